Background: an optimization exercise with open tools, aiming at small area, a short achievable clock period and few clock cycles per item. Do not read the settings as production practice.
Function was checked by simulation only, so behaviour that the tests miss may differ from the original.
The runs stand in the order in which they began. Some may have run side by side, so a run need not build on the results above it, and the first need not be the original design.
The series may have gaps, and a smaller design here may also do less where the tests do not look.
Power figures rest on the tool's default switching activity, not on a simulated workload.

**design/flow/design.v**
```verilog
package cpack_pkg;
  localparam int CACHE_LINE = 128;           
  localparam int WORD_SIZE  = 64;            
  localparam int WORD_BITS  = 32;            
  localparam int CODE_W     = WORD_BITS + 2;  
  localparam int LEN_W      = 6;             
  localparam int TOTAL_W    = 7;             
  localparam int LINE_LEN_W = 8;             
  typedef enum logic [2:0] {
    ZZZZ = 3'd0,  
    MMMM = 3'd1,  
    ZZZX = 3'd2,  
    MMMX = 3'd3,  
    MMXX = 3'd4,  
    XXXX = 3'd5   
  } cpack_pat_e;
  localparam logic [1:0] PFX_ZZZZ = 2'b00;
  localparam logic [1:0] PFX_XXXX = 2'b01;
  localparam logic [1:0] PFX_MMMM = 2'b10;
  localparam logic [3:0] PFX_MMXX = 4'b1100;
  localparam logic [3:0] PFX_ZZZX = 4'b1101;
  localparam logic [3:0] PFX_MMMX = 4'b1110;
  localparam logic [LEN_W-1:0] LEN_ZZZZ = 6'd2;
  localparam logic [LEN_W-1:0] LEN_XXXX = 6'd34;
  localparam logic [LEN_W-1:0] LEN_MMMM = 6'd3;
  localparam logic [LEN_W-1:0] LEN_MMXX = 6'd21;
  localparam logic [LEN_W-1:0] LEN_ZZZX = 6'd12;
  localparam logic [LEN_W-1:0] LEN_MMMX = 6'd13;
  typedef struct packed {
    cpack_pat_e             pat;
    logic                   idx;   
    logic [WORD_BITS-1:0]   word;
  } word_match_t;
  typedef struct packed {
    word_match_t w0;
    word_match_t w1;
    logic        first;  
    logic        last;   
  } pair_match_t;
  typedef struct packed {
    logic [CODE_W-1:0] bits;
    logic [LEN_W-1:0]  len;
  } word_code_t;
  typedef struct packed {
    logic                   compressed;
    logic [LINE_LEN_W-1:0]  len;
    logic [CACHE_LINE-1:0]  payload;
  } cline_out_t;
endpackage
module pattern_matcher (
  input  logic                          i_clk,
  input  logic                          i_rst_n,
  input  logic                          i_pair_valid,
  input  logic                          i_first,
  input  logic                          i_last,
  input  logic [cpack_pkg::WORD_SIZE-1:0] i_words,  
  output logic                          o_match_valid,
  output cpack_pkg::pair_match_t        o_match
);
  localparam int WB = cpack_pkg::WORD_BITS;
  logic [WB-1:0] dict_q [2];  
  logic [1:0]    dict_v_q;
  logic [1:0]    dict_use;    
  logic [WB-1:0] word0;
  logic [WB-1:0] word1;
  cpack_pkg::word_match_t m0;
  cpack_pkg::word_match_t m1;
  function automatic cpack_pkg::word_match_t classify(
    input logic [WB-1:0] w,
    input logic [1:0]    v,
    input logic [WB-1:0] d0,
    input logic [WB-1:0] d1
  );
    cpack_pkg::word_match_t m;
    logic [1:0] full;
    logic [1:0] hi24;
    logic [1:0] hi16;
    full = {v[1] & (d1 == w), v[0] & (d0 == w)};
    hi24 = {v[1] & (d1[WB-1:8] == w[WB-1:8]), v[0] & (d0[WB-1:8] == w[WB-1:8])};
    hi16 = {v[1] & (d1[WB-1:16] == w[WB-1:16]), v[0] & (d0[WB-1:16] == w[WB-1:16])};
    m.word = w;
    m.idx  = 1'b0;
    m.pat  = cpack_pkg::XXXX;
    if (w == '0) begin
      m.pat = cpack_pkg::ZZZZ;
    end else if (|full) begin
      m.pat = cpack_pkg::MMMM;
      m.idx = ~full[0];            
    end else if (w[WB-1:8] == '0) begin
      m.pat = cpack_pkg::ZZZX;
    end else if (|hi24) begin
      m.pat = cpack_pkg::MMMX;
      m.idx = ~hi24[0];
    end else if (|hi16) begin
      m.pat = cpack_pkg::MMXX;
      m.idx = ~hi16[0];
    end
    classify = m;
  endfunction
  assign word0    = i_words[cpack_pkg::WORD_SIZE-1 -: WB];
  assign word1    = i_words[WB-1:0];
  assign dict_use = dict_v_q & {2{~i_first}};  
  assign m0 = classify(word0, dict_use, dict_q[0], dict_q[1]);
  assign m1 = classify(word1, dict_use, dict_q[0], dict_q[1]);
  always_ff @(posedge i_clk) begin
    if (!i_rst_n) begin
      dict_v_q      <= 2'b00;
      o_match_valid <= 1'b0;
    end else begin
      o_match_valid <= i_pair_valid;
      if (i_pair_valid && i_first) begin
        dict_v_q <= 2'b11;
      end else if (i_pair_valid && i_last) begin
        dict_v_q <= 2'b00;  
      end
    end
  end
  always_ff @(posedge i_clk) begin
    if (i_pair_valid) begin
      o_match <= {m0, m1, i_first, i_last};  
      if (i_first) begin
        dict_q[0] <= word0;
        dict_q[1] <= word1;
      end
    end
  end
endmodule
module word_length_generator (
  input  cpack_pkg::word_match_t i_match,
  output cpack_pkg::word_code_t  o_code
);
  localparam int CW = cpack_pkg::CODE_W;
  always_comb begin
    case (i_match.pat)
      cpack_pkg::ZZZZ: begin
        o_code.bits = {cpack_pkg::PFX_ZZZZ, {(CW-2){1'b0}}};
        o_code.len  = cpack_pkg::LEN_ZZZZ;
      end
      cpack_pkg::MMMM: begin
        o_code.bits = {cpack_pkg::PFX_MMMM, i_match.idx, {(CW-3){1'b0}}};
        o_code.len  = cpack_pkg::LEN_MMMM;
      end
      cpack_pkg::ZZZX: begin
        o_code.bits = {cpack_pkg::PFX_ZZZX, i_match.word[7:0], {(CW-12){1'b0}}};
        o_code.len  = cpack_pkg::LEN_ZZZX;
      end
      cpack_pkg::MMMX: begin
        o_code.bits = {cpack_pkg::PFX_MMMX, i_match.idx, i_match.word[7:0],
                       {(CW-13){1'b0}}};
        o_code.len  = cpack_pkg::LEN_MMMX;
      end
      cpack_pkg::MMXX: begin
        o_code.bits = {cpack_pkg::PFX_MMXX, i_match.idx, i_match.word[15:0],
                       {(CW-21){1'b0}}};
        o_code.len  = cpack_pkg::LEN_MMXX;
      end
      default: begin  
        o_code.bits = {cpack_pkg::PFX_XXXX, i_match.word};
        o_code.len  = cpack_pkg::LEN_XXXX;
      end
    endcase
  end
endmodule
module length_accumulator #(
  parameter int CACHE_LINE = 128,
  parameter int WORD_SIZE  = 64
) (
  input  logic                               i_clk,
  input  logic                               i_rst_n,
  input  logic                               i_valid,
  input  logic                               i_first,
  input  logic                               i_last,
  input  logic [cpack_pkg::TOTAL_W-1:0]      i_total_length,
  output logic [cpack_pkg::LINE_LEN_W-1:0]   o_shift_amount,
  output logic                               o_stop_flag,
  output logic                               o_output_flag,
  output logic                               o_compressed_flag
);
  localparam int CNT_W = $clog2(CACHE_LINE + WORD_SIZE + 5);
  logic [CNT_W-1:0] count_q;     
  logic             stop_q;      
  logic [CNT_W-1:0] base;
  logic [CNT_W-1:0] next_count;
  assign base       = i_first ? '0 : count_q;  
  assign next_count = base + CNT_W'(i_total_length);
  assign o_shift_amount    = cpack_pkg::LINE_LEN_W'(base);
  assign o_stop_flag       = i_valid & ~i_first & stop_q;
  assign o_output_flag     = i_valid & i_last;
  assign o_compressed_flag = i_valid & i_last & (next_count < CNT_W'(CACHE_LINE));
  always_ff @(posedge i_clk) begin
    if (!i_rst_n) begin
      count_q <= '0;
      stop_q  <= 1'b0;
    end else if (i_valid) begin
      count_q <= next_count;
      stop_q  <= (next_count >= CNT_W'(CACHE_LINE));
    end
  end
endmodule
module length_generation #(
  parameter int CACHE_LINE = 128,
  parameter int WORD_SIZE  = 64
) (
  input  logic                               i_clk,
  input  logic                               i_rst_n,
  input  logic                               i_match_valid,
  input  cpack_pkg::pair_match_t             i_match,
  output cpack_pkg::word_code_t              o_code1,
  output cpack_pkg::word_code_t              o_code2,
  output logic [cpack_pkg::TOTAL_W-1:0]      o_total_length,
  output logic [cpack_pkg::LINE_LEN_W-1:0]   o_shift_amount,
  output logic                               o_stop_flag,
  output logic                               o_output_flag,
  output logic                               o_compressed_flag
);
  word_length_generator u_word_length_generator1 (
    .i_match (i_match.w0),
    .o_code  (o_code1)
  );
  word_length_generator u_word_length_generator2 (
    .i_match (i_match.w1),
    .o_code  (o_code2)
  );
  assign o_total_length = cpack_pkg::TOTAL_W'(o_code1.len)
                        + cpack_pkg::TOTAL_W'(o_code2.len);
  length_accumulator #(
    .CACHE_LINE (CACHE_LINE),
    .WORD_SIZE  (WORD_SIZE)
  ) u_length_accumulator (
    .i_clk             (i_clk),
    .i_rst_n           (i_rst_n),
    .i_valid           (i_match_valid),
    .i_first           (i_match.first),
    .i_last            (i_match.last),
    .i_total_length    (o_total_length),
    .o_shift_amount    (o_shift_amount),
    .o_stop_flag       (o_stop_flag),
    .o_output_flag     (o_output_flag),
    .o_compressed_flag (o_compressed_flag)
  );
endmodule
module code_packer #(
  parameter int CACHE_LINE = 128,
  parameter int WORD_SIZE  = 64
) (
  input  logic                               i_clk,
  input  logic                               i_rst_n,
  input  logic                               i_valid,
  input  logic                               i_first,
  input  logic                               i_last,
  input  logic [CACHE_LINE-1:0]              i_raw_line,
  input  cpack_pkg::word_code_t              i_code1,
  input  cpack_pkg::word_code_t              i_code2,
  input  logic [cpack_pkg::LINE_LEN_W-1:0]   i_shift_amount,
  input  logic                               i_stop_flag,
  input  logic                               i_output_flag,
  input  logic                               i_compressed_flag,
  output logic                               o_valid,
  output cpack_pkg::cline_out_t              o_line
);
  localparam int BUF_W = CACHE_LINE + WORD_SIZE + 4;  
  localparam int CW    = cpack_pkg::CODE_W;
  localparam int LW    = cpack_pkg::LINE_LEN_W;
  logic [BUF_W-1:0]      acc_q;      
  logic [CACHE_LINE-1:0] raw_q;
  logic [BUF_W-1:0]      base;
  logic [BUF_W-1:0]      ext1;
  logic [BUF_W-1:0]      ext2;
  logic [BUF_W-1:0]      pack_buf;
  logic [LW-1:0]         pos2;       
  logic [LW-1:0]         final_len;
  logic [CACHE_LINE-1:0] raw_sel;
  assign base = i_first ? '0 : acc_q;
  assign pos2 = i_shift_amount + LW'(i_code1.len);
  assign ext1 = {i_code1.bits, {(BUF_W-CW){1'b0}}} >> i_shift_amount;
  assign ext2 = {i_code2.bits, {(BUF_W-CW){1'b0}}} >> pos2;
  assign pack_buf  = i_stop_flag ? base : (base | ext1 | ext2);
  assign final_len = pos2 + LW'(i_code2.len);
  assign raw_sel   = i_first ? i_raw_line : raw_q;
  always_ff @(posedge i_clk) begin
    if (!i_rst_n) begin
      o_valid <= 1'b0;
    end else begin
      o_valid <= i_valid & i_output_flag;
    end
  end
  always_ff @(posedge i_clk) begin
    if (i_valid && !i_last) begin
      acc_q <= pack_buf;
    end
    if (i_valid && i_first) begin
      raw_q <= i_raw_line;  
    end
    if (i_valid && i_output_flag) begin
      o_line.compressed <= i_compressed_flag;
      if (i_compressed_flag) begin
        o_line.len     <= final_len;
        o_line.payload <= pack_buf[BUF_W-1 -: CACHE_LINE];
      end else begin
        o_line.len     <= LW'(CACHE_LINE);
        o_line.payload <= raw_sel;
      end
    end
  end
endmodule
module cpack_compressor #(
  parameter int CACHE_LINE = cpack_pkg::CACHE_LINE,
  parameter int WORD_SIZE  = cpack_pkg::WORD_SIZE,
  parameter int CREDITS    = 2
) (
  input  logic                   i_clk,
  input  logic                   i_rst_n,
  input  logic                   i_valid,
  input  logic [CACHE_LINE-1:0]  i_line,    
  output logic                   o_ready,
  output logic                   o_valid,
  output logic [136:0]           o_line,    
  input  logic                   i_credit
);
  localparam int CRD_W = $clog2(CREDITS + 1);
  logic                  accept;
  logic [CACHE_LINE-1:0] line_q;
  logic                  pair0_q;    
  logic                  pair1_q;    
  logic [CRD_W-1:0]      crd_q;
  logic [CRD_W-1:0]      crd_next;
  logic                  pair_valid;
  logic [WORD_SIZE-1:0]  pair_words;
  logic                                  match_valid;
  cpack_pkg::pair_match_t                match;
  cpack_pkg::word_code_t                 code1;
  cpack_pkg::word_code_t                 code2;
  logic [cpack_pkg::LINE_LEN_W-1:0]      shift_amount;
  logic                                  stop_flag;
  logic                                  output_flag;
  logic                                  compressed_flag;
  logic                                  pk_valid;
  cpack_pkg::cline_out_t                 pk_line;
  assign accept   = i_valid & o_ready;
  assign crd_next = crd_q + CRD_W'(i_credit) - CRD_W'(accept);  
  always_ff @(posedge i_clk) begin
    if (!i_rst_n) begin
      crd_q   <= CRD_W'(CREDITS);
      o_ready <= 1'b0;
      pair0_q <= 1'b0;
      pair1_q <= 1'b0;
      o_valid <= 1'b0;
    end else begin
      crd_q   <= crd_next;
      o_ready <= ~accept & (crd_next != '0);  
      pair0_q <= accept;
      pair1_q <= pair0_q;
      o_valid <= pk_valid;
    end
  end
  always_ff @(posedge i_clk) begin
    if (accept) begin
      line_q <= i_line;
    end
    if (pk_valid) begin
      o_line <= pk_line;
    end
  end
  assign pair_valid = pair0_q | pair1_q;
  assign pair_words = pair0_q ? line_q[CACHE_LINE-1 -: WORD_SIZE]
                              : line_q[CACHE_LINE-WORD_SIZE-1 -: WORD_SIZE];
  pattern_matcher u_pattern_matcher (
    .i_clk         (i_clk),
    .i_rst_n       (i_rst_n),
    .i_pair_valid  (pair_valid),
    .i_first       (pair0_q),
    .i_last        (pair1_q),
    .i_words       (pair_words),
    .o_match_valid (match_valid),
    .o_match       (match)
  );
  length_generation #(
    .CACHE_LINE (CACHE_LINE),
    .WORD_SIZE  (WORD_SIZE)
  ) u_length_generation (
    .i_clk             (i_clk),
    .i_rst_n           (i_rst_n),
    .i_match_valid     (match_valid),
    .i_match           (match),
    .o_code1           (code1),
    .o_code2           (code2),
    .o_total_length    (),              
    .o_shift_amount    (shift_amount),
    .o_stop_flag       (stop_flag),
    .o_output_flag     (output_flag),
    .o_compressed_flag (compressed_flag)
  );
  code_packer #(
    .CACHE_LINE (CACHE_LINE),
    .WORD_SIZE  (WORD_SIZE)
  ) u_code_packer (
    .i_clk             (i_clk),
    .i_rst_n           (i_rst_n),
    .i_valid           (match_valid),
    .i_first           (match.first),
    .i_last            (match.last),
    .i_raw_line        (line_q),
    .i_code1           (code1),
    .i_code2           (code2),
    .i_shift_amount    (shift_amount),
    .i_stop_flag       (stop_flag),
    .i_output_flag     (output_flag),
    .i_compressed_flag (compressed_flag),
    .o_valid           (pk_valid),
    .o_line            (pk_line)
  );
endmodule
```
**design/flow/run.sh**
```bash
#!/bin/bash
# synth_recipe.tcl (not shown) runs the flow's synth.tcl, then flattens the netlist and writes it again
# the make line also repeats each setting of config.mk as NAME=value (left out here)
make -C /OpenROAD-flow-scripts/flow DESIGN_CONFIG=/design/flow/config.mk WORK_HOME=/design/flow/orfs CLKGATE_MAP_FILE= SYNTH_SCRIPT=/design/flow/synth_recipe.tcl finish
```
**design/flow/config.mk**
```make
export PLATFORM = sky130hd
export DESIGN_NAME = cpack_compressor
export DESIGN_NICKNAME = cpack_compressor
export VERILOG_FILES = /design/flow/design.v
export SDC_FILE = /design/flow/constraint.sdc
export NUM_CORES = 4
export LEC_CHECK = 0
export CAP_MARGIN = 20
export CORE_MARGIN = 2
export CORE_UTILIZATION = 25
export PLACE_DENSITY = 0.5
export SLEW_MARGIN = 20
```
**design/flow/constraint.sdc**
```tcl
create_clock -name core_clock -period 6.0 [get_ports {i_clk}]
set_input_delay 1.2000 -clock core_clock [delete_from_list [all_inputs] [get_ports {i_clk}]]
set_output_delay 1.2000 -clock core_clock [all_outputs]
set_load 0.01 [all_outputs]
```
==> results of run 1 <==
[state kept, by name, summed over array words and instances, names as in the netlist]
register	cells
o_line	137
u_code_packer.o_line	137
line_q	128
u_code_packer.acc_q	128
u_code_packer.raw_q	128
u_pattern_matcher.o_match	74
u_pattern_matcher.dict_q	64
u_length_generation.u_length_accumulator.count_q	8
crd_q	2
o_ready	1
o_valid	1
pair0_q	1
pair1_q	1
u_code_packer.o_valid	1
u_pattern_matcher.dict_v_q	1
u_pattern_matcher.o_match_valid	1
[path summary, 6_finish.rpt]
kind | startpoint | endpoint | slack [ps] | cells past startpoint
setup reg to reg | u_pattern_matcher.o_match[36] | u_code_packer.o_line[67] | 490 | 18
setup / recovery | u_pattern_matcher.o_match[36] | u_code_packer.o_line[67] | 490 | 18
hold reg to reg | u_code_packer.o_line[131] | o_line[131] | 410 | 0
hold / removal | u_code_packer.o_line[131] | o_line[131] | 410 | 0
[critical path: stages (launching register included)]
cell      delay, ps
edfxtp_1        430
nor2_2          300
and2_1          410
nor2_1          200
fa_1            520
ha_1            230
fa_1            480
a21oi_1         200
o211ai_1        140
a21oi_1         220
buf_4           160
xnor2_1         180
nand2_4         150
inv_4           200
nand2_1         210
buf_4           240
nor2_1          550
o21ai_0         190
o211ai_1        250
[logic make-up (layout without fill, tap and decap cells)]
group	count (synthesis)	after routing
compound gates	1163	1163
xor+xnor	144	144
fa+ha+maj	29	29
buf+inv	384	857
flops	813	813
mux	240	240
other cells	0	7
simple gates	1005	1005
[layer usage]
layer,GRT usage,up-vias,part of all wire
li1,-,15500,-
met1,0.358,18900,0.42
met2,0.379,2319,0.42
met3,0.0549,421,0.094
met4,0.139,12,0.062
met5,0,-,0.00032
[per-stage QoR]
stage	worst slack, ps	std cells	utilization	cell area [sq um]	total power, W
2_1_floorplan	406	3778	-	43000	0.00877
3_3_place_gp	610	6310	0.291	49900	0.0108
6_report	492	6491	0.310	53000	0.0168
3_5_place_dp	560	6310	0.291	49900	0.0108
4_1_cts	573	6484	0.310	53000	0.0168
5_1_grt	312	6484	0.310	53000	0.0172
[synth_stat cells, drive strengths merged, types with 38 or more instances]
cell / number
nor3: 57
edfxtp: 796
o21ai: 235
o22ai: 57
nand4: 41
a31oi: 91
xor2: 55
a21oi: 193
a22oi: 57
clkbuf: 177
buf: 81
a211oi: 38
mux2i: 194
nand3: 67
nand2: 376
o221ai: 59
o2bb2ai: 47
nor2: 268
nor4: 43
o211ai: 46
a21o: 44
inv: 121
xnor2: 89
[area by class of cell]
class	count	area [sq um]
well taps	2233	2790
multi-input cells	2581	17300
diodes	7	17.5
flip-flops and latches	813	24300
repair buffers	557	5080
fillers	17600	118000
clock buffers	111	2390
clock inverters	63	761
inverters	126	482
[report_power, final]
group	internal, W	switching, W	total (W)
Sequential	0.00678	0.000431	0.00721
Clock	0.00337	0.00259	0.00596
Combinational	0.00111	0.00255	0.00366
Total	0.0113	0.00557	0.0168
==> flow_metrics.tcl, run 1 <==
set metrics [dict create \
    status "complete, no violations" \
    yosysSeqAreaShare 0.565 \
    avgSynthCellArea_sq_um 11.4 \
    finalSetupTns_ps 0 \
    core_sq_um 171000 \
    clk_path_buf_depth 3 \
    rsz0062_at_grt "no" \
    crit_required_ps 6470 \
    worst_slew_pin_slew_ps 1210 \
    cts_resized 0 \
    startpoint_type "flip-flop" \
    endpoint_kind "flip-flop" \
    wl_per_cell_um 36.1 \
    hp-class "flip-flop to flip-flop" \
    clk_pin_slew_ps 60 \
    synthArstFlopShare 0 \
    synth_fp_nets 3937 \
    postCtsSetupBuffers 0 \
    synth_ff_type "edfxtp_1" \
    ys_ff_latch 813 \
    die-area_sq_um 175000 \
    wirelength_um 234000 \
    relSlewSlack 0.172 \
    critPathKind "flip-flop to flip-flop" \
    maxCapViolations 0 \
    period_minus_slack_ps 5510 \
    synth-edff-count 796 \
    postSynthCellCount 3778 \
    drive_gt1_frac 0.128 \
    synth-simple-area-share 0.108 \
    fin_worst_skew_ps 62.6 \
    cts_sinks 813 \
    grt.overflow.total 0 \
    via_count 37100 \
    synth_area_leaders "edfxtp_1 (56%), mux2i_1 (4.5%), nand2_1 (3.3%)" \
    drt_iter0_drc 5472 \
    grt_pass1_wl_um 311000 \
    ios 271 \
    drv_slew 0 \
    grt_pass1_vias 34800 \
    cts_buffers 93 \
    holdWs_ps 412 \
    timing.fmax_mhz 182 \
    synth_area_sq_um 42900 \
    setup_viol 0 \
    antenna_found_initial 17 \
    timing.final.crit_share 0.918 \
    synth.largest_area_cell "edfxtp_1" \
    p_per_area_nw_per_um2 317 \
    io_buffers 270 \
    final_cell_mix "edfxtp_1 (796), nand2_1 (375), clkdlybuf4s50_1 (270), buf_4 (269), nor2_1 (261)" \
    htreeDepth 3 \
    firstDrtPassIters 7 \
    grt_max_degree 129 \
    grt_usage 0.260 \
    synth-compound-area-share 0.188 \
    dieHeight_um 418 \
    layout_commonest_cell "edfxtp_1" \
    yosysWarningCount 6 \
    synth_mux_area_frac 0.0640 \
    p_leak_nw 18.4 \
    finalHoldViolations 0 \
    ant_nets 0 \
    ir_worst_vdd_mv 0.248 \
    clk_latency_ps 750 \
    synth_top_area_frac 0.557 \
    die_w_um 418 \
    cp_max_fo 6 \
    initial_core_util 0.251 \
    cts_tree "built" \
    std_cell_rows 152 \
    hpwl_um 181000 \
    yosys.area_share.adder 0.00991 \
    area_growth_pct 23.5 \
    ctsRootBufferMaster "clkbuf_16" \
    synth_xor_area_frac 0.0294 \
    cts-hold-fix-buffers 0 \
    drc 0 \
    vias_per_cell 5.72 \
    synth_comb_area_leader "compound AO/OA/AOI/OAI gates" \
    nets 4331 \
    globalplace.congestion 1.04 \
    synth_cell_type_count 96 \
    critPathArrivalTime_ps 5980 \
]
Testbench counts, summed over its fixed seeds: cycles 9,600, lines 2,400.
==> inputs of run 2 (changes only) <==
==> design/flow/design.v (replaced) <==
package cpack_pkg;
  localparam int CACHE_LINE = 128;           
  localparam int WORD_SIZE  = 64;            
  localparam int WORD_BITS  = 32;            
  localparam int CODE_W     = WORD_BITS + 2;  
  localparam int LEN_W      = 6;             
  localparam int TOTAL_W    = 7;             
  localparam int LINE_LEN_W = 8;             
  typedef enum logic [2:0] {
    ZZZZ = 3'd0,  
    MMMM = 3'd1,  
    ZZZX = 3'd2,  
    MMMX = 3'd3,  
    MMXX = 3'd4,  
    XXXX = 3'd5   
  } cpack_pat_e;
  localparam logic [1:0] PFX_ZZZZ = 2'b00;
  localparam logic [1:0] PFX_XXXX = 2'b01;
  localparam logic [1:0] PFX_MMMM = 2'b10;
  localparam logic [3:0] PFX_MMXX = 4'b1100;
  localparam logic [3:0] PFX_ZZZX = 4'b1101;
  localparam logic [3:0] PFX_MMMX = 4'b1110;
  localparam logic [LEN_W-1:0] LEN_ZZZZ = 6'd2;
  localparam logic [LEN_W-1:0] LEN_XXXX = 6'd34;
  localparam logic [LEN_W-1:0] LEN_MMMM = 6'd3;
  localparam logic [LEN_W-1:0] LEN_MMXX = 6'd21;
  localparam logic [LEN_W-1:0] LEN_ZZZX = 6'd12;
  localparam logic [LEN_W-1:0] LEN_MMMX = 6'd13;
  typedef struct packed {
    cpack_pat_e             pat;
    logic                   idx;   
    logic [WORD_BITS-1:0]   word;
  } word_match_t;
  typedef struct packed {
    word_match_t w0;
    word_match_t w1;
    logic        first;  
    logic        last;   
  } pair_match_t;
  typedef struct packed {
    logic [CODE_W-1:0] bits;
    logic [LEN_W-1:0]  len;
  } word_code_t;
  typedef struct packed {
    logic                   compressed;
    logic [LINE_LEN_W-1:0]  len;
    logic [CACHE_LINE-1:0]  payload;
  } cline_out_t;
endpackage
module cpack_compressor #(
  parameter int CACHE_LINE = cpack_pkg::CACHE_LINE,
  parameter int WORD_SIZE  = cpack_pkg::WORD_SIZE,
  parameter int CREDITS    = 2
) (
  input  logic                   i_clk,
  input  logic                   i_rst_n,
  input  logic                   i_valid,
  input  logic [CACHE_LINE-1:0]  i_line,    
  output logic                   o_ready,
  output logic                   o_valid,
  output logic [136:0]           o_line,    
  input  logic                   i_credit
);
  localparam int CRD_W = $clog2(CREDITS + 1);
  logic [CRD_W-1:0] crd_q;
  logic             accept;
  assign o_ready = (crd_q != '0);
  assign accept  = i_valid & o_ready;
  always_ff @(posedge i_clk) begin
    if (!i_rst_n) begin
      crd_q   <= CRD_W'(CREDITS);
      o_valid <= 1'b0;
    end else begin
      crd_q   <= crd_q + CRD_W'(i_credit) - CRD_W'(accept);
      o_valid <= accept;                  
    end
  end
  localparam int P_ZZZZ = 0, P_MMMM = 1, P_ZZZX = 2, P_MMMX = 3, P_MMXX = 4, P_XXXX = 5;
  logic [3:0][31:0] w;
  logic [3:0][5:0]  pat;
  logic [3:0]       idx;
  logic [3:0][33:0] code;    
  assign w[0] = i_line[127:96];
  assign w[1] = i_line[95:64];
  assign w[2] = i_line[63:32];
  assign w[3] = i_line[31:0];
  for (genvar k = 0; k < 2; k++) begin : g_nodict
    logic zhi, zlo;
    assign zhi = (w[k][31:8] == '0);
    assign zlo = (w[k][7:0] == '0);
    assign pat[k] = {~zhi, 2'b00, zhi & ~zlo, 1'b0, zhi & zlo};
    assign idx[k] = 1'b0;
  end
  for (genvar k = 2; k < 4; k++) begin : g_dict
    logic zhi, zlo;
    logic [1:0] e16, e8a, e8b, full, h24, h16;
    assign zhi = (w[k][31:8] == '0);
    assign zlo = (w[k][7:0] == '0);
    for (genvar d = 0; d < 2; d++) begin : g_d
      assign e16[d]  = (w[k][31:16] == w[d][31:16]);
      assign e8a[d]  = (w[k][15:8]  == w[d][15:8]);
      assign e8b[d]  = (w[k][7:0]   == w[d][7:0]);
      assign h16[d]  = e16[d];
      assign h24[d]  = e16[d] & e8a[d];
      assign full[d] = h24[d] & e8b[d];
    end
    assign pat[k][P_ZZZZ] = zhi & zlo;
    assign pat[k][P_MMMM] = ~(zhi & zlo) & (|full);
    assign pat[k][P_ZZZX] = ~(zhi & zlo) & ~(|full) & zhi;
    assign pat[k][P_MMMX] = ~zhi & ~(|full) & (|h24);
    assign pat[k][P_MMXX] = ~zhi & ~(|h24) & (|h16);
    assign pat[k][P_XXXX] = ~zhi & ~(|h16);
    assign idx[k] = (|full) ? ~full[0] : (|h24) ? ~h24[0] : ~h16[0];
  end
  for (genvar k = 1; k < 4; k++) begin : g_code
    assign code[k] = ({34{pat[k][P_MMMM]}} & {2'b10, idx[k], 31'b0})
                   | ({34{pat[k][P_ZZZX]}} & {4'b1101, w[k][7:0], 22'b0})
                   | ({34{pat[k][P_MMMX]}} & {4'b1110, idx[k], w[k][7:0], 21'b0})
                   | ({34{pat[k][P_MMXX]}} & {4'b1100, idx[k], w[k][15:0], 13'b0})
                   | ({34{pat[k][P_XXXX]}} & {2'b01, w[k]});
  end
  assign code[0] = ({34{pat[0][P_ZZZX]}} & {4'b1101, w[0][7:0], 22'b0})
                 | ({34{pat[0][P_XXXX]}} & {2'b01, w[0]});
  logic [67:0] hi, lo;
  logic [5:0]  len_hi;      
  logic [7:0]  total;
  logic [127:0] packed_bits;
  logic        comp;
  always_comb begin
    hi = {code[0], 34'b0};
    if (pat[0][P_ZZZZ]) hi = hi | ({code[1], 34'b0} >> 2);
    if (pat[0][P_ZZZX]) hi = hi | ({code[1], 34'b0} >> 12);
    if (pat[0][P_XXXX]) hi = hi | ({code[1], 34'b0} >> 34);
  end
  function automatic int LP(input int p);
    case (p)
      0: LP = 2;  1: LP = 3;  2: LP = 12;
      3: LP = 13; 4: LP = 21; default: LP = 34;
    endcase
  endfunction
  function automatic int LA(input int a);
    case (a)
      0: LA = 4;  1: LA = 14; 2: LA = 24;
      3: LA = 36; 4: LA = 46; default: LA = 68;
    endcase
  endfunction
  assign len_hi[0] = pat[0][P_ZZZZ] & pat[1][P_ZZZZ];                                        
  assign len_hi[1] = (pat[0][P_ZZZZ] & pat[1][P_ZZZX]) | (pat[0][P_ZZZX] & pat[1][P_ZZZZ]);  
  assign len_hi[2] = pat[0][P_ZZZX] & pat[1][P_ZZZX];                                        
  assign len_hi[3] = (pat[0][P_ZZZZ] & pat[1][P_XXXX]) | (pat[0][P_XXXX] & pat[1][P_ZZZZ]);  
  assign len_hi[4] = (pat[0][P_ZZZX] & pat[1][P_XXXX]) | (pat[0][P_XXXX] & pat[1][P_ZZZX]);  
  assign len_hi[5] = pat[0][P_XXXX] & pat[1][P_XXXX];                                        
  assign comp = ~(len_hi[5] & pat[2][P_XXXX] & pat[3][P_XXXX]);
  logic [7:0] len_lo;
  always_comb begin
    len_lo = '0;
    for (int p = 0; p < 6; p++)
      for (int q = 0; q < 6; q++)
        if (pat[2][p] & pat[3][q]) len_lo = len_lo | 8'(LP(p) + LP(q));
  end
  logic [67:0] hi_q;
  logic [33:0] code2_q, code3_q;
  logic [5:0]  pat2_q;
  logic [5:0]  sel_q;
  logic        comp_q;
  logic [6:0]  len_lo_q;
  always_ff @(posedge i_clk) begin
    hi_q     <= hi;
    code2_q  <= code[2];
    code3_q  <= code[3];
    pat2_q   <= pat[2];
    sel_q    <= {len_hi[5] & comp, len_hi[4:0]};
    comp_q   <= comp;
    len_lo_q <= len_lo[6:0];
  end
  always_comb begin
    lo = {code2_q, 34'b0};
    if (pat2_q[P_ZZZZ]) lo = lo | ({code3_q, 34'b0} >> 2);
    if (pat2_q[P_MMMM]) lo = lo | ({code3_q, 34'b0} >> 3);
    if (pat2_q[P_ZZZX]) lo = lo | ({code3_q, 34'b0} >> 12);
    if (pat2_q[P_MMMX]) lo = lo | ({code3_q, 34'b0} >> 13);
    if (pat2_q[P_MMXX]) lo = lo | ({code3_q, 34'b0} >> 21);
    if (pat2_q[P_XXXX]) lo = lo | ({code3_q, 34'b0} >> 34);
  end
  logic [7:0] sum;
  always_comb begin
    sum = '0;
    for (int a = 0; a < 6; a++)
      if (sel_q[a]) sum = sum | (8'(len_lo_q) + 8'(LA(a)));
    if (!comp_q) sum = 8'd128;
  end
  assign total = sum;
  always_comb begin
    packed_bits = {hi_q, 60'b0} & {128{comp_q}};
    if (sel_q[0]) packed_bits = packed_bits | ({lo, 60'b0} >> 4);
    if (sel_q[1]) packed_bits = packed_bits | ({lo, 60'b0} >> 14);
    if (sel_q[2]) packed_bits = packed_bits | ({lo, 60'b0} >> 24);
    if (sel_q[3]) packed_bits = packed_bits | ({lo, 60'b0} >> 36);
    if (sel_q[4]) packed_bits = packed_bits | ({lo, 60'b0} >> 46);
    if (sel_q[5]) packed_bits = packed_bits | ({lo, 60'b0} >> 68);
    if (!comp_q)  packed_bits = packed_bits | {hi_q[65:34], hi_q[31:0], code2_q[31:0], code3_q[31:0]};
  end
  assign o_line = {comp_q, total, packed_bits};
endmodule
--- a/design/flow/config.mk
+++ b/design/flow/config.mk
@@ -8,5 +8,6 @@
 export CAP_MARGIN = 20
 export CORE_MARGIN = 2
-export CORE_UTILIZATION = 25
-export PLACE_DENSITY = 0.5
+export CORE_UTILIZATION = 40
+export PLACE_DENSITY = 0.6
+export SETUP_SLACK_MARGIN = 2.5
 export SLEW_MARGIN = 20
==> run 2 against run 1 <==
Net effect:
- still clean
- count of clock-buffer cells in the layout is 93 lower
- sequential share of layout area is 27 points lower
- die area is 82% lower
- critical path type is now flip-flop to primary output
==> flow_metrics.tcl, run 2 <==
set metrics [dict create \
    postSynthCellCount 1509 \
    globalplace.congestion 1.04 \
    final_cell_mix "nand2_1 (175), dfxtp_1 (130), buf_4 (115), dlygate4sd2_1 (96), a221o_1 (85)" \
    grt_pass1_vias 14100 \
    synth_ff_type "dfxtp_1" \
    grt_pass1_wl_um 101000 \
    critPathKind "flip-flop to primary output" \
    layout_commonest_cell "nand2_1" \
    drt_iter0_drc 3381 \
    timing.final.crit_share 0.607 \
    synth_cell_type_count 62 \
    crit_required_ps 4800 \
    core_sq_um 29700 \
    grt_busiest_layer "met2" \
    antenna_found_initial 4 \
    synth.largest_area_cell "dfxtp_1" \
    reg2regPathDepth 8 \
    relSlewSlack 0.273 \
    setup.worst_path.start "pat2_q[0]" \
    avgSynthCellArea_sq_um 8.02 \
    final_area_sq_um 17200 \
    cts_sinks 159 \
    yosysMostFrequentCell "nand2_1" \
    initial_core_util 0.407 \
    nets 1946 \
    worstPathCellList "buf_4 -> a22oi_1 -> nand2_2 -> a221o_1 -> a221o_1 -> clkdlybuf4s50_1" \
    critPathArrivalTime_ps 2440 \
    crit_path_frequent_cell "a221o_1" \
    worstHoldStart "crd_q[1]" \
    timing.fmax_mhz 275 \
    yosysSeqAreaShare 0.263 \
    grt.overflow.total 0 \
    clk_path_buf_depth 2 \
    vias_per_cell 7.17 \
    worst_slew_pin_slew_ps 1090 \
    largest_reg_flops 68 \
    fin_worst_skew_ps 0.265 \
    clk_latency_ps 420 \
    cpMaxStageDelayCell "clkdlybuf4s50_1" \
    synth_area_leaders "dfxtp_1 (26%), a221o_1 (7.8%), nand2_1 (6.0%)" \
    reg_top3 "hi_q x68, code2_q x34, code3_q x34" \
    die_w_um 178 \
    die-area_sq_um 31700 \
    hpwl_um 50900 \
    std_cell_rows 63 \
    drv_slew 0 \
    maxCapViolations 0 \
    regArea_sq_um 3250 \
    ios 271 \
    diodes 0 \
    min_delay_path_depth 2 \
    period_minus_slack_ps 3640 \
    endpoint_kind "primary output" \
    startpoint_type "flip-flop" \
    synth_fp_nets 1650 \
    wirelength_um 73900 \
    regMostFlops "hi_q" \
    area_growth_pct 42.4 \
    htreeDepth 4 \
    ctsRootBufferMaster "clkbuf_16" \
    ir_worst_vdd_mv 0.151 \
    dieHeight_um 178 \
    grt_usage 0.446 \
    grt_max_degree 58 \
    grt_use_met2 0.638 \
    p_leak_nw 7.38 \
    hp-class "flip-flop to flip-flop" \
    setup_viol 0 \
    status "complete, no violations" \
    clk_pin_slew_ps 70 \
    ant_nets 0 \
    fill_cells 2680 \
    ys_ff_latch 159 \
    synth-edff-count 0 \
    use_met3 0.132 \
    drive_gt1_frac 0.254 \
    grt_util_met1 0.590 \
    synth_area_sq_um 12100 \
    timing.rr.start "crd_q[0]" \
    via_count 15800 \
    wl_per_cell_um 33.5 \
    max_stage_delay_ps 500 \
    cts_buffers 17 \
    synth_commonest_cells "nand2_1 (195), dfxtp_1 (159), clkbuf_1 (120), a221o_1 (94), a22oi_1 (93)" \
    multi_input_area_sq_um 8840 \
    yosysWarningCount 1 \
    drc 0 \
    firstDrtPassIters 14 \
    synth_top_area_frac 0.263 \
    cts_tree "built" \
    io_buffers 270 \
    finalHoldViolations 0 \
    finalSetupTns_ps 0 \
    synthArstFlopShare 0 \
    rsz0062_at_grt "yes" \
    p_total_w 0.00302 \
    p_per_area_nw_per_um2 175 \
    dpl_cell_area_sq_um 14900 \
    cp_max_fo 7 \
]
## run 2: changes by cell type after synthesis, moves of 136 or more
cell      before  now
a21oi_1      193   57
dfxtp_1       17  159
edfxtp_1     796    0
mux2i_1      193   13
nand2_1      376  195
nor2_1       266   42
o21ai_0      218   25
## run 2: worst paths after layout
| path | to | slack (ps) |
|---|---|---|
| max | o_line[91] | 2360 |
| min | crd_q[1] | 510 |
| max reg2reg | crd_q[1] | 4250 |
| min reg2reg | crd_q[1] | 510 |
## run 2: critical path: cells and delay by family, from the launching register on
kind            cells  cell delay (ps)
compound gates      3              800
buf+inv             2              650
flops               1              390
simple gates        1              180
## run 2: timing repair
item / 4_1_cts / 5_1_grt
hold buffers: 0 / 0
endpoints found under the setup margin: 194 / 102
setup buffers: 81 / 46
gates resized for setup: 347 / 215
pin swaps: 49 / 63
cloned: 2 / 2
## run 2: power by group
part,switching [W],total [W],internal [W],leakage (nW)
clock network,0.000464,0.00110,0.000631,0.292
logic,0.000420,0.000742,0.000322,5.75
registers,0.0000784,0.00118,0.00110,1.34
## run 2: metrics by stage
| stage | instances | setup slack (ps) | hold WS [ps] | utilization |
|---|---|---|---|---|
| 2_1_floorplan | 1509 | 2810 | 456 | - |
| 3_3_place_gp | 2044 | 1290 | 474 | 0.501 |
| 3_5_place_dp | 2044 | 1250 | 499 | 0.501 |
| 4_1_cts | 2159 | 2300 | 517 | 0.556 |
| 5_1_grt | 2208 | 2310 | 562 | 0.580 |
| 6_report | 2208 | 2360 | 510 | 0.580 |
## run 2: routing by layer
metal,part of all wire,vias to the layer above
li1,-,6386
met1,0.38,7340
met2,0.39,1683
met3,0.14,428
met4,0.081,2
met5,0.00014,-
## run 2: final cells by class
cell class              instances  area share
multi-input cells            1180       0.513
flip-flops and latches        159       0.189
repair buffers                425       0.230
clock buffers                  18      0.0255
well taps                     390      0.0283
inverters                      22     0.00552
clock inverters                14     0.00886
## run 2: cell families after synthesis
family                   synth area share
XOR/XNOR                            0.101
multiplexers                       0.0452
AO/OA/AOI/OAI                       0.309
adder cells (fa/ha/maj)           0.00931
flip-flops                          0.263
buffers and inverters              0.0557
AND/OR/NAND/NOR                     0.216
Testbench counts for the RTL of run 2, summed over its fixed seeds: cycles 4,792, lines 2,400.
==> inputs of run 3 (changes only) <==
==> design/flow/flow/run.sh (new file) <==
#!/bin/bash
# Standard layout, with the port buffers made from plain buffers (buf_2)
# instead of the delay cells buffer_ports picks by default.
set -euo pipefail
export BUFFER_PORTS_ARGS="-buffer_cell sky130_fd_sc_hd__buf_2"
bash standard.sh > standard.log 2>&1
==> design/flow/standard.sh (new file) <==
#!/bin/bash
# synth_recipe.tcl (not shown) runs the flow's synth.tcl, then flattens the netlist and writes it again
# the make line also repeats each setting of config.mk as NAME=value (left out here)
make -C /OpenROAD-flow-scripts/flow DESIGN_CONFIG=/design/flow/config.mk WORK_HOME=/design/flow/orfs CLKGATE_MAP_FILE= SYNTH_SCRIPT=/design/flow/synth_recipe.tcl "${@:-finish}"
--- a/design/flow/config.mk
+++ b/design/flow/config.mk
@@ -8,6 +8,7 @@
 export CAP_MARGIN = 20
 export CORE_MARGIN = 2
-export CORE_UTILIZATION = 40
-export PLACE_DENSITY = 0.6
+export CORE_UTILIZATION = 55
+export CTS_BUF_LIST = sky130_fd_sc_hd__clkbuf_4 sky130_fd_sc_hd__clkbuf_8
+export PLACE_DENSITY = 0.75
 export SETUP_SLACK_MARGIN = 2.5
 export SLEW_MARGIN = 20
removed: design/flow/run.sh
==> run 3 against run 2 <==
Net effect:
- wire length is 16% lower
- total power is 15% lower
- clock power is about 30% lower
- global-route usage is 4.8 points higher
- count of clock-buffer cells in the layout is 1 lower
- utilization is 7.3 points higher
- combinational power is 18% lower
- register-to-register slack hardly changed
- critical path type unchanged
- largest cell class unchanged
==> flow_metrics.tcl, run 3 <==
set metrics [dict create \
    status "complete, no violations" \
    postSynthCellCount 1509 \
    fill_cells 1913 \
    antenna_found_initial 2 \
    initial_core_util 0.558 \
    fin_worst_skew_ps 0.210 \
    cts_sinks 159 \
    yosysWarningCount 1 \
    relSlewSlack 0.277 \
    ys_ff_latch 159 \
    p_total_w 0.00255 \
    synth.largest_area_cell "dfxtp_1" \
    worst_slew_pin_slew_ps 1080 \
    ir_worst_vdd_mv 0.152 \
    via_count 15000 \
    hp-class "flip-flop to flip-flop" \
    grt_max_degree 79 \
    setup_viol 0 \
    area_growth_pct 17.0 \
    clk_pin_slew_ps 110 \
    placed_cells 1924 \
    ant_nets 0 \
    drt_iter0_drc 3356 \
    cts_tree "built" \
    wirelength_um 61800 \
    hpwl_um 44600 \
    dieHeight_um 152 \
    wl_per_cell_um 31.3 \
    die_w_um 152 \
    layout_commonest_cell "buf_2" \
    grt.overflow.total 0 \
    firstDrtPassIters 13 \
    drv_slew 0 \
    nets 1819 \
    core_sq_um 21700 \
    synth_top_area_frac 0.263 \
    vias_per_cell 7.58 \
    p_per_area_nw_per_um2 180 \
    max_stage_delay_ps 440 \
    globalplace.congestion 1.14 \
    grt_usage 0.494 \
    maxCapViolations 0 \
    clk_path_buf_depth 2 \
    startpoint_type "flip-flop" \
    timing.final.crit_share 0.585 \
    io_buffers 270 \
    clk_latency_ps 470 \
    std_cell_rows 54 \
    avgSynthCellArea_sq_um 8.02 \
    synthArstFlopShare 0 \
    cp_max_fo 18 \
    cpMaxStageDelayCell "dfxtp_4" \
    reg_top3 "hi_q x68, code2_q x34, code3_q x34" \
    finalHoldViolations 0 \
    crit_required_ps 4800 \
    rsz0062_at_grt "yes" \
    critPathKind "flip-flop to primary output" \
    htreeDepth 4 \
    cp_num_buf_inv 2 \
    critPathArrivalTime_ps 2310 \
    finalSetupTns_ps 0 \
    synth-edff-count 0 \
    yosysMostFrequentCell "nand2_1" \
    synth_ff_type "dfxtp_1" \
    period_minus_slack_ps 3510 \
    finalNonFillerCells 1973 \
    synth_area_leaders "dfxtp_1 (26%), a221o_1 (7.8%), nand2_1 (6.0%)" \
    yosysSeqAreaShare 0.263 \
    worstPathCellList "buf_6 -> a222oi_1 -> nand2_2 -> a221o_1 -> buf_2" \
    endpoint_kind "primary output" \
    grt_pass1_vias 13200 \
    synth_area_sq_um 12100 \
    synth_cell_type_count 62 \
    final_cell_mix "buf_2 (270), nand2_1 (183), dfxtp_1 (143), a22oi_1 (92), a221o_1 (87)" \
    drive_gt1_frac 0.266 \
    timing.fmax_mhz 285 \
    regMostFlops "hi_q" \
    grt_pass1_wl_um 87100 \
    drc 0 \
    synth_fp_nets 1650 \
    p_leak_nw 5.95 \
    worst_path_dominant_cell_family "compound AO/OA/AOI/OAI gates" \
    die-area_sq_um 23200 \
    largest_reg_flops 68 \
    ios 271 \
    ctsRootBufferMaster "clkbuf_8" \
    cts_buffers 17 \
    synth_commonest_cells "nand2_1 (195), dfxtp_1 (159), clkbuf_1 (120), a221o_1 (94), a22oi_1 (93)" \
]
[run 3: cell counts after synthesis]
No cell type changed its count.
[run 3: kinds of logic (layout without fill, tap and decap cells)]
logic type                 Yosys count  in the layout  synth area share
buffers and inverters              170            352            0.0557
DFF                                159            159             0.263
AOI/OAI and AO/OA                  465            465             0.309
muxes                               50             50            0.0452
other                                0              2                 0
and+or+nand+nor                    516            516             0.216
xor gates and xnor gates           140            140             0.101
adders and majority gates            9              9           0.00931
[run 3: worst reg2reg max path, cell delays in order (launching register included)]
cell and delay, ps:
dfxtp_1 330, or2_2 300, and2_1 170, ha_1 270, inv_1 60, ha_1 140
xor2_1 170, xnor2_1 140, nand2_1 70
[run 3: repair_timing]
action                     CTS  global route
resized for setup           32            53
setup endpoints to repair  129            96
gates cloned                 0             2
hold buffers                 0             0
setup buffers                0            13
pin swaps                    1            12
[run 3: worst paths after layout]
path / start / to / slack [ps] / depth (start not counted)
worst max-delay path: pat2_q[3] / o_line[94] / 2490 / 5
worst min-delay path: crd_q[1] / crd_q[1] / 520 / 2
worst max register to register: crd_q[0] / crd_q[1] / 4260 / 8
worst min register to register: crd_q[1] / crd_q[1] / 520 / 2
[run 3: report_power, final]
| part | leakage, nW | switching [W] | internal [W] |
|---|---|---|---|
| registers | 1.34 | 0.0000726 | 0.00110 |
| logic | 4.40 | 0.000372 | 0.000232 |
| clock network | 0.203 | 0.000457 | 0.000315 |
| total | 5.95 | 0.000902 | 0.00165 |
[run 3: cell type report]
cell class	instances	area [sq um]	share of cell area
tap	280	350	0.0247
sequential	159	3230	0.228
multi-input combinational	1180	8400	0.593
timing repair buffer	298	1690	0.119
clock buffer	17	234	0.0165
inverter	22	85.1	0.00601
clock inverter	15	169	0.0119
antenna	2	5.00	0.000353
[run 3: layer usage]
layer	vias up	GRT usage	routed length [um]
met3	391	0.191	11000
met2	1729	0.690	23900
met5	-	0	17
met1	6718	0.651	22000
li1	6121	-	-
met4	2	0.277	4960
[run 3: stage by stage]
step,utilization,setup WS [ps],cell area [sq um],hold WS [ps]
3_3_place_gp,0.615,1960,13300,475
4_1_cts,0.637,2440,13800,519
6_report,0.653,2490,14200,523
2_1_floorplan,-,2810,12100,456
5_1_grt,0.653,2410,14200,554
3_5_place_dp,0.615,1850,13300,486
==> inputs of run 4 (changes only) <==
--- a/design/flow/design.v
+++ b/design/flow/design.v
@@ -65,13 +65,18 @@
   logic [CRD_W-1:0] crd_q;
   logic             accept;
+  logic             held_q;    
+  logic             late_q;    
   assign o_ready = (crd_q != '0);
   assign accept  = i_valid & o_ready;
+  assign o_valid = (accept & held_q) | late_q;
   always_ff @(posedge i_clk) begin
     if (!i_rst_n) begin
-      crd_q   <= CRD_W'(CREDITS);
-      o_valid <= 1'b0;
+      crd_q  <= CRD_W'(CREDITS);
+      held_q <= 1'b0;
+      late_q <= 1'b0;
     end else begin
-      crd_q   <= crd_q + CRD_W'(i_credit) - CRD_W'(accept);
-      o_valid <= accept;                  
+      crd_q  <= crd_q + CRD_W'(i_credit) - CRD_W'(accept);
+      held_q <= i_valid & ~accept;
+      late_q <= accept & ~held_q;
     end
   end
==> run 4 against run 3 <==
Net effect:
- still clean
- fmax increased by 0.63%
- hold slack got worse by 8.3 ps
- clock skew about the same
- largest power group unchanged
==> flow_metrics.tcl, run 4 <==
set metrics [dict create \
    status "complete, no violations" \
    diodes 0 \
    cts_tree "built" \
    drv_slew 0 \
    hp-class "flip-flop to flip-flop" \
    grt_usage 0.504 \
    via_count 15000 \
    antenna_found_initial 2 \
    synth_cell_type_count 70 \
    timing.rr.start "crd_q[1]" \
    yosysSeqAreaShare 0.263 \
    finalNonFillerCells 1991 \
    whs_endpoint "crd_q[1]" \
    startpoint_type "flip-flop" \
    synth_area_leaders "dfxtp_1 (26%), a221o_1 (7.6%), xnor2_1 (7.0%)" \
    ir_worst_vdd_mv 0.153 \
    multi_input_area_sq_um 8420 \
    rsz0062_at_grt "yes" \
    final_cell_mix "buf_2 (270), nand2_1 (208), dfxtp_1 (144), a22oi_1 (99), xnor2_1 (97)" \
    clk_path_buf_depth 2 \
    final_area_sq_um 14200 \
    synth.largest_area_cell "dfxtp_1" \
    ctsRootBufferMaster "clkbuf_8" \
    postSynthCellCount 1527 \
    cts_sinks 160 \
    avgSynthCellArea_sq_um 7.97 \
    drt_iter0_drc 3931 \
    clk_pin_slew_ps 100 \
    hpwl_um 45200 \
    die_w_um 153 \
    p_per_area_nw_per_um2 186 \
    dieHeight_um 153 \
    relSlewSlack 0.443 \
    period_minus_slack_ps 3490 \
    finalHoldViolations 0 \
    yosysWarningCount 1 \
    critPathKind "flip-flop to primary output" \
    drive_gt1_frac 0.265 \
    r2r_slack_ps 4210 \
    min_delay_path_depth 2 \
    area_growth_pct 16.7 \
    yosysMostFrequentCell "nand2_1" \
    synth-edff-count 0 \
    initial_core_util 0.559 \
    finalSetupTns_ps 0 \
    dpl_cell_area_sq_um 13400 \
    drc 0 \
    rr_endpoint "crd_q[1]" \
    p_leak_nw 5.81 \
    synth_fp_nets 1668 \
    ys_ff_latch 160 \
    cp_max_fo 78 \
    layout_commonest_cell "buf_2" \
    setup_viol 0 \
    p_total_w 0.00264 \
    grt_pass1_wl_um 88900 \
    io_buffers 270 \
    critPathArrivalTime_ps 2290 \
    regMostFlops "hi_q" \
    fill_cells 1874 \
    ios 271 \
    wl_per_cell_um 31.6 \
    crit_required_ps 4800 \
    globalplace.congestion 1.12 \
    reg2regPathDepth 8 \
    synth_commonest_cells "nand2_1 (225), dfxtp_1 (160), clkbuf_1 (113), a22oi_1 (99), xnor2_1 (97)" \
    grt_max_degree 79 \
    worstHoldStart "crd_q[1]" \
    worst_slew_pin_slew_ps 833 \
    cts_buffers 17 \
    std_cell_rows 54 \
    timing.fmax_mhz 287 \
    ant_nets 0 \
    endpoint_kind "primary output" \
    vias_per_cell 7.53 \
    firstDrtPassIters 15 \
    clk_latency_ps 460 \
    regArea_sq_um 3250 \
    grt_pass1_vias 13500 \
    timing.final.crit_share 0.581 \
    synth_top_area_frac 0.263 \
    maxCapViolations 0 \
    placed_cells 1942 \
    cts-hold-fix-buffers 0 \
    synthArstFlopShare 0 \
    setup.worst_path.start "comp_q" \
    synth_area_sq_um 12200 \
    grt.overflow.total 0 \
    largest_reg_flops 68 \
    synth_ff_type "dfxtp_1" \
    reg_top3 "hi_q x68, code2_q x34, code3_q x34" \
    nets 1839 \
    core_sq_um 21800 \
    htreeDepth 4 \
    wirelength_um 62900 \
    fin_worst_skew_ps 0.200 \
    die-area_sq_um 23300 \
    holdWs_ps 514 \
]
## run 4: how the worst max path moves through the flow
| stage | cells past startpoint | end | slack (ps) |
|---|---|---|---|
| final | 6 | o_line[60] | 2510 |
| after global routing | 7 | o_line[78] | 2450 |
| after floorplan | 6 | o_line[77] | 2850 |
| after global placement | 8 | len_lo_q[2] | 2080 |
| after detailed placement | 9 | len_lo_q[1] | 2130 |
| after CTS | 7 | o_line[78] | 2500 |
## run 4: critical path: stages, from the launching register on
cell and delay [ps]:
dfxtp_2 400, buf_16 310, nor2b_1 110, a221o_1 280, a221o_1 300, a221o_1 280
buf_2 140
## run 4: area by class of cell
type | instances | share of cell area
inverters | 19 | 0.00520
flip-flops and latches | 160 | 0.229
repair buffers | 303 | 0.119
well taps | 280 | 0.0247
multi-input cells | 1197 | 0.593
clock buffers | 18 | 0.0170
clock inverters | 14 | 0.0123
## run 4: what timing repair did
action / CTS / global route
setup buffers: 3 / 14
gates resized for setup: 31 / 46
pin swaps: 1 / 13
endpoints found under the setup margin: 127 / 58
## run 4: kinds of logic after synthesis
kind of cell,synth area share
muxes,0.0375
buffers and inverters,0.0569
xor gates and xnor gates,0.101
adders and majority gates,0.00926
AOI/OAI and AO/OA,0.302
DFF,0.263
and+or+nand+nor,0.230
## run 4: report_power, final
part	internal (W)	leakage, nW	switching (W)
Clock	0.000392	0.211	0.000447
Combinational	0.000233	4.25	0.000380
Sequential	0.00111	1.35	0.0000732
## run 4: through the flow
| stage | utilization | setup WS (ps) |
|---|---|---|
| after CTS | 0.640 | 2500 |
| final | 0.653 | 2510 |
| after floorplan | - | 2850 |
| after detailed placement | 0.616 | 2130 |
| after global placement | 0.615 | 2080 |
| after global routing | 0.653 | 2450 |
## run 4: metal layers
layer,track usage,vias up,routed length [um]
met5,0,-,13
met4,0.329,2,5670
met3,0.194,410,10700
met2,0.676,1691,23900
met1,0.666,6751,22600
li1,-,6129,-
Testbench counts for the RTL of run 4, summed over its fixed seeds: cycles 4,000, lines 2,400.
==> inputs of run 5 (changes only) <==
--- a/design/flow/design.v
+++ b/design/flow/design.v
@@ -118,23 +118,36 @@
     assign idx[k] = (|full) ? ~full[0] : (|h24) ? ~h24[0] : ~h16[0];
   end
+  logic       comp;
+  logic [5:0] len_hi;       
+  assign len_hi[0] = pat[0][P_ZZZZ] & pat[1][P_ZZZZ];                                        
+  assign len_hi[1] = (pat[0][P_ZZZZ] & pat[1][P_ZZZX]) | (pat[0][P_ZZZX] & pat[1][P_ZZZZ]);  
+  assign len_hi[2] = pat[0][P_ZZZX] & pat[1][P_ZZZX];                                        
+  assign len_hi[3] = (pat[0][P_ZZZZ] & pat[1][P_XXXX]) | (pat[0][P_XXXX] & pat[1][P_ZZZZ]);  
+  assign len_hi[4] = (pat[0][P_ZZZX] & pat[1][P_XXXX]) | (pat[0][P_XXXX] & pat[1][P_ZZZX]);  
+  assign len_hi[5] = pat[0][P_XXXX] & pat[1][P_XXXX];                                        
+  assign comp = ~(len_hi[5] & pat[2][P_XXXX] & pat[3][P_XXXX]);
   for (genvar k = 1; k < 4; k++) begin : g_code
+    logic [33:0] raw;
+    if (k == 2)      assign raw = {w[2][27:0], w[3][31:26]};
+    else if (k == 3) assign raw = {w[3][25:0], 8'b0};
+    else             assign raw = '0;
     assign code[k] = ({34{pat[k][P_MMMM]}} & {2'b10, idx[k], 31'b0})
                    | ({34{pat[k][P_ZZZX]}} & {4'b1101, w[k][7:0], 22'b0})
                    | ({34{pat[k][P_MMMX]}} & {4'b1110, idx[k], w[k][7:0], 21'b0})
                    | ({34{pat[k][P_MMXX]}} & {4'b1100, idx[k], w[k][15:0], 13'b0})
-                   | ({34{pat[k][P_XXXX]}} & {2'b01, w[k]});
+                   | ({34{pat[k][P_XXXX] & comp}} & {2'b01, w[k]})
+                   | ({34{~comp}} & raw);
   end
   assign code[0] = ({34{pat[0][P_ZZZX]}} & {4'b1101, w[0][7:0], 22'b0})
-                 | ({34{pat[0][P_XXXX]}} & {2'b01, w[0]});
+                 | ({34{pat[0][P_XXXX] & comp}} & {2'b01, w[0]});
   logic [67:0] hi, lo;
-  logic [5:0]  len_hi;      
   logic [7:0]  total;
   logic [127:0] packed_bits;
-  logic        comp;
   always_comb begin
     hi = {code[0], 34'b0};
     if (pat[0][P_ZZZZ]) hi = hi | ({code[1], 34'b0} >> 2);
     if (pat[0][P_ZZZX]) hi = hi | ({code[1], 34'b0} >> 12);
-    if (pat[0][P_XXXX]) hi = hi | ({code[1], 34'b0} >> 34);
+    if (pat[0][P_XXXX] & comp) hi = hi | ({code[1], 34'b0} >> 34);
+    if (!comp) hi = hi | {w[0], w[1], w[2][31:28]};
   end
   function automatic int LP(input int p);
@@ -150,11 +163,4 @@
     endcase
   endfunction
-  assign len_hi[0] = pat[0][P_ZZZZ] & pat[1][P_ZZZZ];                                        
-  assign len_hi[1] = (pat[0][P_ZZZZ] & pat[1][P_ZZZX]) | (pat[0][P_ZZZX] & pat[1][P_ZZZZ]);  
-  assign len_hi[2] = pat[0][P_ZZZX] & pat[1][P_ZZZX];                                        
-  assign len_hi[3] = (pat[0][P_ZZZZ] & pat[1][P_XXXX]) | (pat[0][P_XXXX] & pat[1][P_ZZZZ]);  
-  assign len_hi[4] = (pat[0][P_ZZZX] & pat[1][P_XXXX]) | (pat[0][P_XXXX] & pat[1][P_ZZZX]);  
-  assign len_hi[5] = pat[0][P_XXXX] & pat[1][P_XXXX];                                        
-  assign comp = ~(len_hi[5] & pat[2][P_XXXX] & pat[3][P_XXXX]);
   logic [7:0] len_lo;
   always_comb begin
@@ -175,5 +181,5 @@
     code3_q  <= code[3];
     pat2_q   <= pat[2];
-    sel_q    <= {len_hi[5] & comp, len_hi[4:0]};
+    sel_q    <= len_hi;
     comp_q   <= comp;
     len_lo_q <= len_lo[6:0];
@@ -197,5 +203,5 @@
   assign total = sum;
   always_comb begin
-    packed_bits = {hi_q, 60'b0} & {128{comp_q}};
+    packed_bits = {hi_q, 60'b0};
     if (sel_q[0]) packed_bits = packed_bits | ({lo, 60'b0} >> 4);
     if (sel_q[1]) packed_bits = packed_bits | ({lo, 60'b0} >> 14);
@@ -204,5 +210,4 @@
     if (sel_q[4]) packed_bits = packed_bits | ({lo, 60'b0} >> 46);
     if (sel_q[5]) packed_bits = packed_bits | ({lo, 60'b0} >> 68);
-    if (!comp_q)  packed_bits = packed_bits | {hi_q[65:34], hi_q[31:0], code2_q[31:0], code3_q[31:0]};
   end
   assign o_line = {comp_q, total, packed_bits};
==> run 5 against run 4 <==
Net effect:
- first-iteration DRC count is 9.1% lower
- cell area is 0.37% higher
- highest routed layer unchanged
- clock power is 2% lower
- die area is 0.16% higher
- synthesized cell count is 7.2% higher
- combinational power is 2% lower
- still clean on timing, DRC and antenna
- fmax is 1.1% lower
- non-clock buffer count is 4 higher
- sequential cell count stayed put
- setup slack worse by 40 ps
==> flow_metrics.tcl, run 5 <==
set metrics [dict create \
    p_total_w 0.00258 \
    fin_worst_skew_ps 3.85 \
    htreeDepth 4 \
    initial_core_util 0.560 \
    io_buffers 270 \
    postSynthCellCount 1637 \
    worstPathCellList "buf_8 -> a222oi_1 -> nand2_1 -> a221oi_1 -> nand2_1 -> buf_2" \
    synth-simple-area-share 0.229 \
    synthArstFlopShare 0 \
    timing.fmax_mhz 284 \
    ctsRootBufferMaster "clkbuf_8" \
    dieHeight_um 153 \
    endpoint_kind "primary output" \
    finalHoldViolations 0 \
    synth-compound-area-share 0.287 \
    cts_tree "built" \
    clk_path_buf_depth 2 \
    cts_sinks 160 \
    synth_xor_area_frac 0.101 \
    die_w_um 153 \
    fin_util 0.655 \
    grt_pass1_wl_um 90100 \
    setup_viol 0 \
    crit_path_frequent_cell "nand2_1" \
    ios 271 \
    startpoint_type "flip-flop" \
    drv_slew 0 \
    die-area_sq_um 23400 \
    critPathArrivalTime_ps 2330 \
    worst_path_dominant_cell_family "compound AO/OA/AOI/OAI gates" \
    wirelength_um 63100 \
    hp-class "flip-flop to flip-flop" \
    via_count 15500 \
    synth_fp_nets 1778 \
    timing.final.crit_share 0.588 \
    largest_reg_flops 68 \
    critPathKind "flip-flop to primary output" \
    clk_latency_ps 460 \
    synth-edff-count 0 \
    std_cell_rows 54 \
    synth_mux_area_frac 0.0380 \
    firstDrtPassIters 14 \
    dpl_worst_slack_ps 1150 \
    cp_num_buf_inv 2 \
    avgSynthCellArea_sq_um 7.44 \
    grt_pass1_vias 13800 \
    finalSetupTns_ps 0 \
    layout_commonest_cell "nand2_1" \
    antenna_found_initial 4 \
    regMostFlops "hi_q" \
    rsz0062_at_grt "yes" \
    area_growth_pct 16.9 \
    globalplace.congestion 1.06 \
    ir_worst_vdd_mv 0.150 \
    grt.overflow.total 0 \
    status "complete, no violations" \
    p_leak_nw 6.19 \
    relSlewSlack 0.386 \
    synth_comb_area_leader "compound AO/OA/AOI/OAI gates" \
    cts_buffers 17 \
    cpMaxStageDelayCell "dfxtp_4" \
    max_stage_delay_ps 440 \
    yosysMostFrequentCell "nand2_1" \
    fin_ws_ps 2470 \
    vias_per_cell 7.52 \
    drt_iter0_drc 3572 \
    nets 1910 \
    core_sq_um 21800 \
    ant_nets 0 \
    synth_area_leaders "dfxtp_1 (26%), xor2_1 (9.0%), nand2_1 (8.9%)" \
    p_per_area_nw_per_um2 181 \
    wl_per_cell_um 30.6 \
    drc 0 \
    synth.largest_area_cell "dfxtp_1" \
    final_cell_mix "nand2_1 (277), buf_2 (268), dfxtp_1 (142), xor2_1 (124), a22oi_1 (87)" \
    drive_gt1_frac 0.250 \
    synth_ff_type "dfxtp_1" \
    grt_usage 0.506 \
    yosysSeqAreaShare 0.263 \
    clk_pin_slew_ps 100 \
    grt_max_degree 65 \
    reg_top3 "hi_q x68, code2_q x34, code3_q x34" \
    hpwl_um 43900 \
    crit_required_ps 4800 \
    synth_commonest_cells "nand2_1 (290), dfxtp_1 (160), clkbuf_1 (153), xor2_1 (125), a22oi_1 (87)" \
    maxCapViolations 0 \
    synth_area_sq_um 12200 \
    cts-hold-fix-buffers 0 \
    cp_max_fo 17 \
    ys_ff_latch 160 \
    yosysWarningCount 1 \
    period_minus_slack_ps 3530 \
    worst_slew_pin_slew_ps 921 \
    yosys.area_share.adder 0.00924 \
    synth_top_area_frac 0.263 \
    synth_cell_type_count 59 \
]
## run 5: kinds of logic (layout without fill, tap and decap cells)
group	Yosys count	after routing
simple gates	604	604
compound gates	459	459
buf+inv	221	366
flops	160	160
xor+xnor	140	140
mux	44	44
fa+ha+maj	9	9
other cells	0	2
## run 5: stage by stage
stage	hold WS [ps]	cells	area, sq um
floorplan	456	1637	12200
global placement	473	2007	13200
detailed placement	515	2007	13200
CTS	538	2048	13900
global route	557	2062	14200
finish	534	2064	14200
## run 5: layer usage
metal	GRT usage	part of all wire	up-vias
met5	0	0.00056	-
li1	-	-	6345
met3	0.191	0.17	452
met4	0.305	0.082	6
met1	0.646	0.35	6951
met2	0.722	0.40	1776
## run 5: what timing repair did
action | 4_1_cts | 5_1_grt
setup buffers | 8 | 14
gates cloned | 1 | 0
endpoints found under the setup margin | 254 | 155
pin swaps | 9 | 28
resized for setup | 52 | 67
## run 5: final cells by class
cell class              instances  area [sq um]
multi-input cells            1256          8370
fillers                      1886          7510
flip-flops and latches        160          3260
repair buffers                307          1760
well taps                     280           350
clock buffers                  19           255
clock inverters                13           138
inverters                      27           114
diodes                          2          5.00
## run 5: worst reg2reg max path, stage by stage, from the launching register on
cell,delay [ps]
dfxtp_1,340
or2_2,300
and2_1,190
ha_1,270
inv_1,60
ha_1,160
xor2_1,210
xnor2_1,140
nand2_1,80
## run 5: worst paths after layout
check	endpoint	depth (start not counted)	slack, ps	from
setup reg to reg	crd_q[1]	8	4140	crd_q[1]
hold reg to reg	held_q	2	530	crd_q[0]
setup / recovery	o_line[96]	6	2470	pat2_q[1]
hold / removal	held_q	2	530	crd_q[0]
## run 5: power by group
group | internal, W | switching [W]
Combinational | 0.000204 | 0.000397
Sequential | 0.00111 | 0.0000486
Clock | 0.000359 | 0.000460
Testbench counts for the RTL of run 5, summed over its fixed seeds: cycles 4,000, lines 2,400.
==> inputs of run 6 (changes only) <==
--- a/design/flow/config.mk
+++ b/design/flow/config.mk
@@ -8,7 +8,7 @@
 export CAP_MARGIN = 20
 export CORE_MARGIN = 2
-export CORE_UTILIZATION = 55
+export CORE_UTILIZATION = 45
 export CTS_BUF_LIST = sky130_fd_sc_hd__clkbuf_4 sky130_fd_sc_hd__clkbuf_8
-export PLACE_DENSITY = 0.75
+export PLACE_DENSITY = 0.65
 export SETUP_SLACK_MARGIN = 2.5
 export SLEW_MARGIN = 20
==> run 6 against run 5 <==
Net effect:
- still clean on timing, DRC and antenna
- sequential cell count did not move
- critical path depth increased by 1
- sequential power barely moved
==> flow_metrics.tcl, run 6 <==
set metrics [dict create \
    status "complete, no violations" \
    wirelength_um 67100 \
    worstPathCellList "buf_2 -> nor4_1 -> nand2_1 -> nand2_1 -> nor2_2 -> nand2_1 -> a31oi_1" \
    initial_core_util 0.455 \
    firstDrtPassIters 10 \
    std_cell_rows 60 \
    fin_util 0.541 \
    crit_required_ps 6310 \
    synth_area_sq_um 12200 \
    cts_sinks 160 \
    ir_worst_vdd_mv 0.110 \
    yosysMostFrequentCell "nand2_1" \
    finalSetupTns_ps 0 \
    hpwl_um 47600 \
    synth_fp_nets 1778 \
    layout_commonest_cell "nand2_1" \
    ios 271 \
    drc 0 \
    synth_cell_type_count 59 \
    synth_area_leaders "dfxtp_1 (26%), xor2_1 (9.0%), nand2_1 (8.9%)" \
    startpoint_type "primary input" \
    ys_ff_latch 160 \
    hp-class "flip-flop to flip-flop" \
    clk_pin_slew_ps 110 \
    wl_met3_um 9810 \
    setup_viol 0 \
    regMostFlops "hi_q" \
    reg_top3 "hi_q x68, code2_q x34, code3_q x34" \
    die-area_sq_um 28400 \
    finalHoldViolations 0 \
    worstHoldStart "crd_q[1]" \
    grt_max_degree 72 \
    vias_per_cell 7.06 \
    setup.worst_path.start "i_line[100]" \
    yosysWarningCount 1 \
    grt.overflow.total 0 \
    period_minus_slack_ps 3590 \
    rr_endpoint "crd_q[1]" \
    final_area_sq_um 14500 \
    holdWs_ps 508 \
    fin_ws_ps 2410 \
    timing.rr.start "crd_q[0]" \
    synth.largest_area_cell "dfxtp_1" \
    critPathArrivalTime_ps 3900 \
    io_buffers 270 \
    relSlewSlack 0.424 \
    routed-wl-met2_um 27000 \
    nets 1917 \
    p_per_area_nw_per_um2 180 \
    htreeDepth 4 \
    postSynthCellCount 1637 \
    max_stage_delay_ps 650 \
    largest_reg_flops 68 \
    multi_input_area_sq_um 8410 \
    dr.max_layer_used "met5" \
    diodes 0 \
    final_cell_mix "nand2_1 (276), buf_2 (269), dfxtp_1 (144), xor2_1 (125), a22oi_1 (87)" \
    clk_path_buf_depth 2 \
    drive_gt1_frac 0.257 \
    crit_path_frequent_cell "nand2_1" \
    whs_endpoint "crd_q[1]" \
    yosysSeqAreaShare 0.263 \
    drv_slew 0 \
    grt_pass1_vias 13700 \
    worst_slew_pin_slew_ps 865 \
    ant_nets 0 \
    cts_tree "built" \
    synthArstFlopShare 0 \
    globalplace.congestion 1.07 \
    met1_length_um 25800 \
    timing.fmax_mhz 279 \
    fill_cells 2628 \
    timing.final.crit_share 0.598 \
    grt_usage 0.450 \
    p_leak_nw 6.29 \
    synth_top_area_frac 0.263 \
    cp_max_fo 18 \
    min_delay_path_depth 2 \
    via_count 15000 \
    maxCapViolations 0 \
    cts_buffers 17 \
    critPathKind "primary input to flip-flop" \
    drt_iter0_drc 3277 \
    clk_latency_ps 470 \
    antenna_found_initial 3 \
    synth_ff_type "dfxtp_1" \
    die_w_um 169 \
    area_growth_pct 18.9 \
    core_sq_um 26800 \
    cpMaxStageDelayCell "nand2_1" \
    wl_per_cell_um 31.5 \
    endpoint_kind "flip-flop" \
    synth_commonest_cells "nand2_1 (290), dfxtp_1 (160), clkbuf_1 (153), xor2_1 (125), a22oi_1 (87)" \
    regArea_sq_um 3250 \
    dpl_cell_area_sq_um 13300 \
    dieHeight_um 169 \
    ctsRootBufferMaster "clkbuf_8" \
    reg2regPathDepth 8 \
    grt_pass1_wl_um 94600 \
    synth-edff-count 0 \
    cts-hold-fix-buffers 0 \
    fin_worst_skew_ps 0.361 \
    dpl_worst_slack_ps 1250 \
    avgSynthCellArea_sq_um 7.44 \
    r2r_slack_ps 4230 \
    rsz0062_at_grt "yes" \
]
[run 6: cell count changes in the layout (fill, tap and decap cells not counted), moves of 3 or more]
cell	delta
clkbuf_16	+4
a221oi_1	-4
a22o_1	-3
inv_6	-3
inv_4	+3
a22o_2	+3
a221oi_2	+4
buf_4	+3
[run 6: what timing repair did]
action                     CTS  global route
pin swaps                    7            33
setup endpoints to repair  240           100
resized for setup           51            70
setup buffers               10            12
cloned                       2             4
[run 6: worst max-delay path by stage]
stage | to | slack, ps
2_1_floorplan | code2_q[31] | 2550
3_3_place_gp | len_lo_q[1] | 1070
3_5_place_dp | len_lo_q[1] | 1250
4_1_cts | len_lo_q[1] | 2450
5_1_grt | o_line[77] | 2440
6_report | hi_q[30] | 2410
[run 6: power by group]
group          leakage [nW]  internal [W]  switching (W)
Sequential             1.35       0.00111      0.0000499
Clock                 0.212      0.000397       0.000449
Combinational          4.73      0.000206       0.000401
[run 6: layer usage]
metal / vias up / track usage
met4: 4 / 0.265
met1: 6884 / 0.601
met3: 307 / 0.141
li1: 6344 / -
met5: - / 0
met2: 1491 / 0.635
[run 6: kinds of logic (layout without fill, tap and decap cells)]
family | Yosys count | count (layout) | synth area share
AOI/OAI and AO/OA | 459 | 459 | 0.287
xor gates and xnor gates | 140 | 140 | 0.101
adders and majority gates | 9 | 9 | 0.00924
buffers and inverters | 221 | 373 | 0.0728
DFF | 160 | 160 | 0.263
muxes | 44 | 44 | 0.0380
and+or+nand+nor | 604 | 604 | 0.229
[run 6: per-stage QoR]
stage | power (W) | cells
finish | 0.00261 | 2130
global route | 0.00267 | 2130
CTS | 0.00257 | 2114
detailed placement | 0.00175 | 2070
global placement | 0.00175 | 2070
floorplan | 0.00146 | 1637
[run 6: cell type report]
type,instances,area share
Clock inverter,14,0.0119
Timing Repair Buffer,313,0.128
Timing Repair inverter,1,0.000432
Tap cell,341,0.0294
Multi-Input combinational cell,1256,0.581
Inverter,27,0.00786
Clock buffer,18,0.0171
Sequential cell,160,0.224
[run 6: critical path, delay by kind of cell]
kind,cells,cell delay (ps)
buffers and inverters,1,290
AND/OR/NAND/NOR,5,1980
AO/OA/AOI/OAI,1,420

-- port drivers added, routing unchanged --
Ports are ideal in the flow. The routed layouts listed here were re-timed in OpenROAD. Step 1 (the two cells are an assumption about what drives the block):
set clk [get_ports {i_clk}]
set_driving_cell -lib_cell sky130_fd_sc_hd__clkbuf_16 $clk
set_driving_cell -lib_cell sky130_fd_sc_hd__buf_2 [delete_from_list [all_inputs] $clk]
Step 2 also shifts input and output timing later by t, the mid clock arrival at the registers, as if the neighbouring blocks saw the same clock. Three values: no drivers, after step 1, after step 2; two values: the first two.
run	shift t [ns]	setup slack, ns	slew at the worst register clock pin (ns)	worst data-port slew with drivers (ns)	pins driven straight from the clock port
run 1	0.804	0.492 / 0.492 / 0.492	0.07 / 0.07	0.07	1
run 2	0.470	2.360 / 2.309 / 2.120	0.07 / 0.07	0.05	1
run 3	0.502	2.491 / 2.450 / 2.092	0.11 / 0.11	0.04	1
run 4	0.493	2.513 / 2.475 / 2.079	0.10 / 0.10	0.07	1
run 5	0.500	2.473 / 2.433 / 2.054	0.11 / 0.11	0.06	1
run 6	0.500	2.414 / 2.419 / 1.919	0.11 / 0.11	0.04	1
After both steps setup and hold are still met in every run listed. The setup slack of run 6, which loses most, moves by +0.005 ns with the drivers and by -0.495 ns with both steps.
